From an optimization exercise on the open Yosys and OpenROAD flow, aimed at small area, a short achievable clock period and few clock cycles per item; shortcuts taken in it are not production practice. At most, simulation tests tie the RTL to the original design; equivalence was not proved. Runs are listed by start time; runs that overlapped did not see each other's results, and the first one shown may already differ from the original design. The series may have gaps, and a smaller design here may also do less where the tests do not look. Only the layout flow was run in runs 1, 2 and 4; the RTL was not checked for function there.

<file path="flow/run.sh">
#!/bin/bash
# synth_recipe.tcl (not shown) runs the flow's synth.tcl, then flattens the netlist and writes it again
# the make line also repeats each setting of config.mk as NAME=value (left out here)
make -C /OpenROAD-flow-scripts/flow DESIGN_CONFIG=/design/flow/config.mk WORK_HOME=/design/flow/orfs CLKGATE_MAP_FILE= SYNTH_SCRIPT=/design/flow/synth_recipe.tcl finish
</file>
<file path="flow/config.mk">
export PLATFORM = sky130hd
export DESIGN_NAME = ilid_top
export DESIGN_NICKNAME = ilid_top
export VERILOG_FILES = /design/flow/design.v
export SDC_FILE = /design/flow/constraint.sdc
export NUM_CORES = 4
export LEC_CHECK = 0
export CAP_MARGIN = 20
export CELL_PAD_IN_SITES_DETAIL_PLACEMENT = 1
export CELL_PAD_IN_SITES_GLOBAL_PLACEMENT = 1
export CORE_MARGIN = 2
export CORE_UTILIZATION = 25
export PLACE_DENSITY = 0.4
export SLEW_MARGIN = 20
</file>
<file path="flow/constraint.sdc">
create_clock -name core_clock -period 8.0 [get_ports {clk_i}]
set_input_delay 1.6000 -clock core_clock [delete_from_list [all_inputs] [get_ports {clk_i}]]
set_output_delay 1.6000 -clock core_clock [all_outputs]
set_load 0.01 [all_outputs]
</file>
<file path="flow/design.v">
`timescale 1ns / 1ps
package ilid_pkg;
  localparam int unsigned POS_W = 10;
  typedef enum logic [2:0] {
    OP_READ     = 3'd0,
    OP_INS_HEAD = 3'd1,
    OP_INS_TAIL = 3'd2,
    OP_INS_AT   = 3'd3,
    OP_DELETE   = 3'd4
  } opcode_e;
  typedef enum logic [1:0] {
    ST_DONE  = 2'd0,
    ST_RANGE = 2'd1,
    ST_FULL  = 2'd2
  } status_e;
  typedef enum logic [1:0] {
    SH_HOLD   = 2'd0,
    SH_INSERT = 2'd1,
    SH_DELETE = 2'd2
  } shift_e;
  typedef struct packed {
    logic [2:0]          opcode;
    logic signed [11:0]  position;
    logic signed [31:0]  item_value;
  } ilid_cmd_t;
  typedef struct packed {
    logic signed [31:0]  read_value;
    logic [1:0]          status;
    logic [10:0]         entry_count;
  } ilid_res_t;
  typedef struct packed {
    shift_e              mode;
    logic [POS_W-1:0]    target;
    logic signed [31:0]  value;
  } ilid_ctrl_t;
endpackage
`timescale 1ns / 1ps
module ilid_cell (
  input  logic               clk_i,
  input  logic [1:0]         sel_i,     
  input  logic signed [31:0] new_i,
  input  logic signed [31:0] left_i,
  input  logic signed [31:0] right_i,
  output logic signed [31:0] value_o
);
  logic signed [31:0] value_q;
  always_ff @(posedge clk_i) begin
    value_q <= sel_i[1] ? (sel_i[0] ? new_i  : right_i)
                        : (sel_i[0] ? left_i : value_q);
  end
  assign value_o = value_q;
endmodule
`timescale 1ns / 1ps
module indexed_list_insert_delete_unit #(
  parameter int unsigned CAPACITY = 64
) (
  input  logic      clk_i,
  input  logic      rst_ni,
  input  logic      start,
  output logic      busy,
  input  ilid_pkg::ilid_cmd_t cmd_i,
  output logic      done_o,
  output ilid_pkg::ilid_res_t res_o
);
  localparam int unsigned CntW = $clog2(CAPACITY + 1);
  localparam int unsigned IdxW = $clog2(CAPACITY);
  assign busy = 1'b0;
  logic               v0_q;
  logic [2:0]         op0_q;
  logic [11:0]        pos0_q;
  logic signed [31:0] val0_q;
  always_ff @(posedge clk_i or negedge rst_ni) begin
    if (!rst_ni) v0_q <= 1'b0;
    else         v0_q <= start;
  end
  always_ff @(posedge clk_i) begin
    op0_q  <= cmd_i.opcode;
    pos0_q <= cmd_i.position;
    val0_q <= cmd_i.item_value;
  end
  logic [CntW-1:0] cnt_q, cnt_d;
  logic            pos_neg, pos_lt, pos_gt, full;
  logic            do_ins, do_del, do_rd, rd_err;
  logic [1:0]      status;
  logic [IdxW-1:0] target;
  assign pos_neg = pos0_q[11];
  assign pos_lt  = !pos_neg && ({1'b0, pos0_q[10:0]} <  12'(cnt_q));
  assign pos_gt  = !pos_neg && ({1'b0, pos0_q[10:0]} >  12'(cnt_q));
  assign full    = (cnt_q == CntW'(CAPACITY));
  always_comb begin
    do_ins = 1'b0;
    do_del = 1'b0;
    do_rd  = 1'b0;
    rd_err = 1'b0;
    status = ilid_pkg::ST_DONE;
    target = pos0_q[IdxW-1:0];
    unique case (op0_q)
      ilid_pkg::OP_READ: begin
        if (pos_lt) do_rd = 1'b1;
        else begin
          rd_err = 1'b1;
          status = ilid_pkg::ST_RANGE;
        end
      end
      ilid_pkg::OP_INS_HEAD, ilid_pkg::OP_INS_TAIL, ilid_pkg::OP_INS_AT: begin
        if (op0_q == ilid_pkg::OP_INS_HEAD || (op0_q == ilid_pkg::OP_INS_AT && pos_neg)) begin
          target = '0;
        end else if (op0_q == ilid_pkg::OP_INS_TAIL) begin
          target = cnt_q[IdxW-1:0];
        end
        if (op0_q == ilid_pkg::OP_INS_AT && pos_gt) status = ilid_pkg::ST_RANGE;
        else if (full)                              status = ilid_pkg::ST_FULL;
        else                                        do_ins = 1'b1;
      end
      ilid_pkg::OP_DELETE: begin
        if (pos_lt) do_del = 1'b1;
        else        status = ilid_pkg::ST_RANGE;
      end
      default: status = ilid_pkg::ST_RANGE;
    endcase
    if (!v0_q) begin
      do_ins = 1'b0;
      do_del = 1'b0;
      do_rd  = 1'b0;
    end
  end
  always_comb begin
    cnt_d = cnt_q;
    if (do_ins)      cnt_d = cnt_q + CntW'(1);
    else if (do_del) cnt_d = cnt_q - CntW'(1);
  end
  logic [CAPACITY-1:0] s0_d, s1_d, rs_d;
  always_comb begin
    for (int i = 0; i < CAPACITY; i++) begin
      logic eq, gt;
      eq = (IdxW'(i) == target);
      gt = (IdxW'(i) >  target);
      s0_d[i] = do_ins & (eq | gt);           
      s1_d[i] = (do_ins & eq) | (do_del & (eq | gt));  
      rs_d[i] = do_rd & eq;
    end
  end
  logic                v1_q;
  logic [CAPACITY-1:0] s0_q, s1_q, rs_q;
  logic signed [31:0]  val1_q;
  logic                rderr1_q;
  logic [1:0]          status1_q;
  logic [CntW-1:0]     cnt1_q;
  always_ff @(posedge clk_i or negedge rst_ni) begin
    if (!rst_ni) begin
      cnt_q <= '0;
      v1_q  <= 1'b0;
    end else begin
      cnt_q <= cnt_d;
      v1_q  <= v0_q;
    end
  end
  always_ff @(posedge clk_i) begin
    s0_q      <= s0_d;
    s1_q      <= s1_d;
    rs_q      <= rs_d;
    val1_q    <= val0_q;
    rderr1_q  <= rd_err;
    status1_q <= status;
    cnt1_q    <= cnt_d;
  end
  logic signed [31:0] cell_val [CAPACITY];
  for (genvar g = 0; g < CAPACITY; g++) begin : g_cell
    logic signed [31:0] left_v, right_v;
    if (g == 0) begin : g_head
      assign left_v = 32'sd0;
    end else begin : g_mid_l
      assign left_v = cell_val[g-1];
    end
    if (g == CAPACITY - 1) begin : g_tail
      assign right_v = cell_val[g];
    end else begin : g_mid_r
      assign right_v = cell_val[g+1];
    end
    ilid_cell u_cell (
      .clk_i   (clk_i),
      .sel_i   ({s1_q[g], s0_q[g]}),
      .new_i   (val1_q),
      .left_i  (left_v),
      .right_i (right_v),
      .value_o (cell_val[g])
    );
  end
  logic signed [31:0] rd_bus;
  always_comb begin
    rd_bus = {32{rderr1_q}};
    for (int i = 0; i < CAPACITY; i++) begin
      rd_bus = rd_bus | (cell_val[i] & {32{rs_q[i]}});
    end
  end
  logic                done_q;
  ilid_pkg::ilid_res_t res_q;
  always_ff @(posedge clk_i or negedge rst_ni) begin
    if (!rst_ni) done_q <= 1'b0;
    else         done_q <= v1_q;
  end
  always_ff @(posedge clk_i) begin
    res_q.read_value  <= rd_bus;
    res_q.status      <= status1_q;
    res_q.entry_count <= 11'(cnt1_q);
  end
  assign done_o = done_q;
  assign res_o  = res_q;
endmodule
`timescale 1ns / 1ps
module ilid_top (
  input  logic        clk_i,
  input  logic        rst_ni,
  input  logic        start,
  output logic        busy,
  input  logic [2:0]  cmd_opcode,
  input  logic [11:0] cmd_position,
  input  logic [31:0] cmd_value,
  output logic        done_o,
  output logic [31:0] res_value,
  output logic [1:0]  res_status,
  output logic [10:0] res_count
);
  ilid_pkg::ilid_cmd_t cmd;
  ilid_pkg::ilid_res_t res;
  assign cmd.opcode     = cmd_opcode;
  assign cmd.position   = cmd_position;
  assign cmd.item_value = cmd_value;
  indexed_list_insert_delete_unit #(
    .CAPACITY(64)
  ) u_unit (
    .clk_i  (clk_i),
    .rst_ni (rst_ni),
    .start  (start),
    .busy   (busy),
    .cmd_i  (cmd),
    .done_o (done_o),
    .res_o  (res)
  );
  assign res_value  = res.read_value;
  assign res_status = res.status;
  assign res_count  = res.entry_count;
endmodule
</file>
==> results of run 1 <==
-- registers in the layout, summed over array words and instances (netlist names) --
| register | cells |
|---|---|
| u_unit.val1_q | 32 |
| u_unit.v1_q | 1 |
| u_unit.s1_q | 64 |
| u_unit.s0_q | 64 |
| u_unit.res_q | 41 |
| u_unit.val0_q | 32 |
| u_unit.v0_q | 1 |
| u_unit.rderr1_q | 1 |
| u_unit.cnt1_q | 7 |
| u_unit.op0_q | 3 |
| u_unit.cnt_q | 7 |
| u_unit.pos0_q | 12 |
| u_unit.g_cell.u_cell.value_q | 2048 |
| u_unit.status1_q | 2 |
| u_unit.done_q | 1 |
| u_unit.rs_q | 64 |
-- through the flow --
step | hold slack, ns | cells | area [um^2] | util [%]
floorplan | 0.310 | 11520 | 124000 | -
global placement | 0.313 | 17333 | 132000 | 26.8
detailed placement | 0.313 | 17336 | 132000 | 26.8
CTS | 0.320 | 17915 | 142000 | 28.8
global route | 0.324 | 17926 | 142000 | 28.8
finish | 0.313 | 18018 | 142000 | 28.9
-- cell type report --
type	instances	area, um^2	share of cell area (%)
clock buffer	456	9010	6.33
tap	6500	8130	5.71
inverter	11	41.3	0.0290
antenna	103	258	0.181
timing repair buffer	486	3940	2.77
clock inverter	123	850	0.596
multi-input combinational	7959	51300	36.0
sequential	2380	69000	48.4
-- metal layers --
layer | share of wire, % | GRT usage, % | vias up
met5 | 0.048 | 0.211 | -
met3 | 10 | 9.41 | 2837
met1 | 39 | 49.6 | 62679
li1 | - | - | 42658
met2 | 42 | 55.6 | 10233
met4 | 8.3 | 26.7 | 52
-- cell usage after synthesis (all sizes together), types with 35 or more instances --
| cell | count | share of area, % |
|---|---|---|
| dfxtp | 322 | 5.2 |
| nor4 | 41 | 0.23 |
| nor2b | 35 | 0.18 |
| nor3 | 62 | 0.26 |
| edfxtp | 2048 | 50 |
| nand2 | 107 | 0.32 |
| a22o | 95 | 0.67 |
| mux2i | 2016 | 16 |
| or2 | 66 | 0.34 |
| nor2 | 2115 | 6.4 |
| a221oi | 130 | 0.96 |
| a22oi | 744 | 4.5 |
| a21oi | 2091 | 8.5 |
| buf | 276 | 0.90 |
| clkbuf | 894 | 2.7 |
| nand4 | 209 | 1.1 |
| nand3 | 62 | 0.27 |
-- kinds of logic after synthesis --
group                      share of synthesized area, %
AOI/OAI and AO/OA                                  15.3
and+or+nand+nor                                    9.26
DFF                                                55.1
muxes                                              16.6
buffers and inverters                              3.65
adders and majority gates                        0.0910
xor gates and xnor gates                         0.0424
other                                           0.00303
-- how the worst max path moves through the flow --
stage	from	slack (ns)	end
after floorplan	u_unit.cnt_q[2]$_DFF_PN0_	5.58	u_unit.s1_q[30]$_DFF_P_
after global placement	u_unit.op0_q[1]$_DFF_P_	4.05	u_unit.s1_q[6]$_DFF_P_
after detailed placement	u_unit.op0_q[1]$_DFF_P_	4.08	u_unit.s1_q[6]$_DFF_P_
after CTS	u_unit.res_q[22]$_DFF_P_	3.72	res_value[9]
after global routing	u_unit.res_q[22]$_DFF_P_	3.73	res_value[9]
final	u_unit.res_q[22]$_DFF_P_	3.79	res_value[9]
==> results.json, run 1 <==
{
  "status": "finished clean",
  "synth_seq_area_share_pct": 55.1,
  "finClkSkew_ns": 0.0836,
  "die_width_um": 708,
  "worst_slack_ns": 3.79,
  "crit_family": "flip-flops",
  "tightestPinTransition_ns": 1.35,
  "die-area_um2": 501000,
  "min_period_ns": 4.21,
  "yosys_warnings": 3,
  "coreArea_um2": 494000,
  "num_io_pins": 97,
  "dp_hpwl_mm": 640,
  "dr.pass1.iters": 9,
  "ys_ff_latch": 2380,
  "cts-root-buf": "clkbuf_16",
  "critPathMaxStageDelay_ns": 0.80,
  "htree_levels": 5,
  "track_usage_pct": 38.2,
  "syn_inst": 11516,
  "startpoint_type": "register",
  "cts_hold_buf": 0,
  "grt_pass1_wl_mm": 1240,
  "cts_setup_buffers": 0,
  "relSlewSlack_pct": 9.83,
  "async_flop_share_pct": 0.420,
  "fin_crit_sh_pct": 52.7,
  "r2r_cells": 8,
  "path_class": "reg -> out",
  "clockBufferDepth": 4,
  "r2r-start": "u_unit.op0_q[1]$_DFF_P_",
  "fillers": 54123,
  "area_growth_pct": 15.1,
  "wl_mm": 995,
  "synth.cell_area_um2": 124000,
  "min_to": "u_unit.res_q[4]$_DFF_P_",
  "grt_overflow": 0,
  "min_path_cells": 0,
  "pre_cts_ws_ns": 4.08,
  "route.detailed.wl_per_inst_um": 55.2,
  "mostFrequentLayoutCell": "nor2_1",
  "rsz0062_at_grt": "no",
  "end_kind": "output port",
  "initial_core_util_pct": 25.1,
  "nets": 11219,
  "antenna_found_initial": 131,
  "numClockSinks": 2380,
  "fp.dieH_um": 708,
  "grt_max_degree": 65,
  "ant_nets": 0,
  "clk_latency_ns": 1.07,
  "drive_above_1_share_pct": 10.2,
  "drt_iter0_markers": 22086,
  "drc_errors": 0,
  "max_freq_mhz": 237,
  "synth_flop_cell": "edfxtp_1",
  "r2r_end": "u_unit.s1_q[6]$_DFF_P_",
  "vias_per_cell": 6.57,
  "maxSlewViolCount": 0,
  "vias": 118459,
  "num_rows": 258,
  "synth.distinct_cells": 71,
  "cp.buffers_inverters": 1,
  "min_path_type": "reg -> reg",
  "tns_ns": 0,
  "mostFrequentLayoutCells": "2113 x nor2_1, 2091 x a21oi_1, 2048 x edfxtp_1",
  "clkTransAtPathRegs_ns": 0.07,
  "place.gp.congestion": 0.975,
  "grt_pass1_vias": 109807,
  "cts_resized": 0,
  "setup_viol": 0,
  "cp.arrival_ns": 2.61,
  "regToRegSetupSlack_ns": 4.03,
  "cts_tree": "built",
  "numCtsBuffers": 322,
  "min_from": "u_unit.cnt1_q[4]$_DFF_P_",
  "cp.depth": 1,
  "crit_slowest_cell": "dfxtp_1",
  "cp.required_ns": 6.40,
  "worstPathMaxFanout": 1,
  "port-buffer-count": 91,
  "maxCapViolations": 0,
  "avgSynthCellArea_um2": 10.8,
  "synth_edf_count": 2048,
  "worstPathCellList": "clkdlybuf4s50_1",
  "final_hold_viol_count": 0
}
Power of run 1 is not shown: the default activity estimate is doubtful for this run.
==> run 2, diff against run 1 <==
--- a/flow/design.v
+++ b/flow/design.v
@@ -38,14 +38,11 @@
 module ilid_cell (
   input  logic               clk_i,
-  input  logic [1:0]         sel_i,     
-  input  logic signed [31:0] new_i,
-  input  logic signed [31:0] left_i,
-  input  logic signed [31:0] right_i,
+  input  logic               we_i,
+  input  logic signed [31:0] wdata_i,
   output logic signed [31:0] value_o
 );
   logic signed [31:0] value_q;
   always_ff @(posedge clk_i) begin
-    value_q <= sel_i[1] ? (sel_i[0] ? new_i  : right_i)
-                        : (sel_i[0] ? left_i : value_q);
+    if (we_i) value_q <= wdata_i;
   end
   assign value_o = value_q;
@@ -65,4 +62,5 @@
   localparam int unsigned CntW = $clog2(CAPACITY + 1);
   localparam int unsigned IdxW = $clog2(CAPACITY);
+  localparam int unsigned Last = CAPACITY - 1;
   assign busy = 1'b0;
   logic               v0_q;
@@ -130,5 +128,5 @@
     else if (do_del) cnt_d = cnt_q - CntW'(1);
   end
-  logic [CAPACITY-1:0] s0_d, s1_d, rs_d;
+  logic [CAPACITY-1:0] s0_d, s1_d, eq_d;
   always_comb begin
     for (int i = 0; i < CAPACITY; i++) begin
@@ -136,11 +134,17 @@
       eq = (IdxW'(i) == target);
       gt = (IdxW'(i) >  target);
-      s0_d[i] = do_ins & (eq | gt);           
-      s1_d[i] = (do_ins & eq) | (do_del & (eq | gt));  
-      rs_d[i] = do_rd & eq;
+      if (i == Last) begin
+        s0_d[i] = (do_ins & gt) | do_del;
+        s1_d[i] = do_del;
+      end else begin
+        s0_d[i] = do_ins & (eq | gt);
+        s1_d[i] = (do_ins & eq) | (do_del & (eq | gt));
+      end
+      eq_d[i] = (do_rd | do_del) & eq;
     end
   end
   logic                v1_q;
-  logic [CAPACITY-1:0] s0_q, s1_q, rs_q;
+  logic [CAPACITY-1:0] s0_q, s1_q, eq_q;
+  logic                ins1_q, rd1_q;
   logic signed [31:0]  val1_q;
   logic                rderr1_q;
@@ -159,5 +163,7 @@
     s0_q      <= s0_d;
     s1_q      <= s1_d;
-    rs_q      <= rs_d;
+    eq_q      <= eq_d;
+    ins1_q    <= do_ins;
+    rd1_q     <= do_rd;
     val1_q    <= val0_q;
     rderr1_q  <= rd_err;
@@ -165,31 +171,71 @@
     cnt1_q    <= cnt_d;
   end
-  logic signed [31:0] cell_val [CAPACITY];
-  for (genvar g = 0; g < CAPACITY; g++) begin : g_cell
-    logic signed [31:0] left_v, right_v;
+  logic [IdxW-1:0] map_q [CAPACITY];
+  logic [IdxW-1:0] tgt_slot;
+  logic [IdxW-1:0] new_slot;
+  assign new_slot = map_q[Last];
+  always_comb begin
+    tgt_slot = '0;
+    for (int i = 0; i < CAPACITY; i++) begin
+      tgt_slot = tgt_slot | (map_q[i] & {IdxW{eq_q[i]}});
+    end
+  end
+  for (genvar g = 0; g < CAPACITY; g++) begin : g_map
+    logic [IdxW-1:0] left_v, right_v, wrap_v;
     if (g == 0) begin : g_head
-      assign left_v = 32'sd0;
+      assign left_v = map_q[Last];
     end else begin : g_mid_l
-      assign left_v = cell_val[g-1];
-    end
-    if (g == CAPACITY - 1) begin : g_tail
-      assign right_v = cell_val[g];
+      assign left_v = map_q[g-1];
+    end
+    if (g == Last) begin : g_tail
+      assign right_v = map_q[0];
+      assign wrap_v  = tgt_slot;
     end else begin : g_mid_r
-      assign right_v = cell_val[g+1];
-    end
+      assign right_v = map_q[g+1];
+      assign wrap_v  = new_slot;
+    end
+    always_ff @(posedge clk_i or negedge rst_ni) begin
+      if (!rst_ni) begin
+        map_q[g] <= IdxW'(g);
+      end else begin
+        map_q[g] <= s1_q[g] ? (s0_q[g] ? wrap_v : right_v)
+                            : (s0_q[g] ? left_v : map_q[g]);
+      end
+    end
+  end
+  logic signed [31:0] slot_val [CAPACITY];
+  for (genvar g = 0; g < CAPACITY; g++) begin : g_slot
     ilid_cell u_cell (
       .clk_i   (clk_i),
-      .sel_i   ({s1_q[g], s0_q[g]}),
-      .new_i   (val1_q),
-      .left_i  (left_v),
-      .right_i (right_v),
-      .value_o (cell_val[g])
+      .we_i    (ins1_q && (new_slot == IdxW'(g))),
+      .wdata_i (val1_q),
+      .value_o (slot_val[g])
     );
   end
+  logic [CAPACITY-1:0] rs_d, rs_q;
+  always_comb begin
+    for (int j = 0; j < CAPACITY; j++) begin
+      rs_d[j] = rd1_q && (tgt_slot == IdxW'(j));
+    end
+  end
+  logic            v2_q;
+  logic            rderr2_q;
+  logic [1:0]      status2_q;
+  logic [CntW-1:0] cnt2_q;
+  always_ff @(posedge clk_i or negedge rst_ni) begin
+    if (!rst_ni) v2_q <= 1'b0;
+    else         v2_q <= v1_q;
+  end
+  always_ff @(posedge clk_i) begin
+    rs_q      <= rs_d;
+    rderr2_q  <= rderr1_q;
+    status2_q <= status1_q;
+    cnt2_q    <= cnt1_q;
+  end
   logic signed [31:0] rd_bus;
   always_comb begin
-    rd_bus = {32{rderr1_q}};
-    for (int i = 0; i < CAPACITY; i++) begin
-      rd_bus = rd_bus | (cell_val[i] & {32{rs_q[i]}});
+    rd_bus = {32{rderr2_q}};
+    for (int j = 0; j < CAPACITY; j++) begin
+      rd_bus = rd_bus | (slot_val[j] & {32{rs_q[j]}});
     end
   end
@@ -198,10 +244,10 @@
   always_ff @(posedge clk_i or negedge rst_ni) begin
     if (!rst_ni) done_q <= 1'b0;
-    else         done_q <= v1_q;
+    else         done_q <= v2_q;
   end
   always_ff @(posedge clk_i) begin
     res_q.read_value  <= rd_bus;
-    res_q.status      <= status1_q;
-    res_q.entry_count <= 11'(cnt1_q);
+    res_q.status      <= status2_q;
+    res_q.entry_count <= 11'(cnt2_q);
   end
   assign done_o = done_q;
==> flow/config.mk (replaced) <==
export PLATFORM = sky130hd
export DESIGN_NAME = ilid_top
export DESIGN_NICKNAME = ilid_top
export VERILOG_FILES = /design/flow/design.v
export SDC_FILE = /design/flow/constraint.sdc
export NUM_CORES = 4
export LEC_CHECK = 0
export CAP_MARGIN = 20
export CELL_PAD_IN_SITES_DETAIL_PLACEMENT = 0
export CELL_PAD_IN_SITES_GLOBAL_PLACEMENT = 0
export CORE_MARGIN = 2
export CORE_UTILIZATION = 55
export PLACE_DENSITY = 0.65
export SETUP_SLACK_MARGIN = 4.8
export SLEW_MARGIN = 20
==> run 2 against run 1 <==
Effect of this change: register-to-register slack better by 0.33 ns; clock skew decreased by 0.031 ns; utilization grew 35 points; routed wire length decreased by 52%; final area down 15%; highest routed layer unchanged; clock-buffer cell count down 50; die area decreased by 61%; area after synthesis down 15%; first-iteration DRC count shrank 24%; via count fell by 39%; critical path type is now reg -> reg; critical path depth is 5 higher.
==> results.json, run 2 <==
{
  "tns_ns": 0,
  "die-area_um2": 194000,
  "min_path_cells": 0,
  "synthTopCellsByArea": "edfxtp_1 59%, mux4_2 8.0%, dfxtp_1 7.6%, dfrtp_1 4.8%, dfstp_2 4.8%",
  "ys_ff_latch": 2841,
  "vias": 72671,
  "synth_seq_area_share_pct": 75.9,
  "fillers": 13276,
  "maxSlewViolCount": 0,
  "clk_latency_ns": 0.94,
  "r2r_cells": 6,
  "min_period_ns": 3.64,
  "numCtsBuffers": 302,
  "yosysTopAreaCellShare_pct": 58.6,
  "instances_no_fill": 8924,
  "ant_nets": 0,
  "path_class": "reg -> reg",
  "nets": 6199,
  "dp_hpwl_mm": 299,
  "synth.distinct_cells": 67,
  "final_hold_viol_count": 0,
  "synth_edf_count": 2048,
  "mostFrequentLayoutCells": "2048 x edfxtp_1, 502 x a22oi_1, 372 x mux4_2",
  "cp.required_ns": 8.45,
  "drc_errors": 0,
  "initial_core_util_pct": 55.3,
  "cts-root-buf": "clkbuf_16",
  "relSlewSlack_pct": 22.5,
  "numClockSinks": 2841,
  "r2r-start": "u_unit.rs_q[21]$_DFF_P_",
  "worstPathMaxFanout": 14,
  "crit_start": "u_unit.rs_q[21]$_DFF_P_",
  "wl_mm": 477,
  "synth_top_cell_by_area": "edfxtp_1",
  "cts_hold_buf": 0,
  "status": "finished clean",
  "vias_per_cell": 8.14,
  "grt_max_degree": 135,
  "critPathMaxStageDelay_ns": 0.95,
  "synthMuxAreaShare_pct": 8.10,
  "mostFrequentLayoutCell": "edfxtp_1",
  "htree_levels": 5,
  "min_path_type": "reg -> reg",
  "avgSynthCellArea_um2": 18.0,
  "place.gp.congestion": 1.05,
  "synth_comb_area_leader": "compound AO/OA/AOI/OAI gates",
  "synth.top_cells.by_count": "2048 x edfxtp_1, 505 x a22oi_1, 398 x dfxtp_1",
  "num_io_pins": 97,
  "drive_above_1_share_pct": 24.2,
  "cp.depth": 6,
  "cp.arrival_ns": 4.09,
  "track_usage_pct": 48.9,
  "min_from": "u_unit.val0_q[1]$_DFF_P_",
  "synth.cell_area_um2": 105000,
  "clkTransAtPathRegs_ns": 0.06,
  "end_kind": "register",
  "synth.most_common_cell": "edfxtp_1",
  "fp.dieH_um": 441,
  "finClkSkew_ns": 0.0527,
  "synth_flop_cell": "edfxtp_1",
  "synth_compound_area_share_pct": 10.4,
  "dr.pass1.iters": 14,
  "rsz0062_at_grt": "yes",
  "clockBufferDepth": 4,
  "synthSimpleGateAreaFrac_pct": 4.02,
  "crit_family": "simple AND/OR/NAND/NOR gates",
  "area_growth_pct": 14.9,
  "startpoint_type": "register",
  "max_freq_mhz": 275,
  "final_util_pct": 63.5,
  "crit_slowest_cell": "nand4_1",
  "tightestPinTransition_ns": 1.16,
  "grt_pass1_wl_mm": 617,
  "worstPathCellList": "buf_4, buf_4, a221oi_1, nand4_1, nor4_1, nand4_1",
  "num_rows": 160,
  "grt_pass1_vias": 65559,
  "grt_overflow": 0,
  "async_flop_share_pct": 13.9,
  "largest_register_ffs": 2048,
  "syn_inst": 5826,
  "top_register": "u_unit.g_slot.u_cell.value_q",
  "fin_crit_sh_pct": 45.5,
  "synth_xor_area_share_pct": 0.0501,
  "antenna_found_initial": 47,
  "maxCapViolations": 0,
  "coreArea_um2": 190000,
  "port-buffer-count": 91,
  "place_inst": 8296,
  "route.detailed.wl_per_inst_um": 53.5,
  "reg_top3": "u_unit.g_slot.u_cell.value_q x2048, u_unit.map_q x384",
  "drt_iter0_markers": 16847,
  "cts_tree": "built",
  "cp.buffers_inverters": 2,
  "setup_viol": 0,
  "die_width_um": 441,
  "synth_adder_area_share_pct": 0.107,
  "yosys_warnings": 5
}
run 2: metal layers:
metal  track usage, %  vias up  part of all wire (%)
met5             1.74        -                  0.13
met4             22.7       24                   5.8
met3             27.6     1626                    20
met2             61.0     8590                    38
met1             68.7    37317                    36
li1                 -    25114                     -
run 2: worst paths after layout:
kind | endpoint | slack, ns
setup / recovery | u_unit.res_q[24]$_DFF_P_ | 4.36
hold / removal | u_unit.val1_q[1]$_DFF_P_ | 0.32
hold reg to reg | u_unit.val1_q[1]$_DFF_P_ | 0.32
max in group asynchronous | u_unit.map_q[51][3]$_DFFE_PN0P_ | 6.06
min in group asynchronous | u_unit.map_q[32][0]$_DFFE_PN0P_ | 0.63
setup reg to reg | u_unit.res_q[24]$_DFF_P_ | 4.36
run 2: kinds of logic (layout without fill, tap and decap cells):
| family | after synthesis | count (layout) |
|---|---|---|
| AO/OA/AOI/OAI | 1369 | 1369 |
| XOR/XNOR | 6 | 6 |
| adder cells (fa/ha/maj) | 9 | 9 |
| buffers and inverters | 392 | 925 |
| flip-flops | 2841 | 2841 |
| multiplexers | 384 | 384 |
| other | 1 | 55 |
| AND/OR/NAND/NOR | 824 | 824 |
run 2: cell type report:
| type | count | area, um^2 | share of cell area [%] |
|---|---|---|---|
| well taps | 2511 | 3140 | 2.61 |
| clock inverters | 121 | 1100 | 0.909 |
| clock buffers | 406 | 8430 | 6.99 |
| repair buffers | 378 | 3260 | 2.71 |
| diodes | 50 | 125 | 0.104 |
| multi-input cells | 2597 | 24600 | 20.4 |
| flip-flops and latches | 2841 | 79800 | 66.2 |
| inverters | 20 | 80.1 | 0.0664 |
run 2: per-stage QoR:
stage | hold WS, ns | setup slack [ns] | area [um^2]
2_1_floorplan | 0.310 | 4.81 | 105000
6_report | 0.323 | 4.36 | 121000
4_1_cts | 0.324 | 4.80 | 120000
5_1_grt | 0.326 | 4.60 | 120000
3_5_place_dp | 0.312 | 3.77 | 110000
3_3_place_gp | 0.310 | 3.79 | 110000
run 2: timing repair:
action                                  in CTS  in global routing
pin swaps                                   39                  8
endpoints found under the setup margin    1867                349
setup buffers                               49                  2
endpoints found under the hold margin        0                  0
resized for setup                          153                 50
Power of run 2 is not shown: the default activity estimate is doubtful for this run.
==> run 3, diff against run 2 <==
--- a/flow/design.v
+++ b/flow/design.v
@@ -128,23 +128,7 @@
     else if (do_del) cnt_d = cnt_q - CntW'(1);
   end
-  logic [CAPACITY-1:0] s0_d, s1_d, eq_d;
-  always_comb begin
-    for (int i = 0; i < CAPACITY; i++) begin
-      logic eq, gt;
-      eq = (IdxW'(i) == target);
-      gt = (IdxW'(i) >  target);
-      if (i == Last) begin
-        s0_d[i] = (do_ins & gt) | do_del;
-        s1_d[i] = do_del;
-      end else begin
-        s0_d[i] = do_ins & (eq | gt);
-        s1_d[i] = (do_ins & eq) | (do_del & (eq | gt));
-      end
-      eq_d[i] = (do_rd | do_del) & eq;
-    end
-  end
   logic                v1_q;
-  logic [CAPACITY-1:0] s0_q, s1_q, eq_q;
-  logic                ins1_q, rd1_q;
+  logic [IdxW-1:0]     t1_q;
+  logic                ins1_q, del1_q, rd1_q;
   logic signed [31:0]  val1_q;
   logic                rderr1_q;
@@ -161,8 +145,7 @@
   end
   always_ff @(posedge clk_i) begin
-    s0_q      <= s0_d;
-    s1_q      <= s1_d;
-    eq_q      <= eq_d;
+    t1_q      <= target;
     ins1_q    <= do_ins;
+    del1_q    <= do_del;
     rd1_q     <= do_rd;
     val1_q    <= val0_q;
@@ -171,4 +154,20 @@
     cnt1_q    <= cnt_d;
   end
+  logic [CAPACITY-1:0] s0_q, s1_q, eq_q;
+  always_comb begin
+    for (int i = 0; i < CAPACITY; i++) begin
+      logic eq, gt;
+      eq = (IdxW'(i) == t1_q);
+      gt = (IdxW'(i) >  t1_q);
+      if (i == Last) begin
+        s0_q[i] = (ins1_q & gt) | del1_q;
+        s1_q[i] = del1_q;
+      end else begin
+        s0_q[i] = ins1_q & (eq | gt);
+        s1_q[i] = (ins1_q & eq) | (del1_q & (eq | gt));
+      end
+      eq_q[i] = eq;
+    end
+  end
   logic [IdxW-1:0] map_q [CAPACITY];
   logic [IdxW-1:0] tgt_slot;
@@ -213,11 +212,7 @@
     );
   end
-  logic [CAPACITY-1:0] rs_d, rs_q;
-  always_comb begin
-    for (int j = 0; j < CAPACITY; j++) begin
-      rs_d[j] = rd1_q && (tgt_slot == IdxW'(j));
-    end
-  end
   logic            v2_q;
+  logic            rd2_q;
+  logic [IdxW-1:0] slot2_q;
   logic            rderr2_q;
   logic [1:0]      status2_q;
@@ -228,26 +223,57 @@
   end
   always_ff @(posedge clk_i) begin
-    rs_q      <= rs_d;
+    rd2_q     <= rd1_q;
+    slot2_q   <= tgt_slot;
     rderr2_q  <= rderr1_q;
     status2_q <= status1_q;
     cnt2_q    <= cnt1_q;
   end
-  logic signed [31:0] rd_bus;
+  localparam int unsigned Groups = 4;
+  localparam int unsigned GrpSz  = CAPACITY / Groups;
+  logic [CAPACITY-1:0] rs;
   always_comb begin
-    rd_bus = {32{rderr2_q}};
     for (int j = 0; j < CAPACITY; j++) begin
-      rd_bus = rd_bus | (slot_val[j] & {32{rs_q[j]}});
+      rs[j] = rd2_q && (slot2_q == IdxW'(j));
     end
   end
+  logic signed [31:0] grp_d [Groups];
+  logic signed [31:0] grp_q [Groups];
+  always_comb begin
+    for (int k = 0; k < Groups; k++) begin
+      grp_d[k] = 32'sd0;
+      for (int j = k * GrpSz; j < (k + 1) * GrpSz; j++) begin
+        grp_d[k] = grp_d[k] | (slot_val[j] & {32{rs[j]}});
+      end
+    end
+  end
+  logic            v3_q;
+  logic            rderr3_q;
+  logic [1:0]      status3_q;
+  logic [CntW-1:0] cnt3_q;
+  always_ff @(posedge clk_i or negedge rst_ni) begin
+    if (!rst_ni) v3_q <= 1'b0;
+    else         v3_q <= v2_q;
+  end
+  always_ff @(posedge clk_i) begin
+    for (int k = 0; k < Groups; k++) grp_q[k] <= grp_d[k];
+    rderr3_q  <= rderr2_q;
+    status3_q <= status2_q;
+    cnt3_q    <= cnt2_q;
+  end
+  logic signed [31:0] rd_bus;
+  always_comb begin
+    rd_bus = {32{rderr3_q}};
+    for (int k = 0; k < Groups; k++) rd_bus = rd_bus | grp_q[k];
+  end
   logic                done_q;
   ilid_pkg::ilid_res_t res_q;
   always_ff @(posedge clk_i or negedge rst_ni) begin
     if (!rst_ni) done_q <= 1'b0;
-    else         done_q <= v2_q;
+    else         done_q <= v3_q;
   end
   always_ff @(posedge clk_i) begin
     res_q.read_value  <= rd_bus;
-    res_q.status      <= status2_q;
-    res_q.entry_count <= 11'(cnt2_q);
+    res_q.status      <= status3_q;
+    res_q.entry_count <= 11'(cnt3_q);
   end
   assign done_o = done_q;
==> run 3 against run 2 <==
Effect of this change: largest cell class unchanged; critical path type unchanged; final cell count rose by 12%; sequential cell count fell by 103; die area rose by 0.93%; global-route usage fell by 9.7 points; register-to-register slack improved by 0.36 ns; still clean; maximum frequency rose by 11%; utilization fell by 0.35 points.
==> results.json, run 3 <==
{
  "status": "finished clean",
  "tightestPinTransition_ns": 1.32,
  "end_kind": "register",
  "clockBufferDepth": 4,
  "drt_iter0_markers": 11235,
  "synthTopCellsByArea": "edfxtp_1 58%, dfxtp_1 5.6%, dfrtp_1 4.8%, dfstp_2 4.8%, a22o_1 4.5%",
  "relSlewSlack_pct": 11.9,
  "path_class": "reg -> reg",
  "synth_flop_cell": "edfxtp_1",
  "synth.cell_area_um2": 106000,
  "die_width_um": 443,
  "maxSlewViolCount": 0,
  "num_io_pins": 97,
  "place.gp.congestion": 1.08,
  "coreArea_um2": 192000,
  "synth_edf_count": 2048,
  "multi_input_area_um2": 27800,
  "fp.dieH_um": 443,
  "grt_pass1_wl_mm": 536,
  "vias_per_cell": 7.12,
  "fin_crit_sh_pct": 41.1,
  "max_freq_mhz": 304,
  "numClockSinks": 2738,
  "nets": 7261,
  "finClkSkew_ns": 0.0855,
  "port-buffer-count": 91,
  "clk_latency_ns": 0.95,
  "synth.distinct_cells": 89,
  "dr.pass1.iters": 6,
  "grt_max_degree": 140,
  "ys_ff_latch": 2738,
  "crit_slowest_cell": "nor4_4",
  "antenna_found_initial": 40,
  "final_hold_viol_count": 0,
  "reg_top3": "u_unit.g_slot.u_cell.value_q x2048, u_unit.map_q x384, u_unit.grp_q x128",
  "num_rows": 161,
  "syn_inst": 6989,
  "grt_pass1_vias": 65495,
  "mostFrequentLayoutCells": "2048 x edfxtp_1, 543 x a22o_1, 522 x a221oi_1",
  "synth_top_cell_by_area": "edfxtp_1",
  "drc_errors": 0,
  "cts-root-buf": "clkbuf_16",
  "wl_mm": 393,
  "final_util_pct": 63.2,
  "async_flop_share_pct": 14.5,
  "grt_overflow": 0,
  "seq_area_um2": 77600,
  "largest_register_ffs": 2048,
  "numCtsBuffers": 288,
  "area_growth_pct": 14.5,
  "tns_ns": 0,
  "maxCapViolations": 0,
  "min_period_ns": 3.28,
  "crit_family": "simple AND/OR/NAND/NOR gates",
  "mostFrequentLayoutCell": "edfxtp_1",
  "yosysTopAreaCellShare_pct": 58.1,
  "cts_tree": "built",
  "top_register": "u_unit.g_slot.u_cell.value_q",
  "cp.buffers_inverters": 2,
  "synth.top_cells.by_count": "2048 x edfxtp_1, 544 x a22o_1, 522 x a221oi_1",
  "crit_top_cell": "nand4_1",
  "htree_levels": 5,
  "vias": 70881,
  "drive_above_1_share_pct": 18.3,
  "cp.arrival_ns": 4.10,
  "dp_hpwl_mm": 236,
  "die-area_um2": 196000,
  "synth.most_common_cell": "edfxtp_1",
  "synth_seq_area_share_pct": 73.2,
  "worstPathCellList": "buf_6, or2b_1, nor3_1, buf_4, a21oi_1, nand4_1, nor4_4, nand4_1, mux2_2",
  "clkTransAtPathRegs_ns": 0.06,
  "critPathMaxStageDelay_ns": 0.56,
  "rsz0062_at_grt": "no",
  "min_path_type": "reg -> reg",
  "fillers": 13834,
  "cp.required_ns": 8.81,
  "worstPathMaxFanout": 30,
  "avgSynthCellArea_um2": 15.2,
  "regToRegSetupSlack_ns": 4.72,
  "ant_nets": 0,
  "startpoint_type": "register",
  "initial_core_util_pct": 55.2,
  "setup_viol": 0,
  "track_usage_pct": 39.3,
  "yosys_warnings": 9,
  "route.detailed.wl_per_inst_um": 39.4
}
==> run 3: cell count changes in the layout (fill, tap and decap cells not counted), moves of 69 or more <==
cell / previous run / this run
a221oi_1: 310 / 522
nand2_1: 88 / 415
a21oi_1: 100 / 250
mux4_2: 372 / 71
mux2i_1: 12 / 184
mux2_2: 0 / 93
o21ai_0: 23 / 197
a211oi_1: 4 / 89
a22oi_1: 502 / 46
nand3_1: 87 / 156
a22o_1: 324 / 543
==> run 3: cell families (layout without fill, tap and decap cells) <==
kind of cell	Yosys count	count (layout)	synth area share [%]
flip-flops	2738	2738	73.2
AO/OA/AOI/OAI	1954	1954	14.1
AND/OR/NAND/NOR	1430	1431	6.37
buffers and inverters	503	926	1.92
multiplexers	348	348	4.24
adder cells (fa/ha/maj)	9	9	0.106
XOR/XNOR	6	6	0.0496
other	1	17	0.00354
==> run 3: metrics by stage <==
step	worst slack [ns]	hold slack, ns	cells	cell area [um^2]
after floorplan	4.33	0.310	6993	106000
after global placement	3.67	0.310	9387	111000
after detailed placement	3.87	0.312	9389	111000
after CTS	4.69	0.311	9910	121000
after global routing	4.80	0.314	9947	121000
final	4.72	0.308	9955	121000
==> run 3: area by class of cell <==
type                    count  area share (%)
diodes                     12          0.0248
multi-input cells        3753            22.9
inverters                  24          0.0805
clock inverters           111           0.932
well taps                2526            2.61
clock buffers             394            6.58
flip-flops and latches   2738            64.0
repair buffers            397            2.89
==> run 3: layer usage <==
layer / share of wire [%] / global-route usage, % / up-vias / wire, um
li1: - / - / 28667 / -
met1: 41 / 58.8 / 36572 / 159000
met2: 43 / 55.8 / 4905 / 168000
met3: 13 / 10.8 / 715 / 50700
met4: 3.7 / 13.1 / 22 / 14600
met5: 0.059 / 0.611 / - / 232
==> run 3: final timing paths <==
check,startpoint,to,depth (start not counted)
max in group asynchronous,rst_ni,u_unit.map_q[15][4]$_DFFE_PN0P_,2
min,u_unit.val0_q[21]$_DFF_P_,u_unit.val1_q[21]$_DFF_P_,0
min in group asynchronous,rst_ni,u_unit.map_q[53][1]$_DFFE_PN0P_,1
max reg2reg,u_unit.t1_q[5]$_DFF_P_,u_unit.map_q[63][3]$_DFFE_PN1P_,9
max,u_unit.t1_q[5]$_DFF_P_,u_unit.map_q[63][3]$_DFFE_PN1P_,9
min reg2reg,u_unit.val0_q[21]$_DFF_P_,u_unit.val1_q[21]$_DFF_P_,0
==> run 3: timing repair <==
item / CTS / global route
pin swaps: 2 / 8
resized for setup: 151 / 48
hold buffers: 0 / 0
endpoints found under the setup margin: 748 / 81
gates cloned: 1 / 5
setup buffers: 15 / 26
==> run 3: worst register-to-register path, delay by kind of cell (launching register included) <==
kind | cells | cell delay (ns)
buffers and inverters | 2 | 0.52
flip-flops | 1 | 0.34
AO/OA/AOI/OAI | 1 | 0.36
multiplexers | 1 | 0.32
AND/OR/NAND/NOR | 5 | 1.69
Testbench counts for the RTL of run 3, summed over its fixed seeds: cycles 80,040, items 80,000.
Power of run 3 is not shown: the default activity estimate is doubtful for this run.
==> run 4, diff against run 3 <==
--- a/flow/design.v
+++ b/flow/design.v
@@ -64,17 +64,12 @@
   localparam int unsigned Last = CAPACITY - 1;
   assign busy = 1'b0;
-  logic               v0_q;
-  logic [2:0]         op0_q;
-  logic [11:0]        pos0_q;
-  logic signed [31:0] val0_q;
-  always_ff @(posedge clk_i or negedge rst_ni) begin
-    if (!rst_ni) v0_q <= 1'b0;
-    else         v0_q <= start;
-  end
-  always_ff @(posedge clk_i) begin
-    op0_q  <= cmd_i.opcode;
-    pos0_q <= cmd_i.position;
-    val0_q <= cmd_i.item_value;
-  end
+  logic               cmd_v;
+  logic [2:0]         cmd_op;
+  logic [11:0]        cmd_pos;
+  logic signed [31:0] cmd_val;
+  assign cmd_v   = start;
+  assign cmd_op  = cmd_i.opcode;
+  assign cmd_pos = cmd_i.position;
+  assign cmd_val = cmd_i.item_value;
   logic [CntW-1:0] cnt_q, cnt_d;
   logic            pos_neg, pos_lt, pos_gt, full;
@@ -82,7 +77,7 @@
   logic [1:0]      status;
   logic [IdxW-1:0] target;
-  assign pos_neg = pos0_q[11];
-  assign pos_lt  = !pos_neg && ({1'b0, pos0_q[10:0]} <  12'(cnt_q));
-  assign pos_gt  = !pos_neg && ({1'b0, pos0_q[10:0]} >  12'(cnt_q));
+  assign pos_neg = cmd_pos[11];
+  assign pos_lt  = !pos_neg && ({1'b0, cmd_pos[10:0]} <  12'(cnt_q));
+  assign pos_gt  = !pos_neg && ({1'b0, cmd_pos[10:0]} >  12'(cnt_q));
   assign full    = (cnt_q == CntW'(CAPACITY));
   always_comb begin
@@ -92,6 +87,6 @@
     rd_err = 1'b0;
     status = ilid_pkg::ST_DONE;
-    target = pos0_q[IdxW-1:0];
-    unique case (op0_q)
+    target = cmd_pos[IdxW-1:0];
+    unique case (cmd_op)
       ilid_pkg::OP_READ: begin
         if (pos_lt) do_rd = 1'b1;
@@ -102,10 +97,10 @@
       end
       ilid_pkg::OP_INS_HEAD, ilid_pkg::OP_INS_TAIL, ilid_pkg::OP_INS_AT: begin
-        if (op0_q == ilid_pkg::OP_INS_HEAD || (op0_q == ilid_pkg::OP_INS_AT && pos_neg)) begin
+        if (cmd_op == ilid_pkg::OP_INS_HEAD || (cmd_op == ilid_pkg::OP_INS_AT && pos_neg)) begin
           target = '0;
-        end else if (op0_q == ilid_pkg::OP_INS_TAIL) begin
+        end else if (cmd_op == ilid_pkg::OP_INS_TAIL) begin
           target = cnt_q[IdxW-1:0];
         end
-        if (op0_q == ilid_pkg::OP_INS_AT && pos_gt) status = ilid_pkg::ST_RANGE;
+        if (cmd_op == ilid_pkg::OP_INS_AT && pos_gt) status = ilid_pkg::ST_RANGE;
         else if (full)                              status = ilid_pkg::ST_FULL;
         else                                        do_ins = 1'b1;
@@ -117,5 +112,5 @@
       default: status = ilid_pkg::ST_RANGE;
     endcase
-    if (!v0_q) begin
+    if (!cmd_v) begin
       do_ins = 1'b0;
       do_del = 1'b0;
@@ -141,5 +136,5 @@
     end else begin
       cnt_q <= cnt_d;
-      v1_q  <= v0_q;
+      v1_q  <= cmd_v;
     end
   end
@@ -149,5 +144,5 @@
     del1_q    <= do_del;
     rd1_q     <= do_rd;
-    val1_q    <= val0_q;
+    val1_q    <= cmd_val;
     rderr1_q  <= rd_err;
     status1_q <= status;
--- a/flow/config.mk
+++ b/flow/config.mk
@@ -11,4 +11,6 @@
 export CORE_MARGIN = 2
 export CORE_UTILIZATION = 55
+export CTS_CLUSTER_DIAMETER = 100
+export CTS_CLUSTER_SIZE = 30
 export PLACE_DENSITY = 0.65
 export SETUP_SLACK_MARGIN = 4.8
==> run 4 against run 3 <==
Effect of this change: sequential cell count decreased by 48; hold slack improved by 0.026 ns; via count decreased by 3.6%; synthesized cell count decreased by 4.1%; clock-buffer cell count decreased by 213; global-route usage decreased by 1.8 points; critical path depth unchanged; die area decreased by 1.5%; highest routed layer unchanged.
==> results.json, run 4 <==
{
  "dp_hpwl_mm": 213,
  "vias_per_cell": 7.35,
  "async_flop_share_pct": 14.7,
  "synth_top_cell_by_area": "edfxtp_1",
  "syn_inst": 6704,
  "yosysTopAreaCellShare_pct": 59.0,
  "die-area_um2": 193000,
  "drt_iter0_markers": 11576,
  "cts_hold_buf": 0,
  "synth.cell_area_um2": 104000,
  "maxCapViolations": 0,
  "clkTransAtPathRegs_ns": 0.12,
  "initial_core_util_pct": 55.5,
  "synth.top_cells.by_count": "2048 x edfxtp_1, 545 x a22o_1, 521 x a221oi_1",
  "top_register": "u_unit.g_slot.u_cell.value_q",
  "cts-root-buf": "clkbuf_16",
  "die_width_um": 439,
  "wl_mm": 368,
  "largest_register_ffs": 2048,
  "relSlewSlack_pct": 10.2,
  "worstPathCellList": "buf_12, or2_2, nor3_1, buf_4, a32oi_1, nand4_1, nor4_1, o2111ai_1, mux2_2",
  "maxSlewViolCount": 0,
  "num_io_pins": 97,
  "mostFrequentLayoutCell": "edfxtp_1",
  "setup_viol": 0,
  "max_freq_mhz": 308,
  "rsz0062_at_grt": "yes",
  "track_usage_pct": 37.5,
  "vias": 68344,
  "numClockSinks": 2690,
  "ant_nets": 0,
  "clk_latency_ns": 0.81,
  "crit_slowest_cell": "or2_2",
  "grt_overflow": 0,
  "synth_seq_area_share_pct": 73.4,
  "finClkSkew_ns": 0.0420,
  "tightestPinTransition_ns": 1.34,
  "place_inst": 9064,
  "worstPathMaxFanout": 48,
  "route.detailed.wl_per_inst_um": 39.6,
  "synth_edf_count": 2048,
  "fillers": 14137,
  "critPathMaxStageDelay_ns": 0.58,
  "final_util_pct": 60.1,
  "area_growth_pct": 8.38,
  "htree_levels": 3,
  "status": "finished clean",
  "cp.required_ns": 8.75,
  "end_kind": "register",
  "grt_pass1_wl_mm": 504,
  "clockBufferDepth": 3,
  "avgSynthCellArea_um2": 15.6,
  "fin_crit_sh_pct": 40.6,
  "min_path_type": "reg -> reg",
  "antenna_found_initial": 28,
  "num_rows": 159,
  "port-buffer-count": 91,
  "cts_tree": "built",
  "synth.most_common_cell": "edfxtp_1",
  "mostFrequentLayoutCells": "2048 x edfxtp_1, 545 x a22o_1, 520 x a221oi_1",
  "grt_pass1_vias": 63025,
  "nets": 6755,
  "synth.distinct_cells": 88,
  "place.gp.congestion": 1.11,
  "grt_max_degree": 164,
  "synthTopCellsByArea": "edfxtp_1 59%, dfrtp_1 4.9%, dfstp_2 4.8%, dfxtp_1 4.7%, a22o_1 4.6%",
  "synth_flop_cell": "edfxtp_1",
  "drc_errors": 0,
  "reg_top3": "u_unit.g_slot.u_cell.value_q x2048, u_unit.map_q x384, u_unit.grp_q x128",
  "instances_no_fill": 9297,
  "fp.dieH_um": 439,
  "tns_ns": 0,
  "drive_above_1_share_pct": 15.1,
  "dr.pass1.iters": 7,
  "path_class": "reg -> reg",
  "regToRegSetupSlack_ns": 4.76,
  "min_period_ns": 3.24,
  "startpoint_type": "register",
  "coreArea_um2": 188000,
  "numCtsBuffers": 103,
  "cp.arrival_ns": 4.00,
  "ys_ff_latch": 2690,
  "final_hold_viol_count": 0,
  "yosys_warnings": 9
}
-- run 4: path summary, 6_finish.rpt --
path                                         start                         endpoint  cells past startpoint
max                         u_unit.t1_q[3]$_DFF_P_  u_unit.map_q[63][1]$_DFFE_PN1P_                      9
min                        u_unit.rderr2_q$_DFF_P_          u_unit.rderr3_q$_DFF_P_                      0
max reg2reg                 u_unit.t1_q[3]$_DFF_P_  u_unit.map_q[63][1]$_DFFE_PN1P_                      9
min reg2reg                u_unit.rderr2_q$_DFF_P_          u_unit.rderr3_q$_DFF_P_                      0
max in group asynchronous                   rst_ni  u_unit.map_q[24][2]$_DFFE_PN0P_                      2
min in group asynchronous                   rst_ni  u_unit.map_q[45][4]$_DFFE_PN0P_                      1
-- run 4: stage by stage --
stage / instance area, um^2 / hold slack (ns) / worst slack [ns]
finish: 113000 / 0.334 / 4.76
global route: 113000 / 0.342 / 4.79
CTS: 113000 / 0.335 / 4.80
detailed placement: 109000 / 0.312 / 4.04
global placement: 109000 / 0.310 / 3.94
floorplan: 104000 / 0.310 / 4.31
-- run 4: final cells by class --
class | instances | area [um^2] | area share (%)
Inverter | 23 | 86.3 | 0.0764
Multi-Input combinational cell | 3545 | 27100 | 24.0
Clock inverter | 14 | 180 | 0.159
Timing Repair Buffer | 333 | 2920 | 2.58
Sequential cell | 2690 | 76600 | 67.8
Tap cell | 2495 | 3120 | 2.76
Clock buffer | 181 | 2960 | 2.61
Antenna cell | 16 | 40.0 | 0.0354
-- run 4: what timing repair did --
action	in CTS	in global routing
setup buffers	10	8
setup endpoints to repair	826	215
pin swaps	7	4
gates resized for setup	87	39
cloned	2	0
-- run 4: metal layers --
metal  routed length [um]  vias up  global-route usage, %
met5                  291        -                  0.199
met4                12200       16                   10.2
met3                56000      725                   13.0
met2               155000     5288                   52.5
met1               144000    35161                   56.0
li1                     -    27154                      -
-- run 4: cells by family after synthesis --
group,Yosys count,share of synthesized area (%)
XOR/XNOR,6,0.0504
adder cells (fa/ha/maj),9,0.108
multiplexers,364,4.99
flip-flops,2690,73.4
AND/OR/NAND/NOR,1311,5.86
other,1,0.00360
AO/OA/AOI/OAI,1849,13.7
buffers and inverters,474,1.83
-- run 4: critical path: cells and delay by family (launching register included) --
family	cells	cell delay [ns]
compound gates	2	0.47
flops	1	0.36
simple gates	4	1.49
mux	1	0.34
buf+inv	2	0.51
Power of run 4 is not shown: the default activity estimate is doubtful for this run.
==> run 5, diff against run 4 <==
--- a/flow/design.v
+++ b/flow/design.v
@@ -125,4 +125,5 @@
   logic                v1_q;
   logic [IdxW-1:0]     t1_q;
+  logic [CAPACITY-1:0] pe1_q;    
   logic                ins1_q, del1_q, rd1_q;
   logic signed [31:0]  val1_q;
@@ -141,4 +142,5 @@
   always_ff @(posedge clk_i) begin
     t1_q      <= target;
+    for (int i = 0; i < CAPACITY; i++) pe1_q[i] <= (cmd_pos[IdxW-1:0] == IdxW'(i));
     ins1_q    <= do_ins;
     del1_q    <= do_del;
@@ -149,5 +151,5 @@
     cnt1_q    <= cnt_d;
   end
-  logic [CAPACITY-1:0] s0_q, s1_q, eq_q;
+  logic [CAPACITY-1:0] s0, s1;
   always_comb begin
     for (int i = 0; i < CAPACITY; i++) begin
@@ -156,11 +158,10 @@
       gt = (IdxW'(i) >  t1_q);
       if (i == Last) begin
-        s0_q[i] = (ins1_q & gt) | del1_q;
-        s1_q[i] = del1_q;
+        s0[i] = (ins1_q & gt) | del1_q;
+        s1[i] = del1_q;
       end else begin
-        s0_q[i] = ins1_q & (eq | gt);
-        s1_q[i] = (ins1_q & eq) | (del1_q & (eq | gt));
+        s0[i] = ins1_q & (eq | gt);
+        s1[i] = (ins1_q & eq) | (del1_q & (eq | gt));
       end
-      eq_q[i] = eq;
     end
   end
@@ -172,5 +173,5 @@
     tgt_slot = '0;
     for (int i = 0; i < CAPACITY; i++) begin
-      tgt_slot = tgt_slot | (map_q[i] & {IdxW{eq_q[i]}});
+      tgt_slot = tgt_slot | (map_q[i] & {IdxW{pe1_q[i]}});
     end
   end
@@ -193,6 +194,6 @@
         map_q[g] <= IdxW'(g);
       end else begin
-        map_q[g] <= s1_q[g] ? (s0_q[g] ? wrap_v : right_v)
-                            : (s0_q[g] ? left_v : map_q[g]);
+        map_q[g] <= s1[g] ? (s0[g] ? wrap_v : right_v)
+                            : (s0[g] ? left_v : map_q[g]);
       end
     end
--- a/flow/config.mk
+++ b/flow/config.mk
@@ -11,6 +11,4 @@
 export CORE_MARGIN = 2
 export CORE_UTILIZATION = 55
-export CTS_CLUSTER_DIAMETER = 100
-export CTS_CLUSTER_SIZE = 30
 export PLACE_DENSITY = 0.65
 export SETUP_SLACK_MARGIN = 4.8
==> run 5 against run 4 <==
Effect of this change: die area is 1.7% higher; area after synthesis grew 1.7%; clock-buffer cell count up 235; non-clock buffer count increased by 22; global-route usage rose by 3.4 points; critical path type unchanged; utilization is 2.6 points higher; final cell count grew 6.9%; synthesized cell count rose by 3.9%; worst setup slack got worse by 0.086 ns; largest cell class unchanged; final area is 6.7% higher.
==> results.json, run 5 <==
{
  "finClkSkew_ns": 0.0639,
  "worst_slack_ns": 4.67,
  "mostFrequentLayoutCell": "edfxtp_1",
  "dp_hpwl_mm": 254,
  "ys_ff_latch": 2754,
  "cts_hold_buf": 0,
  "track_usage_pct": 41.0,
  "synth_xor_area_share_pct": 0.0495,
  "ant_nets": 0,
  "setup_viol": 0,
  "drc_errors": 0,
  "synth.cell_area_um2": 106000,
  "grt_pass1_vias": 65957,
  "wl_mm": 407,
  "die_width_um": 443,
  "vias_per_cell": 7.12,
  "synthSimpleGateAreaFrac_pct": 5.55,
  "final_hold_viol_count": 0,
  "route.detailed.wl_per_inst_um": 41.0,
  "num_rows": 161,
  "place_inst": 9394,
  "grt_max_degree": 158,
  "synth.distinct_cells": 94,
  "min_period_ns": 3.33,
  "synth_flop_cell": "edfxtp_1",
  "largest_register_ffs": 2048,
  "clkTransAtPathRegs_ns": 0.06,
  "status": "finished clean",
  "min_path_type": "reg -> reg",
  "grt_overflow": 0,
  "pre_cts_ws_ns": 3.80,
  "place.gp.congestion": 1.06,
  "drt_iter0_markers": 11367,
  "rsz0062_at_grt": "yes",
  "top_register": "u_unit.g_slot.u_cell.value_q",
  "numClockSinks": 2754,
  "yosys_warnings": 9,
  "area_growth_pct": 13.6,
  "fp.dieH_um": 443,
  "worstPathMaxFanout": 6,
  "grt_pass1_wl_mm": 554,
  "cts_tree": "built",
  "maxSlewViolCount": 0,
  "avgSynthCellArea_um2": 15.2,
  "end_kind": "register",
  "port-buffer-count": 91,
  "tns_ns": 0,
  "coreArea_um2": 192000,
  "synth_edf_count": 2048,
  "final_area_um2": 121000,
  "path_class": "reg -> reg",
  "reg_top3": "u_unit.g_slot.u_cell.value_q x2048, u_unit.map_q x384, u_unit.grp_q x128",
  "regToRegSetupSlack_ns": 4.67,
  "nets": 7239,
  "max_freq_mhz": 300,
  "num_io_pins": 97,
  "fin_crit_sh_pct": 41.6,
  "dpl_cell_area_um2": 111000,
  "synth.most_common_cell": "edfxtp_1",
  "synthTopCellsByArea": "edfxtp_1 58%, dfxtp_1 5.9%, a22oi_1 5.4%, dfrtp_1 4.8%, dfstp_2 4.8%",
  "numCtsBuffers": 292,
  "clk_latency_ns": 0.95,
  "cp.required_ns": 8.82,
  "synth_top_cell_by_area": "edfxtp_1",
  "synth.top_cells.by_count": "2048 x edfxtp_1, 758 x a22oi_1, 436 x nor2_1",
  "synth_comb_area_leader": "compound AO/OA/AOI/OAI gates",
  "relSlewSlack_pct": 17.1,
  "antenna_found_initial": 24,
  "startpoint_type": "register",
  "fillers": 13907,
  "syn_inst": 6966,
  "synthMuxAreaShare_pct": 4.94,
  "instances_no_fill": 9934,
  "cp.arrival_ns": 4.15,
  "async_flop_share_pct": 14.3,
  "drive_above_1_share_pct": 16.8,
  "die-area_um2": 196000,
  "cts-root-buf": "clkbuf_16",
  "dr.pass1.iters": 8,
  "mostFrequentLayoutCells": "2048 x edfxtp_1, 758 x a22oi_1, 389 x nand2_1",
  "maxCapViolations": 0,
  "synth_compound_area_share_pct": 14.2,
  "htree_levels": 5,
  "clockBufferDepth": 4,
  "tightestPinTransition_ns": 1.24,
  "synth_seq_area_share_pct": 73.4,
  "vias": 70727,
  "yosysTopAreaCellShare_pct": 58.0,
  "initial_core_util_pct": 55.2,
  "synth_adder_area_share_pct": 0.106
}
[run 5: through the flow]
step	utilization, %	hold slack, ns
after floorplan	-	0.310
after global placement	57.8	0.313
after detailed placement	57.8	0.312
after CTS	62.6	0.330
after global routing	62.7	0.333
final	62.7	0.326
[run 5: critical path, stage by stage, from the launching register on]
cell and delay (ns):
dfxtp_1 0.55, a22o_1 0.35, a221oi_1 0.53, nand4_1 0.68, or4_1 0.88, nand2_1 0.13
o21ai_1 0.07
[run 5: path summary, 6_finish.rpt]
path                                          start                         endpoint  cells after the start
setup / recovery           u_unit.pe1_q[24]$_DFF_P_  u_unit.map_q[63][3]$_DFFE_PN1P_                      6
hold / removal             u_unit.cnt2_q[6]$_DFF_P_         u_unit.cnt3_q[6]$_DFF_P_                      0
setup reg to reg           u_unit.pe1_q[24]$_DFF_P_  u_unit.map_q[63][3]$_DFFE_PN1P_                      6
hold reg to reg            u_unit.cnt2_q[6]$_DFF_P_         u_unit.cnt3_q[6]$_DFF_P_                      0
max in group asynchronous                    rst_ni   u_unit.map_q[3][3]$_DFFE_PN0P_                      2
min in group asynchronous                    rst_ni  u_unit.map_q[28][0]$_DFFE_PN0P_                      1
[run 5: logic make-up (layout without fill, tap and decap cells)]
logic type | after synthesis | in the layout
flops | 2754 | 2754
compound gates | 2039 | 2039
simple gates | 1279 | 1279
buf+inv | 459 | 888
mux | 419 | 419
fa+ha+maj | 9 | 9
xor+xnor | 6 | 6
other cells | 1 | 14
[run 5: cell type report]
type / instances / area [um^2] / area share (%)
Clock buffer: 416 / 8220 / 6.82
Inverter: 20 / 75.1 / 0.0623
Sequential cell: 2754 / 77900 / 64.6
Clock inverter: 97 / 846 / 0.702
Antenna cell: 9 / 22.5 / 0.0187
Timing Repair Buffer: 355 / 2980 / 2.47
Multi-Input combinational cell: 3757 / 27300 / 22.7
Tap cell: 2526 / 3160 / 2.62
[run 5: what timing repair did]
| item | in CTS | in global routing |
|---|---|---|
| pin swaps | 3 | 8 |
| setup buffers | 8 | 8 |
| endpoints found under the setup margin | 1620 | 834 |
| gates resized for setup | 81 | 29 |
[run 5: per-layer routing]
metal | share of wire [%] | vias up | wire length, um | track usage, %
li1 | - | 28443 | - | -
met1 | 36 | 36099 | 147000 | 54.8
met2 | 44 | 5123 | 179000 | 60.5
met3 | 11 | 1040 | 45800 | 8.40
met4 | 8.6 | 22 | 35000 | 28.8
met5 | 0.040 | - | 163 | 0
Testbench counts for the RTL of run 5, summed over its fixed seeds: cycles 80,032, items 80,000.
Power of run 5 is not shown: the default activity estimate is doubtful for this run.
==> run 6, diff against run 5 <==
--- a/flow/config.mk
+++ b/flow/config.mk
@@ -11,4 +11,6 @@
 export CORE_MARGIN = 2
 export CORE_UTILIZATION = 55
+export CTS_CLUSTER_DIAMETER = 80
+export CTS_CLUSTER_SIZE = 24
 export PLACE_DENSITY = 0.65
 export SETUP_SLACK_MARGIN = 4.8
==> run 6 against run 5 <==
Effect of this change: hold slack improved by 0.0027 ns; via count decreased by 1.9%; still clean on timing, DRC and antenna; largest cell class unchanged; sequential share of layout area increased by 2.5 points; non-clock buffer count up 5; final area shrank 3.8%; clock-buffer cell count fell by 192; highest routed layer unchanged; first-iteration DRC count decreased by 0.20%; final cell count fell by 2.5%; sequential cell count is the same; area after synthesis unchanged; register-to-register slack hardly changed.
==> results.json, run 6 <==
{
  "dp_hpwl_mm": 254,
  "nets": 7095,
  "cts_tree": "built",
  "wl_mm": 403,
  "setup_viol": 0,
  "cts-root-buf": "clkbuf_16",
  "grt_max_degree": 158,
  "ys_ff_latch": 2754,
  "antenna_found_initial": 24,
  "drt_iter0_markers": 11344,
  "port-buffer-count": 91,
  "avgSynthCellArea_um2": 15.2,
  "numCtsBuffers": 143,
  "maxCapViolations": 0,
  "cp.arrival_ns": 4.11,
  "die-area_um2": 196000,
  "status": "finished clean",
  "max_freq_mhz": 299,
  "r2r_cells": 6,
  "mostFrequentLayoutCells": "2048 x edfxtp_1, 758 x a22oi_1, 389 x nand2_1",
  "clk_latency_ns": 0.88,
  "vias_per_cell": 7.16,
  "synth_edf_count": 2048,
  "synth.most_common_cell": "edfxtp_1",
  "tns_ns": 0,
  "fp.dieH_um": 443,
  "critPathMaxStageDelay_ns": 0.88,
  "final_hold_viol_count": 0,
  "relSlewSlack_pct": 21.2,
  "yosysTopAreaCellShare_pct": 58.0,
  "min_period_ns": 3.34,
  "cp.required_ns": 8.77,
  "async_flop_share_pct": 14.3,
  "grt_pass1_wl_mm": 547,
  "htree_levels": 4,
  "initial_core_util_pct": 55.2,
  "crit_family": "simple AND/OR/NAND/NOR gates",
  "coreArea_um2": 192000,
  "synth_flop_cell": "edfxtp_1",
  "fillers": 14380,
  "ant_nets": 0,
  "multi_input_area_um2": 27300,
  "synth.distinct_cells": 94,
  "fin_crit_sh_pct": 41.8,
  "synth_top_cell_by_area": "edfxtp_1",
  "rsz0062_at_grt": "yes",
  "seq_area_um2": 77900,
  "crit_slowest_cell": "or4_1",
  "min_path_type": "reg -> reg",
  "synth.top_cells.by_count": "2048 x edfxtp_1, 758 x a22oi_1, 436 x nor2_1",
  "drive_above_1_share_pct": 14.4,
  "synth_seq_area_share_pct": 73.4,
  "startpoint_type": "register",
  "clockBufferDepth": 3,
  "reg_top3": "u_unit.g_slot.u_cell.value_q x2048, u_unit.map_q x384, u_unit.grp_q x128",
  "cp.buffers_inverters": 0,
  "synthTopCellsByArea": "edfxtp_1 58%, dfxtp_1 5.9%, a22oi_1 5.4%, dfrtp_1 4.8%, dfstp_2 4.8%",
  "yosys_warnings": 9,
  "end_kind": "register",
  "maxSlewViolCount": 0,
  "tightestPinTransition_ns": 1.18,
  "regToRegSetupSlack_ns": 4.66,
  "die_width_um": 443,
  "min_path_cells": 0,
  "vias": 69379,
  "grt_overflow": 0,
  "drc_errors": 0,
  "worstPathMaxFanout": 4,
  "num_rows": 161,
  "mostFrequentLayoutCell": "edfxtp_1",
  "top_register": "u_unit.g_slot.u_cell.value_q",
  "finClkSkew_ns": 0.0445,
  "largest_register_ffs": 2048,
  "dr.pass1.iters": 6,
  "place.gp.congestion": 1.06,
  "grt_pass1_vias": 64146,
  "synth.cell_area_um2": 106000,
  "track_usage_pct": 40.6,
  "area_growth_pct": 9.31,
  "syn_inst": 6966,
  "worstPathCellList": "a22o_1, a221oi_1, nand4_1, or4_1, nand2_1, o21ai_1",
  "numClockSinks": 2754,
  "clkTransAtPathRegs_ns": 0.09,
  "cp.depth": 6,
  "num_io_pins": 97,
  "path_class": "reg -> reg",
  "route.detailed.wl_per_inst_um": 41.6
}
[run 6: cell types whose count changed in the layout (fill, tap and decap cells not counted), moves of 9 or more]
cell	previous run	this run
clkinv_2	38	2
clkinv_8	2	12
clkinv_1	29	2
clkbuf_8	30	1
bufinv_16	13	0
clkbuf_16	299	144
clkinvlp_4	10	0
dlygate4sd2_1	33	42
[run 6: metrics by stage]
| step | hold WS, ns | instance area [um^2] | worst slack [ns] | util, % | std cells |
|---|---|---|---|---|---|
| final | 0.329 | 116000 | 4.66 | 60.4 | 9689 |
| after global routing | 0.332 | 116000 | 4.74 | 60.3 | 9682 |
| after CTS | 0.335 | 116000 | 4.79 | 60.2 | 9666 |
| after detailed placement | 0.312 | 111000 | 3.80 | 57.8 | 9394 |
| after global placement | 0.313 | 111000 | 3.82 | 57.8 | 9391 |
| after floorplan | 0.310 | 106000 | 4.54 | - | 6970 |
[run 6: worst paths after layout]
kind	startpoint	to
worst max register to register	u_unit.map_q[37][3]$_DFFE_PN0P_	u_unit.map_q[63][3]$_DFFE_PN1P_
worst min register to register	u_unit.cnt1_q[0]$_DFF_P_	u_unit.cnt2_q[0]$_DFF_P_
max in group asynchronous	rst_ni	u_unit.map_q[4][0]$_DFFE_PN0P_
worst min-delay path	u_unit.cnt1_q[0]$_DFF_P_	u_unit.cnt2_q[0]$_DFF_P_
worst max-delay path	u_unit.map_q[37][3]$_DFFE_PN0P_	u_unit.map_q[63][3]$_DFFE_PN1P_
min in group asynchronous	rst_ni	u_unit.map_q[28][0]$_DFFE_PN0P_
[run 6: final cells by class]
class / instances / share of cell area, %
inverters: 20 / 0.0647
clock buffers: 224 / 3.37
flip-flops and latches: 2754 / 67.2
diodes: 8 / 0.0173
well taps: 2526 / 2.73
multi-input cells: 3757 / 23.6
clock inverters: 40 / 0.478
repair buffers: 360 / 2.61
[run 6: kinds of logic after synthesis]
group                    count (synthesis)  share of synthesized area (%)
AO/OA/AOI/OAI                         2039                           14.2
XOR/XNOR                                 6                         0.0495
adder cells (fa/ha/maj)                  9                          0.106
buffers and inverters                  459                           1.77
flip-flops                            2754                           73.4
multiplexers                           419                           4.94
other                                    1                        0.00353
AND/OR/NAND/NOR                       1279                           5.55
[run 6: what timing repair did]
action	CTS	global route
pin swaps	3	8
setup endpoints to repair	1687	818
hold buffers	0	0
gates resized for setup	70	27
setup buffers	8	14
[run 6: metal layers]
layer | up-vias | global-route usage, % | share of wire, %
li1 | 28025 | - | -
met1 | 35496 | 54.6 | 36
met2 | 4916 | 60.6 | 44
met3 | 928 | 7.60 | 11
met4 | 14 | 27.7 | 8.3
met5 | - | 0 | 0.023
[run 6: worst reg2reg max path, stage by stage (launching register included)]
cell      delay [ns]
dfrtp_1         0.51
a22o_1          0.29
a221oi_1        0.65
nand4_1         0.70
or4_1           0.88
nand2_1         0.14
o21ai_1         0.07
Power of run 6 is not shown: the default activity estimate is doubtful for this run.
==> run 7, diff against run 6 <==
--- a/flow/design.v
+++ b/flow/design.v
@@ -209,6 +209,5 @@
   end
   logic            v2_q;
-  logic            rd2_q;
-  logic [IdxW-1:0] slot2_q;
+  logic [7:0]      shi2_q, slo2_q;
   logic            rderr2_q;
   logic [1:0]      status2_q;
@@ -219,6 +218,8 @@
   end
   always_ff @(posedge clk_i) begin
-    rd2_q     <= rd1_q;
-    slot2_q   <= tgt_slot;
+    for (int h = 0; h < 8; h++) begin
+      shi2_q[h] <= rd1_q && (tgt_slot[5:3] == 3'(h));
+      slo2_q[h] <= (tgt_slot[2:0] == 3'(h));
+    end
     rderr2_q  <= rderr1_q;
     status2_q <= status1_q;
@@ -230,5 +231,5 @@
   always_comb begin
     for (int j = 0; j < CAPACITY; j++) begin
-      rs[j] = rd2_q && (slot2_q == IdxW'(j));
+      rs[j] = shi2_q[j / 8] && slo2_q[j % 8];
     end
   end
--- a/flow/config.mk
+++ b/flow/config.mk
@@ -14,4 +14,4 @@
 export CTS_CLUSTER_SIZE = 24
 export PLACE_DENSITY = 0.65
-export SETUP_SLACK_MARGIN = 4.8
+export SETUP_SLACK_MARGIN = 5.0
 export SLEW_MARGIN = 20
==> run 7 against run 6 <==
Effect of this change: sequential cell count increased by 9; critical path type unchanged; global-route usage shrank 2.2 points; via count shrank 2.1%; non-clock buffer count decreased by 82; utilization fell by 0.35 points; synthesized cell count fell by 2.7%; critical path depth fell by 1; clock skew up 0.015 ns; clock-buffer cell count grew 7; routed wire length is 4.6% lower; maximum frequency grew 7.3%; final area fell by 0.48%.
==> results.json, run 7 <==
{
  "rsz0062_at_grt": "yes",
  "path_class": "reg -> reg",
  "mostFrequentLayoutCells": "2048 x edfxtp_1, 622 x a22o_1, 611 x a221oi_1",
  "synthMuxAreaShare_pct": 4.79,
  "maxCapViolations": 0,
  "drc_errors": 0,
  "synth.most_common_cell": "edfxtp_1",
  "wl_mm": 385,
  "cp.arrival_ns": 3.87,
  "synthSimpleGateAreaFrac_pct": 5.59,
  "max_freq_mhz": 321,
  "drt_iter0_markers": 10562,
  "synth_top_cell_by_area": "edfxtp_1",
  "synth_comb_area_leader": "compound AO/OA/AOI/OAI gates",
  "grt_overflow": 0,
  "ys_ff_latch": 2763,
  "route.detailed.wl_per_inst_um": 40.9,
  "synth.cell_area_um2": 106000,
  "pre_cts_ws_ns": 3.84,
  "tightestPinTransition_ns": 1.23,
  "yosys_warnings": 9,
  "place.gp.congestion": 1.10,
  "crit_slowest_cell": "or4_1",
  "synth_xor_area_share_pct": 0.0494,
  "vias_per_cell": 7.23,
  "antenna_found_initial": 24,
  "setup_viol": 0,
  "die-area_um2": 197000,
  "top_register": "u_unit.g_slot.u_cell.value_q",
  "die_width_um": 444,
  "numCtsBuffers": 148,
  "vias": 67910,
  "maxSlewViolCount": 0,
  "synth_compound_area_share_pct": 14.1,
  "port-buffer-count": 91,
  "synth.distinct_cells": 97,
  "startpoint_type": "register",
  "synthTopCellsByArea": "edfxtp_1 58%, dfxtp_1 6.0%, a22o_1 5.1%, a221oi_1 5.0%, dfrtp_1 4.8%",
  "final_area_um2": 115000,
  "initial_core_util_pct": 55.3,
  "num_io_pins": 97,
  "worstPathMaxFanout": 9,
  "mostFrequentLayoutCell": "edfxtp_1",
  "critPathMaxStageDelay_ns": 0.85,
  "synth_adder_area_share_pct": 0.106,
  "coreArea_um2": 192000,
  "ant_nets": 0,
  "num_rows": 161,
  "min_period_ns": 3.12,
  "grt_pass1_vias": 62267,
  "synth_flop_cell": "edfxtp_1",
  "cts_tree": "built",
  "syn_inst": 6778,
  "clk_latency_ns": 0.86,
  "async_flop_share_pct": 14.3,
  "dp_hpwl_mm": 236,
  "cp.required_ns": 8.76,
  "htree_levels": 4,
  "grt_pass1_wl_mm": 522,
  "synth.top_cells.by_count": "2048 x edfxtp_1, 622 x a22o_1, 613 x a221oi_1",
  "cts_hold_buf": 0,
  "synth_seq_area_share_pct": 73.3,
  "reg_top3": "u_unit.g_slot.u_cell.value_q x2048, u_unit.map_q x384, u_unit.grp_q x128",
  "dpl_cell_area_um2": 111000,
  "tns_ns": 0,
  "yosysTopAreaCellShare_pct": 57.8,
  "relSlewSlack_pct": 18.2,
  "nets": 6791,
  "fin_crit_sh_pct": 38.9,
  "finClkSkew_ns": 0.0596,
  "drive_above_1_share_pct": 16.0,
  "end_kind": "register",
  "grt_max_degree": 142,
  "clkTransAtPathRegs_ns": 0.10,
  "dr.pass1.iters": 8,
  "worst_slack_ns": 4.88,
  "min_path_type": "reg -> reg",
  "clockBufferDepth": 3,
  "track_usage_pct": 38.4,
  "final_hold_viol_count": 0,
  "avgSynthCellArea_um2": 15.7,
  "area_growth_pct": 8.41,
  "numClockSinks": 2763,
  "status": "finished clean",
  "fp.dieH_um": 444,
  "synth_edf_count": 2048,
  "largest_register_ffs": 2048,
  "cts-root-buf": "clkbuf_16",
  "worstPathCellList": "a22o_1, a221oi_1, nand4_1, or4_1, and3b_1"
}
-- run 7: path summary, 6_finish.rpt --
path	start	end	slack, ns	depth (start not counted)
max reg2reg	u_unit.pe1_q[32]$_DFF_P_	u_unit.slo2_q[5]$_DFF_P_	4.88	5
min in group asynchronous	rst_ni	u_unit.cnt_q[6]$_DFF_PN0_	0.66	1
min reg2reg	u_unit.cnt1_q[2]$_DFF_P_	u_unit.cnt2_q[2]$_DFF_P_	0.33	0
max in group asynchronous	rst_ni	u_unit.map_q[6][4]$_DFFE_PN0P_	5.96	2
max	u_unit.pe1_q[32]$_DFF_P_	u_unit.slo2_q[5]$_DFF_P_	4.88	5
min	u_unit.cnt1_q[2]$_DFF_P_	u_unit.cnt2_q[2]$_DFF_P_	0.33	0
-- run 7: metal layers --
metal | track usage, % | wire (um) | vias to the layer above
met3 | 8.92 | 45400 | 776
met4 | 17.1 | 19800 | 14
met1 | 55.2 | 151000 | 35228
li1 | - | - | 27190
met5 | 0 | 91 | -
met2 | 56.3 | 168000 | 4702
-- run 7: per-stage QoR --
step                cells  hold WS (ns)  utilization [%]
floorplan            6782         0.310                -
global placement     9099         0.310             57.5
detailed placement   9100         0.313             57.5
CTS                  9376         0.327             59.9
global route         9381         0.334             60.0
finish               9392         0.326             60.0
-- run 7: what timing repair did --
item / 4_1_cts / 5_1_grt
setup endpoints to repair: 2242 / 1106
pin swaps: 3 / 2
gates resized for setup: 234 / 45
setup buffers: 8 / 0
-- run 7: cell type report --
| type | instances | area [um^2] |
|---|---|---|
| repair buffers | 278 | 2350 |
| multi-input cells | 3515 | 27100 |
| flip-flops and latches | 2763 | 78100 |
| diodes | 16 | 40.0 |
| inverters | 26 | 97.6 |
| fillers | 14431 | 77000 |
| clock inverters | 37 | 475 |
| well taps | 2526 | 3160 |
| clock buffers | 231 | 4120 |
-- run 7: kinds of logic (layout without fill, tap and decap cells) --
| logic type | count (synthesis) | in the layout |
|---|---|---|
| AO/OA/AOI/OAI | 1881 | 1881 |
| XOR/XNOR | 6 | 6 |
| adder cells (fa/ha/maj) | 9 | 9 |
| buffers and inverters | 504 | 572 |
| flip-flops | 2763 | 2763 |
| multiplexers | 387 | 387 |
| other | 1 | 21 |
| AND/OR/NAND/NOR | 1227 | 1227 |
-- run 7: worst max-delay path: cells and delay by family (launching register included) --
kind / cells / cell delay (ns)
AND/OR/NAND/NOR: 3 / 1.38
flip-flops: 1 / 0.56
AO/OA/AOI/OAI: 2 / 1.05
Testbench counts for the RTL of run 7, summed over its fixed seeds: cycles 80,032, items 80,000.
Power of run 7 is not shown: the default activity estimate is doubtful for this run.
==> run 8, diff against run 7 <==
--- a/flow/design.v
+++ b/flow/design.v
@@ -124,5 +124,5 @@
   end
   logic                v1_q;
-  logic [IdxW-1:0]     t1_q;
+  logic [7:0]          the1_q, thg1_q, tle1_q, tlg1_q;
   logic [CAPACITY-1:0] pe1_q;    
   logic                ins1_q, del1_q, rd1_q;
@@ -141,5 +141,10 @@
   end
   always_ff @(posedge clk_i) begin
-    t1_q      <= target;
+    for (int h = 0; h < 8; h++) begin
+      the1_q[h] <= (target[5:3] == 3'(h));
+      thg1_q[h] <= (3'(h) > target[5:3]);
+      tle1_q[h] <= (target[2:0] == 3'(h));
+      tlg1_q[h] <= (3'(h) > target[2:0]);
+    end
     for (int i = 0; i < CAPACITY; i++) pe1_q[i] <= (cmd_pos[IdxW-1:0] == IdxW'(i));
     ins1_q    <= do_ins;
@@ -155,6 +160,6 @@
     for (int i = 0; i < CAPACITY; i++) begin
       logic eq, gt;
-      eq = (IdxW'(i) == t1_q);
-      gt = (IdxW'(i) >  t1_q);
+      eq = the1_q[i / 8] & tle1_q[i % 8];
+      gt = thg1_q[i / 8] | (the1_q[i / 8] & tlg1_q[i % 8]);
       if (i == Last) begin
         s0[i] = (ins1_q & gt) | del1_q;
--- a/flow/config.mk
+++ b/flow/config.mk
@@ -14,4 +14,4 @@
 export CTS_CLUSTER_SIZE = 24
 export PLACE_DENSITY = 0.65
-export SETUP_SLACK_MARGIN = 5.0
+export SETUP_SLACK_MARGIN = 4.8
 export SLEW_MARGIN = 20
==> run 8 against run 7 <==
Effect of this change: sequential share of layout area increased by 0.51 points; critical path type unchanged; critical endpoint is now u_unit.map_q[54][3]$_DFFE_PN0P_; synthesized cell count is 12% higher; die area is essentially flat; still clean on timing, DRC and antenna.
==> results.json, run 8 <==
{
  "synthSimpleGateAreaFrac_pct": 6.17,
  "synth.most_common_cell": "edfxtp_1",
  "final_hold_viol_count": 0,
  "ant_nets": 0,
  "mostFrequentLayoutCells": "2048 x edfxtp_1, 972 x nand2_1, 660 x a21oi_1",
  "maxCapViolations": 0,
  "place.gp.congestion": 1.11,
  "numClockSinks": 2789,
  "relSlewSlack_pct": 16.7,
  "rsz0062_at_grt": "no",
  "route.detailed.wl_per_inst_um": 38.1,
  "startpoint_type": "register",
  "finClkSkew_ns": 0.0362,
  "avgSynthCellArea_um2": 14.0,
  "maxSlewViolCount": 0,
  "setup_viol": 0,
  "min_from": "u_unit.cnt2_q[6]$_DFF_P_",
  "ys_ff_latch": 2789,
  "num_io_pins": 97,
  "area_growth_pct": 8.35,
  "synth_adder_area_share_pct": 0.106,
  "initial_core_util_pct": 55.3,
  "synth_top_cell_by_area": "edfxtp_1",
  "cts_hold_buf": 0,
  "worstPathMaxFanout": 51,
  "max_freq_mhz": 300,
  "wl_mm": 388,
  "final_area_um2": 115000,
  "crit_start": "u_unit.del1_q$_DFF_P_",
  "fp.dieH_um": 444,
  "dpl_cell_area_um2": 110000,
  "r2r-start": "u_unit.del1_q$_DFF_P_",
  "clk_latency_ns": 0.84,
  "die_width_um": 444,
  "cp.required_ns": 8.70,
  "die-area_um2": 197000,
  "antenna_found_initial": 39,
  "synth.distinct_cells": 59,
  "synthTopCellsByArea": "edfxtp_1 58%, dfxtp_1 6.5%, a22o_1 5.1%, a221oi_1 5.0%, dfrtp_1 4.8%",
  "cts-root-buf": "clkbuf_16",
  "yosys_warnings": 9,
  "synth.cell_area_um2": 106000,
  "worstPathCellList": "buf_4, a22o_1, a21oi_1, a21oi_1, a21oi_1, o21ai_0",
  "port-buffer-count": 91,
  "tightestPinTransition_ns": 1.25,
  "clkTransAtPathRegs_ns": 0.10,
  "grt_max_degree": 153,
  "coreArea_um2": 192000,
  "dr.pass1.iters": 8,
  "mostFrequentLayoutCell": "edfxtp_1",
  "synth_edf_count": 2048,
  "track_usage_pct": 38.7,
  "fin_crit_sh_pct": 41.6,
  "numCtsBuffers": 147,
  "status": "finished clean",
  "drc_errors": 0,
  "synth.top_cells.by_count": "2048 x edfxtp_1, 972 x nand2_1, 660 x a21oi_1",
  "synthMuxAreaShare_pct": 0.181,
  "synth_comb_area_leader": "compound AO/OA/AOI/OAI gates",
  "synth_flop_cell": "edfxtp_1",
  "tns_ns": 0,
  "cts_tree": "built",
  "end_kind": "register",
  "crit_top_cell": "a21oi_1",
  "cp.arrival_ns": 4.03,
  "synth_compound_area_share_pct": 17.6,
  "yosysTopAreaCellShare_pct": 57.8,
  "drt_iter0_markers": 12412,
  "largest_register_ffs": 2048,
  "num_rows": 161,
  "min_period_ns": 3.33,
  "top_register": "u_unit.g_slot.u_cell.value_q",
  "vias": 72202,
  "grt_overflow": 0,
  "drive_above_1_share_pct": 10.3,
  "grt_pass1_wl_mm": 529,
  "reg_top3": "u_unit.g_slot.u_cell.value_q x2048, u_unit.map_q x384, u_unit.grp_q x128",
  "nets": 7557,
  "synth_xor_area_share_pct": 0.0494,
  "crit_slowest_cell": "a22o_1",
  "clockBufferDepth": 3,
  "fillers": 14603,
  "min_path_type": "reg -> reg",
  "syn_inst": 7592,
  "vias_per_cell": 7.10,
  "grt_pass1_vias": 65233,
  "critPathMaxStageDelay_ns": 0.98,
  "path_class": "reg -> reg",
  "htree_levels": 4,
  "synth_seq_area_share_pct": 73.8,
  "dp_hpwl_mm": 232,
  "async_flop_share_pct": 14.2
}
==> run 8: cell types whose count changed after synthesis, moves of 32 or more <==
cell	change
nand2_1	+592
a21oi_1	+518
o21ai_0	+357
mux2i_1	-197
clkbuf_1	+144
nor2_1	-132
o21a_1	+108
mux4_2	-88
mux2_2	-63
a211oi_1	-57
a32oi_1	+54
nand3_1	-52
a21o_1	-32
==> run 8: what timing repair did <==
item | CTS | global route
pin swaps | 5 | 2
cloned | 3 | 0
setup buffers | 8 | 1
resized for setup | 50 | 11
setup endpoints to repair | 968 | 109
==> run 8: path summary, 6_finish.rpt <==
| path | depth (start not counted) | slack, ns | end |
|---|---|---|---|
| hold / removal | 0 | 0.32 | u_unit.cnt3_q[6]$_DFF_P_ |
| max in group asynchronous | 2 | 5.63 | u_unit.map_q[60][0]$_DFFE_PN0P_ |
| min in group asynchronous | 1 | 0.78 | u_unit.cnt_q[6]$_DFF_PN0_ |
| hold reg to reg | 0 | 0.32 | u_unit.cnt3_q[6]$_DFF_P_ |
| setup / recovery | 6 | 4.67 | u_unit.map_q[54][3]$_DFFE_PN0P_ |
| setup reg to reg | 6 | 4.67 | u_unit.map_q[54][3]$_DFFE_PN0P_ |
==> run 8: cell families after synthesis <==
group                      Yosys count
AOI/OAI and AO/OA                 2686
xor gates and xnor gates             6
adders and majority gates            9
buffers and inverters              560
DFF                               2789
muxes                               19
other                                1
and+or+nand+nor                   1522
==> run 8: layout make-up <==
class | count | area (um^2) | area share, %
Inverter | 20 | 75.1 | 0.0651
Sequential cell | 2789 | 78600 | 68.2
Clock buffer | 234 | 4100 | 3.56
Timing Repair Buffer | 288 | 2420 | 2.10
Clock inverter | 39 | 480 | 0.417
Multi-Input combinational cell | 4252 | 26400 | 22.9
Antenna cell | 16 | 40.0 | 0.0347
Tap cell | 2526 | 3160 | 2.74
==> run 8: stage by stage <==
stage	instances	setup slack, ns	hold WS, ns	util (%)
after floorplan	7598	4.70	0.310	-
final	10164	4.67	0.320	59.9
after CTS	10143	4.82	0.327	59.9
after global placement	9858	4.00	0.310	57.4
after global routing	10150	4.80	0.324	59.9
after detailed placement	9859	3.98	0.313	57.4
==> run 8: critical path, delay by kind of cell (launching register included) <==
family,cells,cell delay [ns]
flip-flops,1,0.32
buffers and inverters,1,0.59
AO/OA/AOI/OAI,5,2.14
==> run 8: routing by layer <==
metal	share of wire [%]	vias up	wire length, um	track usage (%)
li1	-	29578	-	-
met1	40	36675	155000	57.3
met2	43	5137	167000	55.8
met3	12	796	48300	9.00
met4	4.4	16	17000	14.8
met5	0.046	-	180	0
Testbench counts for the RTL of run 8, summed over its fixed seeds: cycles 80,032, items 80,000.
Power of run 8 is not shown: the default activity estimate is doubtful for this run.
==> run 9, diff against run 8 <==
--- a/flow/config.mk
+++ b/flow/config.mk
@@ -14,4 +14,4 @@
 export CTS_CLUSTER_SIZE = 24
 export PLACE_DENSITY = 0.65
-export SETUP_SLACK_MARGIN = 4.8
+export SETUP_SLACK_MARGIN = 5.0
 export SLEW_MARGIN = 20
==> run 9 against run 8 <==
Effect of this change: synthesized cell count unchanged; sequential cell count unchanged; still clean; utilization increased by 0.10 points; non-clock buffer count decreased by 5; first-iteration DRC count decreased by 11%; routed wire length decreased by 1.2%.
==> results.json, run 9 <==
{
  "grt_pass1_wl_mm": 523,
  "nets": 7552,
  "worstPathCellList": "a22o_1, a221oi_1, nand4_1, nor4_1, nand2_1, nor3_1",
  "synthTopCellsByArea": "edfxtp_1 58%, dfxtp_1 6.5%, a22o_1 5.1%, a221oi_1 5.0%, dfrtp_1 4.8%",
  "mostFrequentLayoutCells": "2048 x edfxtp_1, 972 x nand2_1, 659 x a21oi_1",
  "max_freq_mhz": 325,
  "grt_overflow": 0,
  "htree_levels": 4,
  "path_class": "reg -> reg",
  "coreArea_um2": 192000,
  "num_io_pins": 97,
  "regToRegSetupSlack_ns": 4.93,
  "synth_seq_area_share_pct": 73.8,
  "num_rows": 161,
  "reg_top3": "u_unit.g_slot.u_cell.value_q x2048, u_unit.map_q x384, u_unit.grp_q x128",
  "synth_edf_count": 2048,
  "drc_errors": 0,
  "end_kind": "register",
  "ant_nets": 0,
  "track_usage_pct": 38.2,
  "numClockSinks": 2789,
  "clk_latency_ns": 0.86,
  "ys_ff_latch": 2789,
  "r2r-start": "u_unit.map_q[29][5]$_DFFE_PN0P_",
  "min_to": "u_unit.res_q[3]$_DFF_P_",
  "cp.arrival_ns": 3.85,
  "syn_inst": 7592,
  "tns_ns": 0,
  "synth.cell_area_um2": 106000,
  "cts-root-buf": "clkbuf_16",
  "place.gp.congestion": 1.10,
  "min_path_type": "reg -> reg",
  "dr.pass1.iters": 8,
  "synth.top_cells.by_count": "2048 x edfxtp_1, 972 x nand2_1, 660 x a21oi_1",
  "top_register": "u_unit.g_slot.u_cell.value_q",
  "yosysTopAreaCellShare_pct": 57.8,
  "status": "finished clean",
  "yosys_warnings": 9,
  "relSlewSlack_pct": 9.96,
  "synth_top_cell_by_area": "edfxtp_1",
  "r2r_end": "u_unit.shi2_q[0]$_DFF_P_",
  "maxSlewViolCount": 0,
  "route.detailed.wl_per_inst_um": 37.7,
  "async_flop_share_pct": 14.2,
  "dp_hpwl_mm": 230,
  "fp.dieH_um": 444,
  "tightestPinTransition_ns": 1.34,
  "crit_slowest_cell": "nor4_1",
  "whs_ns": 0.322,
  "drive_above_1_share_pct": 11.3,
  "die-area_um2": 197000,
  "area_growth_pct": 8.54,
  "antenna_found_initial": 25,
  "maxCapViolations": 0,
  "rsz0062_at_grt": "yes",
  "vias": 71529,
  "cp.required_ns": 8.77,
  "clockBufferDepth": 3,
  "min_path_cells": 0,
  "fin_crit_sh_pct": 38.4,
  "grt_pass1_vias": 64298,
  "min_period_ns": 3.07,
  "crit_family": "simple AND/OR/NAND/NOR gates",
  "largest_register_ffs": 2048,
  "synth.most_common_cell": "edfxtp_1",
  "initial_core_util_pct": 55.3,
  "drt_iter0_markers": 11053,
  "vias_per_cell": 7.04,
  "cts_tree": "built",
  "synth_flop_cell": "edfxtp_1",
  "numCtsBuffers": 148,
  "cp.buffers_inverters": 0,
  "grt_max_degree": 162,
  "r2r_cells": 6,
  "critPathMaxStageDelay_ns": 0.70,
  "avgSynthCellArea_um2": 14.0,
  "min_from": "u_unit.cnt3_q[3]$_DFF_P_",
  "finClkSkew_ns": 0.0325,
  "die_width_um": 444,
  "mostFrequentLayoutCell": "edfxtp_1",
  "synth.distinct_cells": 59,
  "startpoint_type": "register",
  "clkTransAtPathRegs_ns": 0.09,
  "worstPathMaxFanout": 4,
  "final_hold_viol_count": 0,
  "wl_mm": 383,
  "port-buffer-count": 91,
  "setup_viol": 0,
  "fillers": 14509
}
==> run 9: cell counts after synthesis <==
No cell type changed its count.
==> run 9: area by class of cell <==
| cell class | count | area, um^2 | area share (%) |
|---|---|---|---|
| Clock buffer | 235 | 4150 | 3.59 |
| Clock inverter | 41 | 527 | 0.456 |
| Timing Repair Buffer | 283 | 2400 | 2.08 |
| Sequential cell | 2789 | 78600 | 68.1 |
| Multi-Input combinational cell | 4251 | 26500 | 22.9 |
| Inverter | 20 | 77.6 | 0.0672 |
| Tap cell | 2526 | 3160 | 2.74 |
| Antenna cell | 11 | 27.5 | 0.0238 |
==> run 9: routing by layer <==
layer,wire (um),GRT usage [%],vias to the layer above
met5,276,0,-
met4,16800,15.0,24
met3,44800,7.46,725
met2,167000,55.6,4791
met1,154000,56.9,36430
li1,-,-,29559
==> run 9: how the worst max path moves through the flow <==
stage / start / endpoint / slack [ns] / cells past startpoint
finish: u_unit.map_q[29][5]$_DFFE_PN0P_ / u_unit.shi2_q[0]$_DFF_P_ / 4.93 / 6
CTS: u_unit.res_q[38]$_DFF_P_ / res_value[25] / 4.80 / 1
detailed placement: cmd_position[3] / u_unit.cnt_q[6]$_DFF_PN0_ / 3.87 / 8
global placement: cmd_position[3] / u_unit.cnt_q[6]$_DFF_PN0_ / 3.89 / 8
global route: u_unit.res_q[35]$_DFF_P_ / res_value[22] / 4.95 / 1
floorplan: u_unit.ins1_q$_DFF_P_ / u_unit.g_slot[32].u_cell.value_q[0]$_DFFE_PP_ / 4.70 / 7
==> run 9: logic make-up (layout without fill, tap and decap cells) <==
logic type | count (synthesis) | after routing | synth area share [%]
XOR/XNOR | 6 | 6 | 0.0494
multiplexers | 19 | 19 | 0.181
AO/OA/AOI/OAI | 2686 | 2686 | 17.6
other | 1 | 18 | 0.00352
buffers and inverters | 560 | 579 | 2.04
AND/OR/NAND/NOR | 1522 | 1524 | 6.17
adder cells (fa/ha/maj) | 9 | 9 | 0.106
flip-flops | 2789 | 2789 | 73.8
==> run 9: timing repair <==
| item | in CTS | in global routing |
|---|---|---|
| setup buffers | 2 | 3 |
| pin swaps | 2 | 3 |
| gates resized for setup | 238 | 35 |
| cloned | 1 | 1 |
| hold buffers | 0 | 0 |
| setup endpoints to repair | 1865 | 1305 |
==> run 9: metrics by stage <==
stage / setup WS (ns) / instances / utilization, % / instance area (um^2)
floorplan: 4.70 / 7598 / - / 107000
finish: 4.93 / 10156 / 60.0 / 115000
global placement: 3.89 / 9861 / 57.5 / 111000
CTS: 4.80 / 10140 / 59.9 / 115000
global route: 4.95 / 10147 / 60.0 / 115000
detailed placement: 3.87 / 9861 / 57.5 / 111000
Power of run 9 is not shown: the default activity estimate is doubtful for this run.
==> run 10, diff against run 9 <==
--- a/flow/design.v
+++ b/flow/design.v
@@ -156,4 +156,18 @@
     cnt1_q    <= cnt_d;
   end
+  localparam int unsigned LkGrps = 4;
+  localparam int unsigned LkSz   = CAPACITY / LkGrps;
+  logic [IdxW-1:0] map_q [CAPACITY];
+  logic [IdxW-1:0] lkp_q [LkGrps];
+  logic            pend_q;
+  logic [IdxW-1:0] lk_slot;    
+  logic [IdxW-1:0] m_last;     
+  logic [IdxW-1:0] new_slot;
+  always_comb begin
+    lk_slot = '0;
+    for (int k = 0; k < LkGrps; k++) lk_slot = lk_slot | lkp_q[k];
+  end
+  assign m_last   = pend_q ? lk_slot : map_q[Last];
+  assign new_slot = m_last;
   logic [CAPACITY-1:0] s0, s1;
   always_comb begin
@@ -163,6 +177,6 @@
       gt = thg1_q[i / 8] | (the1_q[i / 8] & tlg1_q[i % 8]);
       if (i == Last) begin
-        s0[i] = (ins1_q & gt) | del1_q;
-        s1[i] = del1_q;
+        s0[i] = ins1_q & gt;
+        s1[i] = 1'b0;
       end else begin
         s0[i] = ins1_q & (eq | gt);
@@ -171,27 +185,29 @@
     end
   end
-  logic [IdxW-1:0] map_q [CAPACITY];
-  logic [IdxW-1:0] tgt_slot;
-  logic [IdxW-1:0] new_slot;
-  assign new_slot = map_q[Last];
+  logic [IdxW-1:0] lk_d [LkGrps];
   always_comb begin
-    tgt_slot = '0;
-    for (int i = 0; i < CAPACITY; i++) begin
-      tgt_slot = tgt_slot | (map_q[i] & {IdxW{pe1_q[i]}});
+    for (int k = 0; k < LkGrps; k++) begin
+      lk_d[k] = '0;
+      for (int i = k * LkSz; i < (k + 1) * LkSz; i++) begin
+        lk_d[k] = lk_d[k] | (((i == Last) ? m_last : map_q[i]) & {IdxW{pe1_q[i]}});
+      end
     end
   end
   for (genvar g = 0; g < CAPACITY; g++) begin : g_map
-    logic [IdxW-1:0] left_v, right_v, wrap_v;
+    logic [IdxW-1:0] left_v, right_v, hold_v;
     if (g == 0) begin : g_head
-      assign left_v = map_q[Last];
+      assign left_v = m_last;
     end else begin : g_mid_l
       assign left_v = map_q[g-1];
     end
     if (g == Last) begin : g_tail
-      assign right_v = map_q[0];
-      assign wrap_v  = tgt_slot;
+      assign right_v = m_last;
+      assign hold_v  = m_last;
+    end else if (g == Last - 1) begin : g_pen
+      assign right_v = m_last;
+      assign hold_v  = map_q[g];
     end else begin : g_mid_r
       assign right_v = map_q[g+1];
-      assign wrap_v  = new_slot;
+      assign hold_v  = map_q[g];
     end
     always_ff @(posedge clk_i or negedge rst_ni) begin
@@ -199,9 +215,13 @@
         map_q[g] <= IdxW'(g);
       end else begin
-        map_q[g] <= s1[g] ? (s0[g] ? wrap_v : right_v)
-                            : (s0[g] ? left_v : map_q[g]);
+        map_q[g] <= s1[g] ? (s0[g] ? new_slot : right_v)
+                          : (s0[g] ? left_v : hold_v);
       end
     end
   end
+  always_ff @(posedge clk_i or negedge rst_ni) begin
+    if (!rst_ni) pend_q <= 1'b0;
+    else         pend_q <= del1_q;
+  end
   logic signed [31:0] slot_val [CAPACITY];
   for (genvar g = 0; g < CAPACITY; g++) begin : g_slot
@@ -213,6 +233,5 @@
     );
   end
-  logic            v2_q;
-  logic [7:0]      shi2_q, slo2_q;
+  logic            v2_q, rd2_q;
   logic            rderr2_q;
   logic [1:0]      status2_q;
@@ -223,12 +242,28 @@
   end
   always_ff @(posedge clk_i) begin
-    for (int h = 0; h < 8; h++) begin
-      shi2_q[h] <= rd1_q && (tgt_slot[5:3] == 3'(h));
-      slo2_q[h] <= (tgt_slot[2:0] == 3'(h));
-    end
+    for (int k = 0; k < LkGrps; k++) lkp_q[k] <= lk_d[k];
+    rd2_q     <= rd1_q;
     rderr2_q  <= rderr1_q;
     status2_q <= status1_q;
     cnt2_q    <= cnt1_q;
   end
+  logic [7:0]      shi2_q, slo2_q;
+  logic            v2b_q;
+  logic            rderr2b_q;
+  logic [1:0]      status2b_q;
+  logic [CntW-1:0] cnt2b_q;
+  always_ff @(posedge clk_i or negedge rst_ni) begin
+    if (!rst_ni) v2b_q <= 1'b0;
+    else         v2b_q <= v2_q;
+  end
+  always_ff @(posedge clk_i) begin
+    for (int h = 0; h < 8; h++) begin
+      shi2_q[h] <= rd2_q && (lk_slot[5:3] == 3'(h));
+      slo2_q[h] <= (lk_slot[2:0] == 3'(h));
+    end
+    rderr2b_q  <= rderr2_q;
+    status2b_q <= status2_q;
+    cnt2b_q    <= cnt2_q;
+  end
   localparam int unsigned Groups = 4;
   localparam int unsigned GrpSz  = CAPACITY / Groups;
@@ -255,11 +290,11 @@
   always_ff @(posedge clk_i or negedge rst_ni) begin
     if (!rst_ni) v3_q <= 1'b0;
-    else         v3_q <= v2_q;
+    else         v3_q <= v2b_q;
   end
   always_ff @(posedge clk_i) begin
     for (int k = 0; k < Groups; k++) grp_q[k] <= grp_d[k];
-    rderr3_q  <= rderr2_q;
-    status3_q <= status2_q;
-    cnt3_q    <= cnt2_q;
+    rderr3_q  <= rderr2b_q;
+    status3_q <= status2b_q;
+    cnt3_q    <= cnt2b_q;
   end
   logic signed [31:0] rd_bus;
==> run 10 against run 9 <==
Effect of this change: non-clock buffer count increased by 69; first-iteration DRC count fell by 0.87%; utilization is 0.29 points higher; worst setup slack improved by 0.047 ns; final area up 2.7%; die area increased by 2.0%; clock-buffer cell count down 4; sequential cell count is 37 higher; final cell count is 2.0% higher; critical path depth increased by 1; area after synthesis increased by 2.0%; global-route usage shrank 4.3 points; largest cell class unchanged.
==> results.json, run 10 <==
{
  "synth_edf_count": 2048,
  "synthTopCellsByArea": "edfxtp_1 57%, dfxtp_1 7.0%, dfrtp_1 4.7%, dfstp_2 4.6%, a22o_1 2.8%",
  "clockBufferDepth": 3,
  "crit_start": "u_unit.slo2_q[6]$_DFF_P_",
  "worstPathCellList": "buf_4, and2_1, buf_4, a22oi_1, nand3_1, a21oi_1, nand3_1",
  "setup_viol": 0,
  "drive_above_1_share_pct": 12.6,
  "cts_hold_buf": 0,
  "port-buffer-count": 91,
  "synth_flop_cell": "edfxtp_1",
  "cts-root-buf": "clkbuf_16",
  "crit_family": "simple AND/OR/NAND/NOR gates",
  "cp.depth": 7,
  "syn_inst": 7602,
  "min_period_ns": 3.03,
  "synth.most_common_cell": "edfxtp_1",
  "avgSynthCellArea_um2": 14.3,
  "wl_mm": 344,
  "critPathMaxStageDelay_ns": 0.87,
  "fp.dieH_um": 448,
  "async_flop_share_pct": 14.0,
  "place.gp.congestion": 0.960,
  "worstSetupEndpoint": "u_unit.grp_q[0][2]$_DFF_P_",
  "reg_top3": "u_unit.g_slot.u_cell.value_q x2048, u_unit.map_q x384, u_unit.grp_q x128",
  "cp.buffers_inverters": 2,
  "vias_per_cell": 6.77,
  "crit_slowest_cell": "and2_1",
  "yosysTopAreaCellShare_pct": 56.7,
  "mostFrequentLayoutCell": "edfxtp_1",
  "ys_ff_latch": 2826,
  "multi_input_area_um2": 27500,
  "nets": 7652,
  "top_register": "u_unit.g_slot.u_cell.value_q",
  "grt_pass1_vias": 65992,
  "synth.cell_area_um2": 109000,
  "cp.arrival_ns": 3.77,
  "yosys_warnings": 13,
  "maxSlewViolCount": 0,
  "vias": 70098,
  "final_area_um2": 119000,
  "numClockSinks": 2826,
  "synth_seq_area_share_pct": 73.1,
  "synth.distinct_cells": 66,
  "htree_levels": 4,
  "clk_latency_ns": 0.85,
  "synth.top_cells.by_count": "2048 x edfxtp_1, 515 x nor2_1, 507 x a21oi_1",
  "cp.required_ns": 8.75,
  "numCtsBuffers": 148,
  "tns_ns": 0,
  "grt_pass1_wl_mm": 485,
  "cts_tree": "built",
  "die_width_um": 448,
  "path_class": "reg -> reg",
  "end_kind": "register",
  "largest_register_ffs": 2048,
  "die-area_um2": 201000,
  "regToRegSetupSlack_ns": 4.97,
  "startpoint_type": "register",
  "grt_max_degree": 162,
  "final_hold_viol_count": 0,
  "tightestPinTransition_ns": 1.15,
  "drc_errors": 0,
  "r2r_end": "u_unit.grp_q[0][2]$_DFF_P_",
  "route.detailed.wl_per_inst_um": 33.2,
  "antenna_found_initial": 14,
  "grt_overflow": 0,
  "max_freq_mhz": 330,
  "num_rows": 163,
  "r2r-start": "u_unit.slo2_q[6]$_DFF_P_",
  "finClkSkew_ns": 0.0317,
  "maxCapViolations": 0,
  "coreArea_um2": 197000,
  "min_path_cells": 0,
  "rsz0062_at_grt": "yes",
  "status": "finished clean",
  "dr.pass1.iters": 8,
  "fillers": 14963,
  "dp_hpwl_mm": 206,
  "r2r_cells": 7,
  "min_path_type": "reg -> reg",
  "mostFrequentLayoutCells": "2048 x edfxtp_1, 499 x a21oi_1, 470 x nand2_1",
  "area_growth_pct": 9.30,
  "dpl_cell_area_um2": 113000,
  "clkTransAtPathRegs_ns": 0.09,
  "initial_core_util_pct": 55.2,
  "relSlewSlack_pct": 23.6,
  "drt_iter0_markers": 10957,
  "fin_crit_sh_pct": 37.9,
  "track_usage_pct": 33.9,
  "ant_nets": 0,
  "synth_top_cell_by_area": "edfxtp_1",
  "num_io_pins": 97,
  "worstPathMaxFanout": 33,
  "seq_area_um2": 79400
}
-- run 10: changes by cell type in the layout (fill, tap and decap cells not counted), sizes merged, moves of 61 or more --
cell    previous run  this run
nand2            972       472
a22oi              9       353
a221oi           609       282
nor2             204       525
mux2i             17       296
a22o             623       350
a222oi             0       201
a21oi            660       514
nand3             18       161
o21ai            560       459
inv               42       131
buf              235       301
o21a             118        57
-- run 10: final cells by class --
type | count | area share (%)
Antenna cell | 6 | 0.0127
Clock buffer | 231 | 3.55
Clock inverter | 40 | 0.481
Inverter | 108 | 0.348
Multi-Input combinational cell | 4157 | 23.2
Sequential cell | 2826 | 66.9
Tap cell | 2640 | 2.79
Timing Repair Buffer | 352 | 2.73
-- run 10: per-layer routing --
| metal | part of all wire, % | GRT usage (%) |
|---|---|---|
| met1 | 37 | 44.5 |
| met2 | 48 | 55.4 |
| met3 | 9.5 | 5.26 |
| met4 | 5.8 | 16.4 |
| met5 | 0.031 | 0 |
-- run 10: kinds of logic after synthesis --
logic type | Yosys count | share of synthesized area [%]
adders and majority gates | 9 | 0.104
and+or+nand+nor | 1480 | 6.16
AOI/OAI and AO/OA | 2346 | 15.5
muxes | 302 | 2.79
buffers and inverters | 632 | 2.35
other | 1 | 0.00346
DFF | 2826 | 73.1
xor gates and xnor gates | 6 | 0.0484
-- run 10: worst min-delay path by stage --
stage | end | slack (ns) | start
global placement | u_unit.rderr3_q$_DFF_P_ | 0.31 | u_unit.rderr2b_q$_DFF_P_
finish | u_unit.cnt3_q[0]$_DFF_P_ | 0.33 | u_unit.cnt2b_q[0]$_DFF_P_
global route | u_unit.cnt3_q[1]$_DFF_P_ | 0.33 | u_unit.cnt2b_q[1]$_DFF_P_
floorplan | u_unit.cnt2_q[0]$_DFF_P_ | 0.31 | u_unit.cnt1_q[0]$_DFF_P_
CTS | u_unit.cnt3_q[0]$_DFF_P_ | 0.33 | u_unit.cnt2b_q[0]$_DFF_P_
detailed placement | u_unit.res_q[1]$_DFF_P_ | 0.31 | u_unit.cnt3_q[1]$_DFF_P_
-- run 10: timing repair --
item	CTS	global route
endpoints found under the setup margin	2161	1077
hold endpoints to repair	0	0
cloned	7	0
pin swaps	31	11
gates resized for setup	229	39
setup buffers	52	13
-- run 10: through the flow --
step | setup WS, ns | utilization (%) | hold WS [ns] | cells
floorplan | 4.71 | - | 0.310 | 7608
CTS | 4.96 | 60.2 | 0.327 | 10340
finish | 4.97 | 60.3 | 0.326 | 10360
global route | 4.92 | 60.3 | 0.330 | 10355
global placement | 3.58 | 57.3 | 0.314 | 9998
detailed placement | 3.58 | 57.5 | 0.312 | 10010
Testbench counts for the RTL of run 10, summed over its fixed seeds: cycles 80,040, items 80,000.
Power of run 10 is not shown: the default activity estimate is doubtful for this run.
==> run 11, diff against run 10 <==
--- a/flow/design.v
+++ b/flow/design.v
@@ -127,4 +127,5 @@
   logic [CAPACITY-1:0] pe1_q;    
   logic                ins1_q, del1_q, rd1_q;
+  logic [7:0]          insg1_q, delg1_q;
   logic signed [31:0]  val1_q;
   logic                rderr1_q;
@@ -150,4 +151,8 @@
     ins1_q    <= do_ins;
     del1_q    <= do_del;
+    for (int h = 0; h < 8; h++) begin
+      insg1_q[h] <= do_ins && (target[5:3] <= 3'(h));
+      delg1_q[h] <= do_del && (target[5:3] <= 3'(h));
+    end
     rd1_q     <= do_rd;
     val1_q    <= cmd_val;
@@ -177,9 +182,9 @@
       gt = thg1_q[i / 8] | (the1_q[i / 8] & tlg1_q[i % 8]);
       if (i == Last) begin
-        s0[i] = ins1_q & gt;
+        s0[i] = insg1_q[i / 8] & gt;
         s1[i] = 1'b0;
       end else begin
-        s0[i] = ins1_q & (eq | gt);
-        s1[i] = (ins1_q & eq) | (del1_q & (eq | gt));
+        s0[i] = insg1_q[i / 8] & (eq | gt);
+        s1[i] = (insg1_q[i / 8] & eq) | (delg1_q[i / 8] & (eq | gt));
       end
     end
==> run 11 against run 10 <==
Effect of this change: maximum frequency increased by 1.0%; still clean; critical endpoint is now res_value[31]; clock skew increased by 0.0068 ns; highest routed layer unchanged; critical path type is now reg -> out; first-iteration DRC count decreased by 2.2%.
==> results.json, run 11 <==
{
  "synth.cell_area_um2": 108000,
  "instances_no_fill": 9818,
  "end_kind": "output port",
  "grt_pass1_wl_mm": 492,
  "min_period_ns": 3.00,
  "mostFrequentLayoutCell": "edfxtp_1",
  "grtUsageMet3_pct": 5.81,
  "fillers": 14664,
  "place_inst": 9508,
  "regToRegSetupSlack_ns": 5.04,
  "numCtsBuffers": 147,
  "tightestPinTransition_ns": 1.17,
  "status": "finished clean",
  "track_usage_pct": 34.6,
  "ant_nets": 0,
  "synth_flop_cell": "edfxtp_1",
  "maxSlewViolCount": 0,
  "synth.distinct_cells": 73,
  "cts-root-buf": "clkbuf_16",
  "ys_ff_latch": 2841,
  "initial_core_util_pct": 55.3,
  "port-buffer-count": 91,
  "vias_per_cell": 7.02,
  "route.detailed.wl_per_inst_um": 35.5,
  "syn_inst": 7098,
  "yosys_warnings": 13,
  "numClockSinks": 2841,
  "vias": 68961,
  "final_hold_viol_count": 0,
  "fp.dieH_um": 446,
  "crit_family": "flip-flops",
  "whs_ns": 0.326,
  "min_from": "u_unit.cnt2b_q[6]$_DFF_P_",
  "cp.buffers_inverters": 1,
  "fin_crit_sh_pct": 37.5,
  "top_register": "u_unit.g_slot.u_cell.value_q",
  "min_path_type": "reg -> reg",
  "cp.required_ns": 6.40,
  "busiest_layer": "met2",
  "crit_slowest_cell": "dfxtp_4",
  "yosysTopAreaCellShare_pct": 57.2,
  "grt_overflow": 0,
  "reg_top3": "u_unit.g_slot.u_cell.value_q x2048, u_unit.map_q x384, u_unit.grp_q x128",
  "grt_max_degree": 146,
  "drive_above_1_share_pct": 13.6,
  "setup_viol": 0,
  "largest_register_ffs": 2048,
  "avgSynthCellArea_um2": 15.2,
  "async_flop_share_pct": 14.0,
  "r2r-start": "u_unit.slo2_q[3]$_DFF_P_",
  "grt_pass1_vias": 65736,
  "worstPathCellList": "buf_6",
  "critPathMaxStageDelay_ns": 0.42,
  "cts_tree": "built",
  "synth.top_cells.by_count": "2048 x edfxtp_1, 418 x a22o_1, 411 x nor2_1",
  "wl_mm": 349,
  "max_freq_mhz": 334,
  "num_rows": 162,
  "drt_iter0_markers": 10718,
  "seq_area_um2": 79700,
  "multi_input_area_um2": 26500,
  "startpoint_type": "register",
  "dp_hpwl_mm": 211,
  "nets": 7205,
  "rsz0062_at_grt": "yes",
  "maxCapViolations": 0,
  "synth_seq_area_share_pct": 74.0,
  "cp.arrival_ns": 1.40,
  "tns_ns": 0,
  "path_class": "reg -> out",
  "clk_latency_ns": 0.86,
  "dpl_cell_area_um2": 112000,
  "dr.pass1.iters": 10,
  "place.gp.congestion": 0.961,
  "num_io_pins": 97,
  "htree_levels": 4,
  "die-area_um2": 199000,
  "cts_hold_buf": 0,
  "synth_edf_count": 2048,
  "worstPathMaxFanout": 1,
  "synth_top_cell_by_area": "edfxtp_1",
  "drc_errors": 0,
  "crit_start": "u_unit.res_q[44]$_DFF_P_",
  "antenna_found_initial": 13,
  "synthTopCellsByArea": "edfxtp_1 57%, dfxtp_1 7.4%, dfrtp_1 4.8%, dfstp_2 4.7%, a22o_1 3.4%",
  "clockBufferDepth": 3,
  "synth.most_common_cell": "edfxtp_1",
  "area_growth_pct": 8.97,
  "final_area_um2": 117000,
  "met2_usage_pct": 56.4,
  "met1_usage_pct": 46.7,
  "coreArea_um2": 195000,
  "finClkSkew_ns": 0.0385,
  "clkTransAtPathRegs_ns": 0.10,
  "die_width_um": 446,
  "mostFrequentLayoutCells": "2048 x edfxtp_1, 418 x a22o_1, 343 x nor2_1",
  "relSlewSlack_pct": 21.6
}
-- run 11: cell count changes in the layout (fill, tap and decap cells not counted), sizes merged, moves of 44 or more --
| cell | previous run | this run |
|---|---|---|
| o21ai | 459 | 177 |
| mux2i | 296 | 185 |
| a211oi | 3 | 75 |
| nand2 | 472 | 247 |
| a21oi | 514 | 363 |
| a221oi | 282 | 326 |
| nor2 | 525 | 412 |
| mux4 | 0 | 45 |
| nor2b | 8 | 63 |
| o22ai | 1 | 155 |
| a22o | 350 | 418 |
-- run 11: cell type report --
type                            count  area share (%)
Timing Repair Buffer              348            2.41
Clock inverter                     38           0.375
Sequential cell                  2841            68.0
Inverter                          130           0.421
Tap cell                         2542            2.71
Antenna cell                        5          0.0107
Clock buffer                      236            3.50
Multi-Input combinational cell   3678            22.6
-- run 11: cells by family (layout without fill, tap and decap cells) --
logic type / count (synthesis) / count (layout) / synth area share [%]
XOR/XNOR: 6 / 6 / 0.0488
buffers and inverters: 584 / 752 / 2.14
other: 1 / 11 / 0.00349
AO/OA/AOI/OAI: 2184 / 2184 / 15.4
flip-flops: 2841 / 2841 / 74.0
multiplexers: 252 / 252 / 2.89
AND/OR/NAND/NOR: 1221 / 1221 / 5.38
adder cells (fa/ha/maj): 9 / 9 / 0.105
-- run 11: repair_timing --
action,4_1_cts,5_1_grt
setup buffers,19,12
resized for setup,220,43
setup endpoints to repair,2130,902
pin swaps,12,13
-- run 11: final timing paths --
kind	to	cells after the start
worst max-delay path	res_value[31]	1
worst min-delay path	u_unit.cnt3_q[6]$_DFF_P_	0
worst max register to register	u_unit.grp_q[0][23]$_DFF_P_	7
worst min register to register	u_unit.cnt3_q[6]$_DFF_P_	0
max in group asynchronous	u_unit.map_q[57][1]$_DFFE_PN0P_	2
min in group asynchronous	u_unit.map_q[18][0]$_DFFE_PN0P_	1
-- run 11: routing by layer --
metal	part of all wire, %	vias up	routed length (um)
met2	48	4339	167000
met3	10	675	35300
met4	4.5	6	15600
met1	37	35309	130000
li1	-	28632	-
met5	0.012	-	41
-- run 11: stage by stage --
step                util, %  setup slack (ns)
detailed placement     57.7              3.46
finish                 60.2              5.00
global route           60.2              4.99
global placement       57.7              3.55
CTS                    60.1              4.95
floorplan                 -              4.59
Testbench counts for the RTL of run 11, summed over its fixed seeds: cycles 80,040, items 80,000.
Power of run 11 is not shown: the default activity estimate is doubtful for this run.

-- what the ideal ports hide --
In the flow no input, the clock included, has a driving cell. The finished layouts below were timed again as built, in two steps. Step 1 assumes that a clkbuf_16 drives the clock port and a buf_2 every other input. Step 2 moves the port delays by t, midway between the first and last clock arrival at a register: inputs arrive t later, outputs are due t later. That takes back most of the time a late clock gives input paths. a / b / c = ideal ports / drivers / drivers and shift; a / b = the first two.
run	t, ns	slack for setup (ns)	worst hold slack (ns)	clock arrival spread, ns
run 1	1.141	3.787 / 3.676 / 4.031	0.313 / 0.313 / 0.313	0.085 / 0.085
run 2	1.008	4.357 / 4.357 / 4.357	0.323 / 0.323 / 0.323	0.068 / 0.069
run 3	0.998	4.716 / 4.716 / 4.716	0.308 / 0.308 / 0.308	0.088 / 0.088
run 4	0.875	4.755 / 4.755 / 4.105	0.334 / 0.334 / 0.334	0.043 / 0.043
run 5	1.014	4.669 / 4.669 / 3.920	0.326 / 0.326 / 0.326	0.075 / 0.075
run 6	0.949	4.658 / 4.658 / 4.001	0.329 / 0.329 / 0.329	0.046 / 0.046
run 7	0.936	4.884 / 4.884 / 4.313	0.326 / 0.326 / 0.326	0.066 / 0.066
run 8	0.913	4.669 / 4.669 / 4.043	0.320 / 0.320 / 0.320	0.039 / 0.039
run 9	0.931	4.925 / 4.887 / 4.247	0.322 / 0.322 / 0.322	0.039 / 0.039
run 10	0.923	4.972 / 4.956 / 4.244	0.326 / 0.326 / 0.326	0.048 / 0.048
run 11	0.930	5.002 / 4.910 / 4.219	0.326 / 0.326 / 0.326	0.045 / 0.045
After both steps every run listed still meets setup and hold. The setup slack of run 11, which loses most, moves by -0.092 ns with the drivers and by -0.783 ns with both steps.
